Source: an optimization exercise on an open RTL-to-GDS flow (aim: small area, a short achievable clock period and few clock cycles per item). Production flows keep margins and buffers that such runs may drop. At most, simulation tests tie the RTL to the original design; equivalence was not proved. The runs stand in the order in which they began. Some may have run side by side, so a run need not build on the results above it, and the first need not be the original design. Some runs may be left out. An edit can pass the tests and still lose a function that they never use. The RTL of runs 1, 2, 9 and 13 was laid out without a check of its function. Power figures rest on the tool's default switching activity, not on a simulated workload.

<file path="flow/config.mk">
export PLATFORM = sky130hd
export DESIGN_NAME = icache_refill
export DESIGN_NICKNAME = icache_refill
export VERILOG_FILES = /design/flow/design.v
export SDC_FILE = /design/flow/constraint.sdc
export NUM_CORES = 8
export LEC_CHECK = 0
export CAP_MARGIN = 20
export CORE_MARGIN = 2
export CORE_UTILIZATION = 45
export PLACE_DENSITY = 0.6
export SLEW_MARGIN = 20
export SYNTH_MEMORY_MAX_BITS = 16384
</file>
<file path="flow/constraint.sdc">
create_clock -name core_clock -period 7.0 [get_ports {CLK}]
set_input_delay 1.4000 -clock core_clock [delete_from_list [all_inputs] [get_ports {CLK}]]
set_output_delay 1.4000 -clock core_clock [all_outputs]
set_load 0.01 [all_outputs]
</file>
<file path="flow/design.v">
module icache_refill #(
    parameter int unsigned NUM_SETS        = 16,
    parameter int unsigned WORDS_PER_BLOCK = 8,
    parameter logic [31:0] NOP_INSTR       = 32'h00000013
) (
    input  logic        CLK,
    input  logic        RST,
    input  logic [31:0] PC,
    input  logic        flush,
    output logic [31:0] rd,
    output logic        hit,
    output logic        stall,
    output logic        mem_req,
    output logic [31:0] mem_addr,
    input  logic        mem_ack,
    input  logic [31:0] mem_rdata
);
    localparam int unsigned IDX_W = $clog2(NUM_SETS);
    localparam int unsigned OFF_W = $clog2(WORDS_PER_BLOCK);
    localparam int unsigned TAG_W = 32 - IDX_W - OFF_W - 2;
    typedef enum logic [1:0] {
        IDLE   = 2'd0,
        REFILL = 2'd1,
        DONE   = 2'd2
    } state_t;
    state_t             state;
    logic [NUM_SETS-1:0] valid;
    logic [TAG_W-1:0]   tag_mem  [NUM_SETS];
    logic [31:0]        data_mem [NUM_SETS][WORDS_PER_BLOCK];
    logic [TAG_W-1:0]   fill_tag;
    logic [IDX_W-1:0]   fill_idx;
    logic [OFF_W-1:0]   beat;
    logic [OFF_W-1:0]   beat_nxt;
    logic               last_beat;
    logic [OFF_W-1:0]   pc_off;
    logic [IDX_W-1:0]   pc_idx;
    logic [TAG_W-1:0]   pc_tag;
    logic               unused_pc;
    assign pc_off    = PC[OFF_W+1:2];
    assign pc_idx    = PC[IDX_W+OFF_W+1:OFF_W+2];
    assign pc_tag    = PC[31:IDX_W+OFF_W+2];
    assign unused_pc = ^PC[1:0];
    assign beat_nxt  = beat + OFF_W'(1);
    assign last_beat = (beat == OFF_W'(WORDS_PER_BLOCK - 1));
    assign hit   = valid[pc_idx] && (tag_mem[pc_idx] == pc_tag) && (state == IDLE);
    assign rd    = hit ? data_mem[pc_idx][pc_off] : NOP_INSTR;
    assign stall = !hit;
    always_ff @(posedge CLK) begin
        if (RST) begin
            state    <= IDLE;
            valid    <= '0;
            mem_req  <= 1'b0;
            mem_addr <= '0;
            beat     <= '0;
            fill_tag <= '0;
            fill_idx <= '0;
        end else if (flush) begin
            state    <= IDLE;
            valid    <= '0;
            mem_req  <= 1'b0;
            beat     <= '0;
        end else begin
            case (state)
                IDLE: begin
                    if (!hit) begin
                        fill_tag       <= pc_tag;
                        fill_idx       <= pc_idx;
                        beat           <= '0;
                        valid[pc_idx]  <= 1'b0;   
                        mem_req        <= 1'b1;
                        mem_addr       <= {pc_tag, pc_idx, {OFF_W{1'b0}}, 2'b00};
                        state          <= REFILL;
                    end
                end
                REFILL: begin
                    if (mem_ack) begin
                        beat     <= beat_nxt;
                        mem_addr <= {fill_tag, fill_idx, beat_nxt, 2'b00};
                        if (last_beat) begin
                            valid[fill_idx] <= 1'b1;
                            mem_req         <= 1'b0;
                            state           <= DONE;
                        end
                    end
                end
                DONE: begin
                    state <= IDLE;
                end
                default: begin
                    state   <= IDLE;
                    mem_req <= 1'b0;
                end
            endcase
        end
    end
    always_ff @(posedge CLK) begin
        if (!RST && (state == REFILL) && mem_ack) begin
            data_mem[fill_idx][beat] <= mem_rdata;
            if (last_beat) begin
                tag_mem[fill_idx] <= fill_tag;
            end
        end
    end
endmodule
</file>
<file path="flow/run.sh">
#!/bin/bash
# synth_recipe.tcl (not shown) runs the flow's synth.tcl, then flattens the netlist and writes it again
# the make line also repeats each setting of config.mk as NAME=value (left out here)
make -C /OpenROAD-flow-scripts/flow DESIGN_CONFIG=/design/flow/config.mk WORK_HOME=/design/flow/orfs CLKGATE_MAP_FILE= SYNTH_SCRIPT=/design/flow/synth_recipe.tcl finish
</file>
==> summary.txt, run 1 <==
Status: finished clean
Final Skew: 47.0 ps
Peak supply drop: 0.211 mV
DR DRC count: 0
Slew HR: 20.3%
Utilization after layout: 52.0%
Worst r2r src: tag_mem[6][11]
Leakage Power: 0.0625 uW
Core area: 386000 sq um
Commonest non-fill, non-tap cells in the layout: edfxtp_1 (4464), mux4_2 (1274), buf_4 (483)
WP data arrival: 5450 ps
Per-cell routed wire length: 33.6 um
Worst-case reg-to-reg path depth: 12
H-tree levels: 5
First-pass GRT wire length: 647000 um
Post-Syn Area: 175000 sq um
Top FF cell, synth: edfxtp_1
Unrepaired setup endpoints after global routing: no
RePlAce Congestion: 0.843
Final WL: 461000 um
Worst setup SP type: input pin
Yosys reg bits: 4543
Worst hold-check path type: reg2reg
Ys Warns: 1
Via-to-Cell Ratio: 6.09
Final setup viols: 0
Share of cells above drive strength 1: 31.3%
Hold path depth: 2
CP Data Required Time: 5600 ps
Clock Tree Buf Depth: 4
Distinct cells, synth: 72
Area Overhead vs Synth: 15.0%
Fmax: 146 MHz
Worst skew pair latency: 1000 ps
Minimum clock period: 6850 ps
XOR/XNOR Fraction of Synth Area: 0.100%
Post-Syn Instances: 7475
Initial antenna violation count: 29
Mux cell area share after synthesis: 18.1%
Largest family of logic cells by synthesized area: multiplexers
TritonCTS clock tree: built
CTS hold repair buffers: 0
Adder-Cell Fraction of Synth Area: 0.0788%
Vias in the first global route: 84100
Final net count: 8228
Post-synthesis simple-gate area fraction: 1.44%
R2R Setup Slk: 2610 ps
Fin. max-slew vios: 0
Starting density of the core: 45.2%
Avg Cell Area, Syn: 23.4 sq um
Most common cell after layout, fill and taps aside: edfxtp_1
TritonRoute pass-1 iters: 6
Least-Margin Pin Slew: 1190 ps
Rows: 228
Grt ovf: 0
FF-to-FF End: fill_tag[9]
Setup CP Type: in2out
Detailed Place HPWL: 274000 um
Worst Hold End: mem_addr[3]
Pwr dens: 281 nW/um^2
Root Buffer: clkbuf_16
IO Count: 135
Die area: 393000 sq um
Total power: 56300 uW
CTS Sinks: 4543
Worst Min Path Start: mem_addr[3]
PortBufs: 130
DIE WIDTH: 627 um
CP Max Fanout: 41
Async SR Flop Fraction: 0%
Period utilization: 97.8%
Die Y-Extent: 627 um
CP Capture Type: output port
CTS buffer count: 450
Worst-path clk slew: 60 ps
Total GRT Usage: 23.4%
Post-synth EDFFs: 4464
Final hold vios: 0
Starting DRC count in detailed routing: 10600
Antenna Nets Post-Route: 0
Via count: 83500
Register area share after synthesis: 77.7%
Max cap viols: 0
Post-synthesis compound-gate area fraction: 1.56%
Pin count of the biggest net entering global routing: 113
==> per-layer routing <==
layer / track usage (%) / vias up / wire, um
met2: 37.3 / 3702 / 219000
met1: 32.9 / 45700 / 184000
li1: - / 33500 / -
met3: 4.66 / 639 / 41900
met4: 7.12 / 10 / 15700
met5: 0 / - / 57
==> state kept, by name (all words and copies together), names as in the netlist <==
register	cells
beat	3
data_mem	4096
fill_idx	4
fill_tag	23
mem_addr	30
mem_req	1
state	2
tag_mem	368
valid	16
==> cell families after synthesis <==
logic type,after synthesis
buf+inv,437
compound gates,358
simple gates,550
other cells,1
flops,4543
mux,1555
xor+xnor,20
fa+ha+maj,11
==> Yosys cell counts, types with 6 or more instances <==
master / count / share of area [%]
a21oi_1: 88 / 0.25
a221oi_1: 19 / 0.095
a22o_1: 7 / 0.035
a22oi_1: 25 / 0.11
a311oi_1: 6 / 0.030
a311oi_2: 22 / 0.19
a31oi_1: 9 / 0.032
a32o_1: 15 / 0.086
and2_1: 9 / 0.032
and3_1: 8 / 0.029
buf_1: 67 / 0.14
buf_2: 68 / 0.19
buf_4: 9 / 0.039
buf_6: 7 / 0.045
clkbuf_1: 272 / 0.58
dfxtp_1: 79 / 0.91
edfxtp_1: 4464 / 77
ha_1: 11 / 0.079
inv_1: 10 / 0.021
mux2i_1: 274 / 1.6
mux4_2: 1274 / 16
nand2_1: 128 / 0.28
nand2b_1: 65 / 0.23
nand3_1: 45 / 0.13
nand4_1: 8 / 0.029
nor2_1: 207 / 0.44
nor2b_1: 10 / 0.036
nor3_1: 46 / 0.13
nor4_1: 8 / 0.029
o21ai_0: 19 / 0.054
o221ai_1: 70 / 0.35
o22ai_1: 44 / 0.16
xnor2_1: 11 / 0.055
xor2_1: 9 / 0.045
==> what timing repair did <==
item,4_1_cts,5_1_grt
setup buffers,0,0
pin swaps,1,0
setup endpoints to repair,4,4
gates cloned,0,1
gates resized for setup,3,2
==> power by group <==
part / internal, uW / leakage (uW) / switching [uW]
logic: 1130 / 0.0149 / 1790
registers: 29900 / 0.0406 / 56.7
clock network: 13300 / 0.00696 / 10100
total: 44300 / 0.0625 / 12000
==> area by class of cell <==
type                    instances  area (sq um)
well taps                    5175          6470
diodes                         20          50.0
flip-flops and latches       4543        136000
repair buffers                647          6000
multi-input cells            2496         38400
fillers                     29400        185000
clock inverters               282          2440
clock buffers                 542         11800
inverters                      11          45.0
==> worst max path at each step <==
stage                  end  depth (start not counted)  startpoint
floorplan           rd[25]                         10       PC[2]
global placement    rd[27]                         13       PC[6]
detailed placement  rd[21]                         13       PC[6]
CTS                 rd[21]                         13       PC[6]
global route        rd[21]                         13       PC[7]
finish               rd[1]                         14       PC[7]
==> worst max-delay path, stage by stage <==
cell and delay [ps]:
buf_6 360, mux4_2 390, mux4_2 480, xor2_1 200
nor4_2 230, nand4b_1 290, nor4_2 360, buf_4 230
nand2_8 180, inv_1 190, buf_12 140, o311ai_0 220
buf_4 220, clkdlybuf4s50_1 490
==> metrics by stage <==
stage          cell area [sq um]  worst slack [ps]  hold slack (ps)  instances  TNS (ps)
5_1_grt                   201000              29.8              495      13700         0
6_report                  201000               154              474      13700         0
4_1_cts                   201000              37.7              476      13700         0
3_5_place_dp              186000             -56.8              466      12900      -114
2_1_floorplan             175000              1310              464       7476         0
3_3_place_gp              186000             -55.7              456      12900      -121
==> run 2: changes to the inputs <==
==> flow/design.v (replaced) <==
module icache_refill #(
    parameter int unsigned NUM_SETS        = 16,
    parameter int unsigned WORDS_PER_BLOCK = 8,
    parameter logic [31:0] NOP_INSTR       = 32'h00000013
) (
    input  logic        CLK,
    input  logic        RST,
    input  logic [31:0] PC,
    input  logic        flush,
    output logic [31:0] rd,
    output logic        hit,
    output logic        stall,
    output logic        mem_req,
    output logic [31:0] mem_addr,
    input  logic        mem_ack,
    input  logic [31:0] mem_rdata
);
    localparam int unsigned IDX_W = $clog2(NUM_SETS);
    localparam int unsigned OFF_W = $clog2(WORDS_PER_BLOCK);
    localparam int unsigned TAG_W = 32 - IDX_W - OFF_W - 2;
    logic [TAG_W-1:0]           tag_mem  [NUM_SETS];
    logic [WORDS_PER_BLOCK-1:0] wvalid   [NUM_SETS];
    logic [31:0]                data_mem [NUM_SETS][WORDS_PER_BLOCK];
    logic [OFF_W-1:0]   pc_off;
    logic [IDX_W-1:0]   pc_idx;
    logic [TAG_W-1:0]   pc_tag;
    logic               tag_hit;
    logic               cached;
    logic               fill;
    assign pc_off = PC[OFF_W+1:2];
    assign pc_idx = PC[IDX_W+OFF_W+1:OFF_W+2];
    assign pc_tag = PC[31:IDX_W+OFF_W+2];
    assign tag_hit = (tag_mem[pc_idx] == pc_tag);
    assign cached  = tag_hit && wvalid[pc_idx][pc_off];
    assign mem_req  = !cached;
    assign mem_addr = {PC[31:2], 2'b00};
    assign hit   = cached || mem_ack;
    assign rd    = mem_ack ? mem_rdata : data_mem[pc_idx][pc_off];
    assign stall = !hit;
    assign fill = mem_ack && mem_req && !RST && !flush;
    always_ff @(posedge CLK) begin
        if (RST || flush) begin
            for (int i = 0; i < NUM_SETS; i++) wvalid[i] <= '0;
        end else if (fill) begin
            if (tag_hit) begin
                wvalid[pc_idx][pc_off] <= 1'b1;
            end else begin
                wvalid[pc_idx]         <= '0;
                wvalid[pc_idx][pc_off] <= 1'b1;
            end
        end
    end
    always_ff @(posedge CLK) begin
        if (fill) begin
            data_mem[pc_idx][pc_off] <= mem_rdata;
            if (!tag_hit) begin
                tag_mem[pc_idx] <= pc_tag;
            end
        end
    end
endmodule
--- a/flow/config.mk
+++ b/flow/config.mk
@@ -10,4 +10,5 @@
 export CORE_UTILIZATION = 45
 export PLACE_DENSITY = 0.6
+export SETUP_SLACK_MARGIN = 2.0
 export SLEW_MARGIN = 20
 export SYNTH_MEMORY_MAX_BITS = 16384
==> run 2 against run 1 <==
Effect of this change:
- still clean
- combinational power grew 28%
- area after synthesis grew 1.9%
- routed wire length grew 9.7%
- clock skew grew 70 ps
- cell count grew 3.6%
- sequential share of layout area shrank 2.3 points
- sequential power grew 2%
- critical endpoint is now rd[2]
==> summary.txt, run 2 <==
Status: finished clean (unchanged)
R2R Setup Slk: 2420 ps (was 2610 ps)
Worst r2r src: wvalid[7][5] (was tag_mem[6][11])
Leakage Power: 0.0670 uW (was 0.0625 uW)
Grt ovf: 0 (unchanged)
Async SR Flop Fraction: 0% (unchanged)
CP Max Fanout: 8 (was 41)
Avg Cell Area, Syn: 23.3 sq um (was 23.4 sq um)
Rows: 230 (was 228)
Most frequent cell after synthesis: edfxtp_1 (unchanged)
Max cap viols: 0 (unchanged)
Placed Cells: 13100 (was 12900)
Root Buffer: clkbuf_16 (unchanged)
Worst Hold End: data_mem[86][7] (was mem_addr[3])
Crit path launch: PC[2] (was PC[7])
Register area share after synthesis: 77.5% (was 77.7%)
RePlAce Congestion: 0.799 (was 0.843)
Internal power: 45800 uW (was 44300 uW)
Slew HR: 28.1% (was 20.3%)
Clock Tree Buf Depth: 4 (unchanged)
Die Y-Extent: 633 um (was 627 um)
Pin count of the biggest net entering global routing: 131 (was 113)
Area contributors post-synth: edfxtp_1 (78%), mux4_2 (17%), mux2i_1 (1.3%), nor3_1 (0.80%), clkbuf_1 (0.50%) (was edfxtp_1 (77%), mux4_2 (16%), mux2i_1 (1.6%), dfxtp_1 (0.91%), clkbuf_1 (0.58%))
Peak supply drop: 0.252 mV (was 0.211 mV)
IO Count: 135 (unchanged)
Worst Min Path Start: mem_rdata[7] (was mem_addr[3])
Final std cells w/o fill: 14200 (was 13700)
Final net count: 8666 (was 8228)
Minimum clock period: 6000 ps (was 6850 ps)
Post-DP Area: 190000 sq um (was 186000 sq um)
Area Overhead vs Synth: 18.8% (was 15.0%)
Worst skew pair latency: 1030 ps (was 1000 ps)
WP data arrival: 4600 ps (was 5450 ps)
Setup CP Type: in2out (unchanged)
Die area: 400000 sq um (was 393000 sq um)
Ys Warns: 1 (unchanged)
Per-cell routed wire length: 35.6 um (was 33.6 um)
TritonCTS clock tree: built (unchanged)
CTS buffer count: 460 (was 450)
Total GRT Usage: 25.1% (was 23.4%)
Via count: 88800 (was 83500)
TritonRoute pass-1 iters: 6 (unchanged)
First-pass GRT wire length: 699000 um (was 647000 um)
Worst-case reg-to-reg path depth: 11 (was 12)
Final WL: 506000 um (was 461000 um)
Top FF cell, synth: edfxtp_1 (unchanged)
Starting DRC count in detailed routing: 13000 (was 10600)
Detailed Place HPWL: 277000 um (was 274000 um)
Period utilization: 85.7% (was 97.8%)
Vias in the first global route: 88200 (was 84100)
Max FFs per register: 4096 (unchanged)
CTS Sinks: 4592 (was 4543)
Post-Syn Area: 178000 sq um (was 175000 sq um)
Commonest non-fill, non-tap cells in the layout: edfxtp_1 (4592), mux4_2 (1334), buf_4 (602) (was edfxtp_1 (4464), mux4_2 (1274), buf_4 (483))
Initial antenna violation count: 35 (was 29)
Post-synth EDFFs: 4592 (was 4464)
DIE WIDTH: 633 um (was 627 um)
H-tree levels: 5 (unchanged)
P_sw: 12800 uW (was 12000 uW)
DR DRC count: 0 (unchanged)
Switching Share: 21.8% (was 21.3%)
Share of cells above drive strength 1: 36.9% (was 31.3%)
Unrepaired setup endpoints after global routing: yes (was no)
Clock group share of total power: 41.8% (was 41.7%)
Most common cell after layout, fill and taps aside: edfxtp_1 (unchanged)
Final setup viols: 0 (unchanged)
Final Skew: 117 ps (was 47.0 ps)
Starting density of the core: 45.2% (about the same)
Fill count: 29600 (was 29400)
Yosys top cell area share: 77.5% (was 76.8%)
Post-Syn Instances: 7625 (was 7475)
Final instance area: 211000 sq um (was 201000 sq um)
PortBufs: 130 (unchanged)
Worst-path clk slew: 60 ps (about the same)
Yosys reg bits: 4592 (was 4543)
Via-to-Cell Ratio: 6.25 (was 6.09)
Pwr dens: 277 nW/um^2 (was 281 nW/um^2)
Worst setup SP type: input pin (unchanged)
CP Capture Type: output port (unchanged)
Top reg by flops: data_mem (unchanged)
Synth top cells by count: edfxtp_1 (4592), mux4_2 (1334), nor3_1 (285) (was edfxtp_1 (4464), mux4_2 (1274), mux2i_1 (274))
Utilization after layout: 53.8% (was 52.0%)
Final hold vios: 0 (unchanged)
CP Data Required Time: 5600 ps (about the same)
Hold path depth: 1 (was 2)
Fin. max-slew vios: 0 (unchanged)
Fmax: 167 MHz (was 146 MHz)
Combinational Power Share: 6.4% (was 5.2%)
Worst hold-check path type: in2reg (was reg2reg)
Core area: 393000 sq um (was 386000 sq um)
Antenna Nets Post-Route: 0 (unchanged)
Largest area contributor in the synthesized netlist: edfxtp_1 (unchanged)
Biggest regs: data_mem (4096), tag_mem (368), wvalid (128) (was data_mem (4096), tag_mem (368), mem_addr (30))
FF-to-FF End: data_mem[105][14] (was fill_tag[9])
Least-Margin Pin Slew: 1080 ps (was 1190 ps)
Distinct cells, synth: 68 (was 72)
Share of power burned in registers: 51.8% (was 53.2%)
[run 2: cell types whose count changed in the layout (fill, tap and decap cells not counted), moves of 60 or more]
cell / delta
buf_16: +74
buf_4: +119
buf_6: +89
dfxtp_1: -79
edfxtp_1: +128
mux2i_1: -98
mux4_2: +60
nand2b_1: -63
nor2_4: -136
nor3_1: +95
nor3_2: +119
o221ai_1: -70
[run 2: worst max path at each step]
stage                      endpoint  slack [ps]  cells after the start
floorplan           data_mem[10][0]         600                     13
global placement             rd[24]        -430                     12
detailed placement           rd[24]        -440                     12
CTS                          rd[24]        1080                     14
global route                  rd[2]        1010                     12
finish                        rd[2]        1000                     12
[run 2: layer usage]
layer	track usage, %	vias to the layer above	routed length, um
li1	-	34700	-
met1	35.6	48700	198000
met2	40.9	4746	248000
met4	6.03	6	12200
met5	0	-	36
met3	4.06	646	46600
[run 2: power groups by stage]
| stage | Sequential [uW] | Clock [uW] | Combinational, uW |
|---|---|---|---|
| 3_3_place_gp | 30900 | 0 | 3130 |
| 2_1_floorplan | 30900 | 0 | 1640 |
| 5_1_grt | 30300 | 25800 | 3870 |
| 3_5_place_dp | 30900 | 0 | 3190 |
| 4_1_cts | 30400 | 24800 | 3640 |
| 6_report | 30400 | 24500 | 3730 |
[run 2: per-stage QoR]
stage | hold slack, ps | worst slack, ps | power (uW) | setup TNS, ps
final | 703 | 998 | 58600 | 0
after floorplan | 1200 | 603 | 32600 | 0
after detailed placement | 1540 | -439 | 34100 | -555
after global placement | 1520 | -428 | 34100 | -547
after CTS | 620 | 1080 | 58800 | 0
after global routing | 667 | 1010 | 60000 | 0
[run 2: kinds of logic after synthesis]
| family | after synthesis | synth area share [%] |
|---|---|---|
| compound gates | 284 | 1.05 |
| xor+xnor | 29 | 0.143 |
| simple gates | 600 | 1.58 |
| buf+inv | 531 | 1.35 |
| mux | 1588 | 18.3 |
| flops | 4592 | 77.5 |
| other cells | 1 | 0.00211 |
[run 2: area by class of cell]
type	instances	area, sq um	area share, %
antenna	8	20.0	0.00947
timing repair buffer	1012	11900	5.65
tap	5220	6530	3.09
clock buffer	565	11900	5.65
multi-input combinational	2503	39900	18.9
sequential	4592	138000	65.3
inverter	29	128	0.0604
clock inverter	280	2990	1.41
[run 2: what timing repair did]
| action | CTS | global route |
|---|---|---|
| setup buffers | 164 | 71 |
| gates resized for setup | 596 | 116 |
| pin swaps | 69 | 39 |
| endpoints found under the setup margin | 2766 | 104 |
| hold endpoints to repair | 0 | 0 |
| gates cloned | 52 | 5 |
| hold buffers | 0 | 0 |
[run 2: worst max-delay path: stages]
cell	delay (ps)
buf_16	140
buf_16	160
buf_12	110
buf_16	160
buf_16	160
mux4_2	510
mux4_2	580
mux4_2	610
nand2_2	100
o21ai_1	60
mux2_4	360
buf_6	150
==> run 3: changes to the inputs <==
==> flow/design.v (replaced) <==
module icache_refill #(
    parameter int unsigned NUM_SETS        = 16,
    parameter int unsigned WORDS_PER_BLOCK = 8,
    parameter logic [31:0] NOP_INSTR       = 32'h00000013
) (
    input  logic        CLK,
    input  logic        RST,
    input  logic [31:0] PC,
    input  logic        flush,
    output logic [31:0] rd,
    output logic        hit,
    output logic        stall,
    output logic        mem_req,
    output logic [31:0] mem_addr,
    input  logic        mem_ack,
    input  logic [31:0] mem_rdata
);
    localparam int unsigned IDX_W  = $clog2(NUM_SETS);
    localparam int unsigned OFF_W  = $clog2(WORDS_PER_BLOCK);
    localparam int unsigned TAG_W  = 32 - IDX_W - OFF_W - 2;
    localparam int unsigned ADDR_W = IDX_W + OFF_W;           
    localparam int unsigned RING   = 4;                       
    localparam int unsigned POS_W  = $clog2(RING);
    localparam int unsigned GRP_W  = ADDR_W - POS_W;
    localparam int unsigned NGRP   = NUM_SETS * WORDS_PER_BLOCK / RING;
    localparam int unsigned NWB    = RING - 1;                
    logic [TAG_W-1:0]           tag_mem [NUM_SETS];
    logic [WORDS_PER_BLOCK-1:0] wvalid  [NUM_SETS];
    logic [31:0]                ring [NGRP][RING];
    logic [POS_W-1:0]           phase;
    logic                       wb_v    [1:NWB];
    logic [ADDR_W-1:0]          wb_slot [1:NWB];
    logic [31:0]                wb_data [1:NWB];
    logic [OFF_W-1:0]   pc_off;
    logic [IDX_W-1:0]   pc_idx;
    logic [TAG_W-1:0]   pc_tag;
    logic [ADDR_W-1:0]  pc_slot;
    logic [POS_W-1:0]   pc_pos;
    logic [POS_W-1:0]   pc_wait;
    logic               tag_hit;
    logic               cached;
    logic               blocked;
    logic               fill;
    logic               wr_en;
    logic [GRP_W-1:0]   wr_grp;
    logic [31:0]        wr_data;
    logic [31:0]        rd_pos [RING];
    logic [31:0]        rdata;
    logic [31:0]        wdata;
    logic               wb_any;
    assign pc_off  = PC[OFF_W+1:2];
    assign pc_idx  = PC[IDX_W+OFF_W+1:OFF_W+2];
    assign pc_tag  = PC[31:IDX_W+OFF_W+2];
    assign pc_slot = PC[ADDR_W+1:2];
    assign pc_pos  = pc_slot[POS_W-1:0] - phase;    
    assign pc_wait = pc_pos;                        
    assign tag_hit = (tag_mem[pc_idx] == pc_tag);
    assign cached  = tag_hit && wvalid[pc_idx][pc_off];
    always_comb begin
        blocked = 1'b0;
        for (int k = 1; k <= NWB; k++) begin
            if (pc_wait == POS_W'(k - 1)) blocked = wb_v[k];
        end
    end
    assign mem_req  = !cached && !blocked;
    assign mem_addr = {PC[31:2], 2'b00};
    always_comb begin
        for (int k = 0; k < RING; k++) begin
            rd_pos[k] = '0;
            for (int g = 0; g < NGRP; g++) begin
                rd_pos[k] = rd_pos[k] | (ring[g][k] & {32{pc_slot[ADDR_W-1:POS_W] == GRP_W'(g)}});
            end
        end
        rdata = rd_pos[pc_pos];
    end
    always_comb begin
        wdata  = '0;
        wb_any = 1'b0;
        for (int k = 1; k <= NWB; k++) begin
            if (wb_v[k] && (wb_slot[k] == pc_slot)) begin
                wdata  = wdata | wb_data[k];
                wb_any = 1'b1;
            end
        end
    end
    assign hit   = cached || mem_ack;
    assign rd    = mem_ack ? mem_rdata : (wb_any ? wdata : rdata);
    assign stall = !hit;
    assign fill    = mem_ack && !RST && !flush;
    assign wr_en   = wb_v[1] || (fill && (pc_wait == '0));
    assign wr_grp  = wb_v[1] ? wb_slot[1][ADDR_W-1:POS_W] : pc_slot[ADDR_W-1:POS_W];
    assign wr_data = wb_v[1] ? wb_data[1] : mem_rdata;
    always_ff @(posedge CLK) begin
        if (RST || flush) begin
            for (int i = 0; i < NUM_SETS; i++) wvalid[i] <= '0;
        end else if (fill) begin
            if (tag_hit) begin
                wvalid[pc_idx][pc_off] <= 1'b1;
            end else begin
                wvalid[pc_idx]         <= '0;
                wvalid[pc_idx][pc_off] <= 1'b1;
            end
        end
    end
    always_ff @(posedge CLK) begin
        if (fill && !tag_hit) begin
            tag_mem[pc_idx] <= pc_tag;
        end
    end
    always_ff @(posedge CLK) begin
        if (RST) begin
            phase <= '0;
        end else begin
            phase <= phase + POS_W'(1);
        end
    end
    always_ff @(posedge CLK) begin
        for (int k = 1; k <= NWB; k++) begin
            if (fill && (pc_wait == POS_W'(k))) begin
                wb_slot[k] <= pc_slot;
                wb_data[k] <= mem_rdata;
            end else if (k < NWB) begin
                wb_slot[k] <= wb_slot[k+1];
                wb_data[k] <= wb_data[k+1];
            end
        end
        if (RST) begin
            for (int k = 1; k <= NWB; k++) wb_v[k] <= 1'b0;
        end else begin
            for (int k = 1; k <= NWB; k++) begin
                wb_v[k] <= (fill && (pc_wait == POS_W'(k))) || ((k < NWB) ? wb_v[k+1] : 1'b0);
            end
        end
    end
    always_ff @(posedge CLK) begin
        for (int g = 0; g < NGRP; g++) begin
            for (int k = 0; k < RING - 1; k++) begin
                ring[g][k] <= ring[g][k+1];
            end
            ring[g][RING-1] <= (wr_en && (wr_grp == GRP_W'(g))) ? wr_data : ring[g][0];
        end
    end
endmodule
--- a/flow/config.mk
+++ b/flow/config.mk
@@ -8,6 +8,9 @@
 export CAP_MARGIN = 20
 export CORE_MARGIN = 2
-export CORE_UTILIZATION = 45
-export PLACE_DENSITY = 0.6
+export CORE_UTILIZATION = 55
+export CTS_BUF_LIST = sky130_fd_sc_hd__clkbuf_16
+export CTS_CLUSTER_DIAMETER = 80
+export CTS_CLUSTER_SIZE = 20
+export PLACE_DENSITY = 0.65
 export SETUP_SLACK_MARGIN = 2.0
 export SLEW_MARGIN = 20
==> run 3 against run 2 <==
Effect of this change:
- setup slack better by 73 ps
- register-to-register slack better by 20 ps
- maximum frequency is 1.2% higher
- largest cell class unchanged
- die area is 34% lower
- cell count is 12% higher
==> summary.txt, run 3 <==
Status: finished clean (unchanged)
Detailed Place HPWL: 337000 um (was 277000 um)
IO Count: 135 (unchanged)
Max FFs per register: 4096 (unchanged)
Setup CP Type: in2out (unchanged)
Clock Tree Buf Depth: 4 (unchanged)
Biggest regs: ring (4096), tag_mem (368), wvalid (128) (was data_mem (4096), tag_mem (368), wvalid (128))
PortBufs: 130 (unchanged)
Final std cells w/o fill: 15900 (was 14200)
Critical path's most frequent cell: buf_12 (was buf_16)
Commonest non-fill, non-tap cells in the layout: dfxtp_1 (4178), a22oi_1 (1703), a21oi_1 (1258) (was edfxtp_1 (4592), mux4_2 (1334), buf_4 (602))
CP Capture Type: output port (unchanged)
Total GRT Usage: 42.9% (was 25.1%)
Fill count: 19600 (was 29600)
Pin count of the biggest net entering global routing: 81 (was 131)
Crit path launch: PC[5] (was PC[2])
Total Neg Setup Slack: 0 ps (unchanged)
Combinational Power Share: 5.9% (was 6.4%)
TritonRoute pass-1 iters: 8 (was 6)
CP Data Required Time: 5600 ps (about the same)
Register area share after synthesis: 69.6% (was 77.5%)
Via-to-Cell Ratio: 6.83 (was 6.25)
Ys Warns: 6 (was 1)
Worst skew pair latency: 990 ps (was 1030 ps)
Worst-path clk slew: 90 ps (was 60 ps)
Via count: 109000 (was 88800)
Placed Cells: 15100 (was 13100)
GRT met2 Usage: 63.3% (was 40.9%)
Period utilization: 84.7% (was 85.7%)
Core area: 259000 sq um (was 393000 sq um)
Most frequent cell after synthesis: dfxtp_1 (was edfxtp_1)
FF/Latch Area: 99700 sq um (was 138000 sq um)
Final WL: 587000 um (was 506000 um)
Least-Margin Pin Slew: 1270 ps (was 1080 ps)
Fmax: 169 MHz (was 167 MHz)
Per-cell routed wire length: 36.8 um (was 35.6 um)
Peak supply drop: 0.316 mV (was 0.252 mV)
Minimum clock period: 5930 ps (was 6000 ps)
Footprint of the multi-input gates: 42200 sq um (was 39900 sq um)
Unrepaired setup endpoints after global routing: yes (unchanged)
Biggest cell delay along the critical path: 890 ps (was 610 ps)
Top reg by flops: ring (was data_mem)
Synth top cells by count: dfxtp_1 (4179), a22oi_1 (1783), nor2_1 (1283) (was edfxtp_1 (4592), mux4_2 (1334), nor3_1 (285))
Area contributors post-synth: dfxtp_1 (58%), edfxtp_1 (11%), a22oi_1 (9.3%), a21oi_1 (4.4%), nor2_1 (3.4%) (was edfxtp_1 (78%), mux4_2 (17%), mux2i_1 (1.3%), nor3_1 (0.80%), clkbuf_1 (0.50%))
Internal power: 36900 uW (was 45800 uW)
RePlAce Congestion: 0.947 (was 0.799)
Antenna Nets Post-Route: 0 (unchanged)
Final setup viols: 0 (unchanged)
WP data arrival: 4530 ps (was 4600 ps)
DR DRC count: 0 (unchanged)
Grt met3 use: 12.3% (was 4.06%)
Largest area contributor in the synthesized netlist: dfxtp_1 (was edfxtp_1)
Async SR Flop Fraction: 0% (unchanged)
Die Y-Extent: 514 um (was 633 um)
Share of cells above drive strength 1: 15.2% (was 36.9%)
Total power: 48200 uW (was 58600 uW)
Yosys reg bits: 4714 (was 4592)
Most common cell after layout, fill and taps aside: dfxtp_1 (was edfxtp_1)
Switching Share: 23.5% (was 21.8%)
P_sw: 11300 uW (was 12800 uW)
Top FF cell, synth: dfxtp_1 (was edfxtp_1)
Worst r2r src: wb_v[1] (was wvalid[7][5])
Met1 GRT Util: 57.9% (was 35.6%)
CP max stage cell: o211ai_1 (was mux4_2)
CTS Sinks: 4714 (was 4592)
Die area: 265000 sq um (was 400000 sq um)
DP Worst Slack: 312 ps (was -439 ps)
DIE WIDTH: 514 um (was 633 um)
Worst Min Path Start: ring[113][23] (was mem_rdata[7])
Max cap viols: 0 (unchanged)
Post-Syn Area: 143000 sq um (was 178000 sq um)
Post-Syn Instances: 12100 (was 7625)
GR peak layer: met2 (unchanged)
Critical path cell sequence: buf_16, buf_12, or3b_4, buf_12, nor2_4, buf_12, buf_4, buf_6, a22oi_1, nand3_1, nor4_1, a31oi_1, o211ai_1, nand2_1, buf_6 (was buf_16, buf_16, buf_12, buf_16, buf_16, mux4_2, mux4_2, mux4_2, nand2_2, o21ai_1, mux2_4, buf_6)
Final net count: 12500 (was 8666)
CTS buffer count: 286 (was 460)
CP Max Fanout: 7 (was 8)
Fin. max-slew vios: 0 (unchanged)
Starting DRC count in detailed routing: 18100 (was 13000)
Final Skew: 67.5 ps (was 117 ps)
Vias in the first global route: 103000 (was 88200)
Final hold vios: 0 (unchanged)
Avg Cell Area, Syn: 11.9 sq um (was 23.3 sq um)
Yosys top cell area share: 58.4% (was 77.5%)
Post-synth EDFFs: 535 (was 4592)
First-pass GRT wire length: 801000 um (was 699000 um)
Share of power burned in registers: 60.1% (was 51.8%)
Distinct cells, synth: 71 (was 68)
Worst Slack Setup Final: 1070 ps (was 998 ps)
Grt ovf: 0 (unchanged)
Leakage Power: 0.0627 uW (was 0.0670 uW)
TritonCTS clock tree: built (unchanged)
Clock group share of total power: 34.1% (was 41.8%)
Rows: 187 (was 230)
Starting density of the core: 55.2% (was 45.2%)
Worst hold-check path type: reg2reg (was in2reg)
H-tree levels: 5 (unchanged)
Area Overhead vs Synth: 17.0% (was 18.8%)
Slew HR: 14.8% (was 28.1%)
Root Buffer: clkbuf_16 (unchanged)
Initial antenna violation count: 48 (was 35)
Pwr dens: 288 nW/um^2 (was 277 nW/um^2)
Worst setup SP type: input pin (unchanged)
-- run 3: changes by cell type after synthesis, sizes merged, moves of 286 or more --
cell    delta
dfxtp   +4179
edfxtp  -4057
a22oi   +1763
mux4    -1229
a21oi   +1218
nor2    +1165
nand2    +294
nand3    +286
-- run 3: logic make-up (layout without fill, tap and decap cells) --
kind of cell               after synthesis  after routing  share of synthesized area, %
DFF                                   4714           4714                          69.6
xor gates and xnor gates                61             61                         0.373
other                                    1             30                       0.00262
AOI/OAI and AO/OA                     3381           3381                          15.5
and+or+nand+nor                       2655           2656                          8.43
adders and majority gates                1              1                       0.00873
buffers and inverters                  952           1396                          2.95
muxes                                  300            300                          3.10
-- run 3: metal layers --
| metal | share of wire [%] | vias up | wire length [um] |
|---|---|---|---|
| met5 | 0.032 | - | 189 |
| met4 | 5.9 | 30 | 34800 |
| met3 | 14 | 1737 | 79300 |
| met2 | 43 | 8490 | 250000 |
| met1 | 38 | 54000 | 223000 |
| li1 | - | 44600 | - |
-- run 3: final cells by class --
| cell class | count | share of cell area, % |
|---|---|---|
| multi-input combinational | 6401 | 25.2 |
| timing repair buffer | 1048 | 8.17 |
| clock buffer | 294 | 4.39 |
| antenna | 28 | 0.0418 |
| inverter | 9 | 0.0231 |
| clock inverter | 45 | 0.162 |
| tap | 3402 | 2.54 |
| sequential | 4714 | 59.5 |
-- run 3: stage by stage --
step	utilization, %	hold slack [ps]	area (sq um)
global route	64.6	321	168000
global placement	58.0	327	151000
finish	64.6	317	168000
floorplan	-	323	144000
detailed placement	58.1	329	151000
CTS	64.0	306	166000
-- run 3: path summary, 6_finish.rpt --
check                  endpoint  slack, ps  cells after the start
setup reg to reg   ring[91][20]       2440                      7
setup / recovery         rd[20]       1070                     15
hold / removal    ring[112][23]        320                      0
hold reg to reg   ring[112][23]        320                      0
-- run 3: power by group through the flow --
stage          Combinational (uW)  Clock, uW  Sequential (uW)
6_report                     2830      16400            29000
5_1_grt                      2880      17300            29000
4_1_cts                      2630      16400            28900
3_5_place_dp                 2190          0            29500
3_3_place_gp                 2160          0            29500
2_1_floorplan                1130          0            29300
-- run 3: timing repair --
action                     in CTS  in global routing
setup endpoints to repair     467                407
hold buffers                    0                  0
cloned                         69                  1
pin swaps                     209                135
resized for setup             743                172
setup buffers                 341                 48
-- run 3: worst max-delay path: cells and delay by family --
kind / cells / cell delay [ps]
AOI/OAI and AO/OA: 3 / 1190
buffers and inverters: 7 / 1020
and+or+nand+nor: 5 / 860
Testbench counts for the RTL of run 3, summed over its fixed seeds: cycles 72,820, fetches 64,000.
==> run 4: changes to the inputs <==
--- a/flow/config.mk
+++ b/flow/config.mk
@@ -10,6 +10,6 @@
 export CORE_UTILIZATION = 55
 export CTS_BUF_LIST = sky130_fd_sc_hd__clkbuf_16
-export CTS_CLUSTER_DIAMETER = 80
-export CTS_CLUSTER_SIZE = 20
+export CTS_CLUSTER_DIAMETER = 90
+export CTS_CLUSTER_SIZE = 25
 export PLACE_DENSITY = 0.65
 export SETUP_SLACK_MARGIN = 2.0
==> run 4 against run 3 <==
Effect of this change:
- register-to-register slack improved by 110 ps
- synthesized cell count unchanged
- combinational power hardly changed
- area after synthesis is the same
- setup slack better by 130 ps
- highest routed layer unchanged
- largest cell class unchanged
- via count shrank 1.3%
- power decreased by 5.2%
- still clean
- cell count is 0.73% lower
- non-clock buffer count is 37 lower
==> summary.txt, run 4 <==
Peak supply drop: 0.319 mV (was 0.316 mV)
Biggest regs: ring (4096), tag_mem (368), wvalid (128) (unchanged)
Worst-case reg-to-reg path depth: 7 (unchanged)
Hold path depth: 0 (unchanged)
Pin count of the biggest net entering global routing: 81 (unchanged)
DP Worst Slack: 312 ps (unchanged)
Rows: 187 (unchanged)
Fin. max-slew vios: 0 (unchanged)
Final WL: 579000 um (was 587000 um)
Worst Min Path Start: ring[2][19] (was ring[113][23])
TritonRoute pass-1 iters: 9 (was 8)
Adder-Cell Fraction of Synth Area: 0.00873% (unchanged)
Distinct cells, synth: 71 (unchanged)
Area contributors post-synth: dfxtp_1 (58%), edfxtp_1 (11%), a22oi_1 (9.3%), a21oi_1 (4.4%), nor2_1 (3.4%) (unchanged)
WP data arrival: 4400 ps (was 4530 ps)
CTS buffer count: 207 (was 286)
Antenna Nets Post-Route: 0 (unchanged)
Register area share after synthesis: 69.6% (unchanged)
Post-synthesis simple-gate area fraction: 8.43% (unchanged)
Core area: 259000 sq um (unchanged)
Area Overhead vs Synth: 15.1% (was 17.0%)
Worst-path clk slew: 100 ps (was 90 ps)
Via-to-Cell Ratio: 6.79 (was 6.83)
Post-synthesis compound-gate area fraction: 15.5% (unchanged)
Worst skew pair latency: 930 ps (was 990 ps)
Starting DRC count in detailed routing: 17400 (was 18100)
FF-to-FF End: ring[91][20] (unchanged)
Synth top cells by count: dfxtp_1 (4179), a22oi_1 (1783), nor2_1 (1283) (unchanged)
CTS Sinks: 4714 (unchanged)
Total GRT Usage: 42.5% (was 42.9%)
Largest area contributor in the synthesized netlist: dfxtp_1 (unchanged)
Fmax: 172 MHz (was 169 MHz)
CP Capture Type: output port (unchanged)
Die area: 265000 sq um (unchanged)
Per-cell routed wire length: 36.6 um (was 36.8 um)
Max cap viols: 0 (unchanged)
XOR/XNOR Fraction of Synth Area: 0.373% (unchanged)
Minimum clock period: 5800 ps (was 5930 ps)
Worst setup SP type: input pin (unchanged)
IO Count: 135 (unchanged)
Final net count: 12400 (was 12500)
Post-synth EDFFs: 535 (unchanged)
DR DRC count: 0 (unchanged)
Async SR Flop Fraction: 0% (unchanged)
Initial antenna violation count: 49 (was 48)
Largest family of logic cells by synthesized area: compound AO/OA/AOI/OAI gates (unchanged)
Setup CP Type: in2out (unchanged)
Status: finished clean (unchanged)
Grt ovf: 0 (unchanged)
Unrepaired setup endpoints after global routing: yes (unchanged)
RePlAce Congestion: 0.947 (unchanged)
Final Skew: 42.1 ps (was 67.5 ps)
Period utilization: 82.9% (was 84.7%)
Clock Tree Buf Depth: 3 (was 4)
Worst Hold End: ring[1][19] (was ring[112][23])
Slew HR: 19.3% (was 14.8%)
First-pass GRT wire length: 793000 um (was 801000 um)
Critical path cell sequence: bufbuf_16, nand3b_1, buf_6, nor2_4, buf_12, buf_4, buf_4, a22oi_2, nand3_1, nor4_1, a31oi_1, o211ai_1, nand2_1, buf_6 (was buf_16, buf_12, or3b_4, buf_12, nor2_4, buf_12, buf_4, buf_6, a22oi_1, nand3_1, nor4_1, a31oi_1, o211ai_1, nand2_1, buf_6)
Post-Syn Area: 143000 sq um (unchanged)
Die Y-Extent: 514 um (unchanged)
PortBufs: 130 (unchanged)
Least-Margin Pin Slew: 1210 ps (was 1270 ps)
DIE WIDTH: 514 um (unchanged)
Commonest non-fill, non-tap cells in the layout: dfxtp_1 (4178), a22oi_1 (1707), a21oi_1 (1260) (was dfxtp_1 (4178), a22oi_1 (1703), a21oi_1 (1258))
Final setup viols: 0 (unchanged)
Post-Syn Instances: 12100 (unchanged)
Fill count: 19900 (was 19600)
Via count: 107000 (was 109000)
Yosys top cell area share: 58.4% (unchanged)
TritonCTS clock tree: built (unchanged)
CP Max Fanout: 11 (was 7)
Ys Warns: 6 (unchanged)
CP max stage cell: o211ai_1 (unchanged)
Pwr dens: 277 nW/um^2 (was 288 nW/um^2)
Biggest cell delay along the critical path: 820 ps (was 890 ps)
Worst hold-check path type: reg2reg (unchanged)
Leakage Power: 0.0615 uW (was 0.0627 uW)
Vias in the first global route: 102000 (was 103000)
Starting density of the core: 55.2% (unchanged)
Top reg by flops: ring (unchanged)
Total Neg Setup Slack: 0 ps (unchanged)
Detailed Place HPWL: 337000 um (unchanged)
Share of cells above drive strength 1: 14.3% (was 15.2%)
Final hold vios: 0 (unchanged)
R2R Setup Slk: 2550 ps (was 2440 ps)
Most common cell after layout, fill and taps aside: dfxtp_1 (unchanged)
Top FF cell, synth: dfxtp_1 (unchanged)
CP Data Required Time: 5600 ps (about the same)
Worst Slack Setup Final: 1200 ps (was 1070 ps)
Mux cell area share after synthesis: 3.10% (unchanged)
Yosys reg bits: 4714 (unchanged)
Max FFs per register: 4096 (unchanged)
Root Buffer: clkbuf_16 (unchanged)
Worst r2r src: wb_v[1] (unchanged)
H-tree levels: 4 (was 5)
Avg Cell Area, Syn: 11.9 sq um (unchanged)
Most frequent cell after synthesis: dfxtp_1 (unchanged)
## run 4: final cells by class
class                           instances  area (sq um)  area share [%]
Antenna cell                           20          50.0          0.0303
Clock buffer                          214          5360            3.25
Clock inverter                         53           338           0.205
Inverter                                9          38.8          0.0235
Multi-Input combinational cell       6401         42100            25.5
Sequential cell                      4714         99700            60.4
Tap cell                             3402          4260            2.58
Timing Repair Buffer                 1011         13100            7.94
## run 4: worst max-delay path by stage
| stage | startpoint | end | slack (ps) | cells after the start |
|---|---|---|---|---|
| after floorplan | PC[5] | tag_mem[10][0] | 1720 | 9 |
| after global placement | PC[4] | rd[22] | 310 | 11 |
| after detailed placement | PC[4] | rd[22] | 310 | 11 |
| after CTS | PC[5] | rd[15] | 1370 | 15 |
| after global routing | PC[5] | rd[15] | 1260 | 15 |
| final | PC[8] | rd[20] | 1200 | 14 |
## run 4: logic make-up (layout without fill, tap and decap cells)
logic type                 count (synthesis)  in the layout
buffers and inverters                    952           1287
muxes                                    300            300
AOI/OAI and AO/OA                       3381           3381
xor gates and xnor gates                  61             61
adders and majority gates                  1              1
other                                      1             22
DFF                                     4714           4714
and+or+nand+nor                         2655           2656
## run 4: critical path: cells and delay by family
kind	cells	cell delay, ps
buf+inv	6	1100
compound gates	3	1100
simple gates	5	790
## run 4: what timing repair did
action	4_1_cts	5_1_grt
gates cloned	64	1
setup endpoints to repair	467	245
setup buffers	326	30
resized for setup	661	180
hold buffers	0	0
pin swaps	191	143
## run 4: report_power, final
part	total, uW	switching (uW)	internal [uW]
sequential	29000	661	28300
combinational	2810	1770	1040
clock	14000	8430	5530
## run 4: routing by layer
layer  routed length (um)  track usage, %  part of all wire [%]  vias to the layer above
li1                     -               -                     -                    44300
met1               223000            57.7                    38                    53500
met2               246000            62.9                    43                     8013
met3                77100            12.2                    13                     1571
met4                32700            19.2                   5.7                       52
met5                  392               0                 0.068                        -
## run 4: through the flow
stage | std cells | instance area, sq um | util [%] | hold WS, ps | total power (uW)
after global routing | 15800 | 165000 | 63.6 | 340 | 46700
after floorplan | 12100 | 144000 | - | 323 | 30400
after global placement | 15100 | 151000 | 58.0 | 327 | 31700
final | 15800 | 165000 | 63.6 | 336 | 45800
after detailed placement | 15100 | 151000 | 58.1 | 329 | 31700
after CTS | 15800 | 163000 | 63.0 | 326 | 45400
==> run 5: changes to the inputs <==
--- a/flow/config.mk
+++ b/flow/config.mk
@@ -8,9 +8,9 @@
 export CAP_MARGIN = 20
 export CORE_MARGIN = 2
-export CORE_UTILIZATION = 55
+export CORE_UTILIZATION = 60
 export CTS_BUF_LIST = sky130_fd_sc_hd__clkbuf_16
 export CTS_CLUSTER_DIAMETER = 90
 export CTS_CLUSTER_SIZE = 25
-export PLACE_DENSITY = 0.65
+export PLACE_DENSITY = 0.7
 export SETUP_SLACK_MARGIN = 2.0
 export SLEW_MARGIN = 20
==> run 5 against run 4 <==
Effect of this change:
- cell count down 0.54%
- core utilization up 6.9 points
- setup slack better by 140 ps
- die area down 8.3%
- maximum frequency up 2.6%
==> summary.txt, run 5 <==
Status: finished clean (unchanged)
CTS Sinks: 4714 (unchanged)
Period utilization: 80.8% (was 82.9%)
Least-Margin Pin Slew: 1280 ps (was 1210 ps)
WP data arrival: 4260 ps (was 4400 ps)
Area Overhead vs Synth: 16.9% (was 15.1%)
Die area: 243000 sq um (was 265000 sq um)
First-pass GRT wire length: 795000 um (was 793000 um)
Unrepaired setup endpoints after global routing: yes (unchanged)
Largest area contributor in the synthesized netlist: dfxtp_1 (unchanged)
Final hold vios: 0 (unchanged)
Starting DRC count in detailed routing: 21100 (was 17400)
Worst hold-check path type: reg2reg (unchanged)
Grt ovf: 0 (unchanged)
XOR/XNOR Fraction of Synth Area: 0.373% (unchanged)
Worst skew pair latency: 920 ps (was 930 ps)
Vias in the first global route: 105000 (was 102000)
Pin count of the biggest net entering global routing: 144 (was 81)
Root Buffer: clkbuf_16 (unchanged)
Total Neg Setup Slack: 0 ps (unchanged)
Total GRT Usage: 46.3% (was 42.5%)
Fill count: 16600 (was 19900)
CTS buffer count: 207 (unchanged)
DR DRC count: 0 (unchanged)
Post-synthesis compound-gate area fraction: 15.5% (unchanged)
Adder-Cell Fraction of Synth Area: 0.00873% (unchanged)
Post-Syn Instances: 12100 (unchanged)
Via-to-Cell Ratio: 7.10 (was 6.79)
Worst Slack Setup Final: 1340 ps (was 1200 ps)
Distinct cells, synth: 71 (unchanged)
DIE WIDTH: 493 um (was 514 um)
Fin. max-slew vios: 0 (unchanged)
Per-cell routed wire length: 37.9 um (was 36.6 um)
Register area share after synthesis: 69.6% (unchanged)
RePlAce Congestion: 0.985 (was 0.947)
Leakage Power: 0.0627 uW (was 0.0615 uW)
Initial antenna violation count: 53 (was 49)
Max FFs per register: 4096 (unchanged)
TritonCTS clock tree: built (unchanged)
Post-synthesis simple-gate area fraction: 8.43% (unchanged)
Post-Syn Area: 143000 sq um (unchanged)
Most common cell after layout, fill and taps aside: dfxtp_1 (unchanged)
Fmax: 177 MHz (was 172 MHz)
Final WL: 597000 um (was 579000 um)
PortBufs: 130 (unchanged)
Max cap viols: 0 (unchanged)
Area contributors post-synth: dfxtp_1 (58%), edfxtp_1 (11%), a22oi_1 (9.3%), a21oi_1 (4.4%), nor2_1 (3.4%) (unchanged)
CP Max Fanout: 19 (was 11)
Biggest regs: ring (4096), tag_mem (368), wvalid (128) (unchanged)
Pwr dens: 273 nW/um^2 (was 277 nW/um^2)
Peak supply drop: 0.269 mV (was 0.319 mV)
IO Count: 135 (unchanged)
CP Capture Type: output port (unchanged)
Final setup viols: 0 (unchanged)
Synth top cells by count: dfxtp_1 (4179), a22oi_1 (1783), nor2_1 (1283) (unchanged)
Setup CP Type: in2out (unchanged)
Avg Cell Area, Syn: 11.9 sq um (unchanged)
Minimum clock period: 5660 ps (was 5800 ps)
Slew HR: 14.3% (was 19.3%)
Async SR Flop Fraction: 0% (unchanged)
Worst setup SP type: input pin (unchanged)
Most frequent cell after synthesis: dfxtp_1 (unchanged)
H-tree levels: 4 (unchanged)
Yosys reg bits: 4714 (unchanged)
Top FF cell, synth: dfxtp_1 (unchanged)
Mux cell area share after synthesis: 3.10% (unchanged)
CP Data Required Time: 5600 ps (about the same)
Detailed Place HPWL: 334000 um (was 337000 um)
Top reg by flops: ring (unchanged)
Final net count: 12600 (was 12400)
Share of cells above drive strength 1: 15.8% (was 14.3%)
Yosys top cell area share: 58.4% (unchanged)
Ys Warns: 6 (unchanged)
Antenna Nets Post-Route: 0 (unchanged)
Worst-path clk slew: 100 ps (about the same)
DP Worst Slack: 60.0 ps (was 312 ps)
Commonest non-fill, non-tap cells in the layout: dfxtp_1 (4178), a22oi_1 (1678), a21oi_1 (1250) (was dfxtp_1 (4178), a22oi_1 (1707), a21oi_1 (1260))
Post-synth EDFFs: 535 (unchanged)
Rows: 179 (was 187)
Core area: 238000 sq um (was 259000 sq um)
Via count: 112000 (was 107000)
Die Y-Extent: 493 um (was 514 um)
Largest family of logic cells by synthesized area: compound AO/OA/AOI/OAI gates (unchanged)
TritonRoute pass-1 iters: 7 (was 9)
Final Skew: 31.7 ps (was 42.1 ps)
Clock Tree Buf Depth: 3 (unchanged)
Starting density of the core: 60.3% (was 55.2%)
## run 5: cell count changes in the layout (fill, tap and decap cells not counted), sizes merged
cell / change
bufbuf: +5
clkinv: -3
buf: +119
diode: +9
clkdlybuf4s15: +2
inv: -4
clkbuf: +20
and2: +1
## run 5: final cells by class
| type | instances | area, sq um | area share, % |
|---|---|---|---|
| flip-flops and latches | 4714 | 99700 | 59.5 |
| multi-input cells | 6402 | 42600 | 25.4 |
| repair buffers | 1158 | 15700 | 9.34 |
| clock buffers | 213 | 5330 | 3.18 |
| well taps | 3167 | 3960 | 2.36 |
| clock inverters | 46 | 246 | 0.147 |
| diodes | 29 | 72.6 | 0.0433 |
| inverters | 9 | 38.8 | 0.0231 |
## run 5: logic make-up (layout without fill, tap and decap cells)
group	after synthesis	in the layout
flip-flops	4714	4714
AO/OA/AOI/OAI	3381	3381
AND/OR/NAND/NOR	2655	2657
buffers and inverters	952	1426
multiplexers	300	300
XOR/XNOR	61	61
adder cells (fa/ha/maj)	1	1
other	1	31
## run 5: critical path, stage by stage
cell and delay [ps]:
buf_16 120, or2_4 180, buf_6 110, buf_6 90, nor2_4 50, buf_12 180
bufbuf_16 340, a22oi_2 230, nand3_1 100, or4_1 560, a222oi_1 450, o21ai_1 200
buf_4 190
## run 5: path summary, 6_finish.rpt
check	start	to	slack, ps	depth (start not counted)
hold / removal	ring[6][13]	ring[5][13]	330	0
setup / recovery	PC[7]	rd[15]	1340	13
hold reg to reg	ring[6][13]	ring[5][13]	330	0
setup reg to reg	wb_v[1]	ring[67][3]	2790	7
## run 5: routing by layer
| metal | global-route usage, % | vias to the layer above | wire (um) |
|---|---|---|---|
| met5 | 0 | - | 358 |
| met4 | 29.6 | 44 | 48400 |
| met3 | 15.6 | 2386 | 90600 |
| met2 | 65.7 | 10000 | 245000 |
| met1 | 60.5 | 54600 | 213000 |
| li1 | - | 44700 | - |
## run 5: stage by stage
step	area [sq um]	total power, uW	hold slack (ps)	std cells	utilization [%]
floorplan	144000	30400	323	12100	-
global placement	150000	31700	325	14900	63.3
detailed placement	150000	31700	331	14900	63.3
CTS	164000	45200	323	15600	69.1
global route	168000	46600	336	15700	70.5
finish	168000	45700	332	15700	70.5
## run 5: where the power goes
group | switching [uW] | internal (uW)
logic | 1820 | 1070
clock network | 8360 | 5480
registers | 672 | 28300
total | 10900 | 34900
## run 5: what timing repair did
item,4_1_cts,5_1_grt
hold buffers,0,0
pin swaps,247,216
resized for setup,808,252
setup endpoints to repair,35,35
cloned,77,27
setup buffers,336,125
==> run 6: changes to the inputs <==
--- a/flow/config.mk
+++ b/flow/config.mk
@@ -13,5 +13,5 @@
 export CTS_CLUSTER_SIZE = 25
 export PLACE_DENSITY = 0.7
-export SETUP_SLACK_MARGIN = 2.0
+export SETUP_SLACK_MARGIN = 1.5
 export SLEW_MARGIN = 20
 export SYNTH_MEMORY_MAX_BITS = 16384
==> run 6 against run 5 <==
Effect of this change:
- critical path depth rose by 2
- sequential cell count is the same
- combinational power decreased by 4%
- largest power group unchanged
- highest routed layer unchanged
- critical path type unchanged
==> summary.txt, run 6 <==
Critical path's most frequent cell: buf_12 (was buf_6)
Synth top cells by count: dfxtp_1 (4179), a22oi_1 (1783), nor2_1 (1283) (unchanged)
Critical path cell sequence: buf_12, buf_12, nand2b_4, buf_12, nor2_4, buf_12, buf_16, a22oi_1, nand3_1, nor4_2, a311oi_2, o211ai_1, a2bb2oi_2, buf_6, buf_6 (was buf_16, or2_4, buf_6, buf_6, nor2_4, buf_12, bufbuf_16, a22oi_2, nand3_1, or4_1, a222oi_1, o21ai_1, buf_4)
Per-cell routed wire length: 36.4 um (was 37.9 um)
DIE WIDTH: 493 um (unchanged)
Final WL: 567000 um (was 597000 um)
Final hold vios: 0 (unchanged)
Area Overhead vs Synth: 14.6% (was 16.9%)
Biggest regs: ring (4096), tag_mem (368), wvalid (128) (unchanged)
Leakage Power: 0.0614 uW (was 0.0627 uW)
Async SR Flop Fraction: 0% (unchanged)
Total Neg Setup Slack: 0 ps (unchanged)
Period utilization: 82.8% (was 80.8%)
Antenna Nets Post-Route: 0 (unchanged)
TritonCTS clock tree: built (unchanged)
Share of power burned in registers: 63.6% (was 63.4%)
PortBufs: 130 (unchanged)
CP Data Required Time: 5600 ps (about the same)
Most frequent cell after synthesis: dfxtp_1 (unchanged)
Area contributors post-synth: dfxtp_1 (58%), edfxtp_1 (11%), a22oi_1 (9.3%), a21oi_1 (4.4%), nor2_1 (3.4%) (unchanged)
Setup CP Type: in2out (unchanged)
Top reg by flops: ring (unchanged)
Register area share after synthesis: 69.6% (unchanged)
Final net count: 12400 (was 12600)
Clock group share of total power: 30.4% (was 30.3%)
Largest area contributor in the synthesized netlist: dfxtp_1 (unchanged)
Share of cells above drive strength 1: 13.9% (was 15.8%)
Most common cell after layout, fill and taps aside: dfxtp_1 (unchanged)
Utilization after layout: 69.1% (was 70.5%)
CP max stage cell: a311oi_2 (was or4_1)
Yosys top cell area share: 58.4% (unchanged)
Root Buffer: clkbuf_16 (unchanged)
Combinational Power Share: 6.1% (was 6.3%)
Initial antenna violation count: 37 (was 53)
First-pass GRT wire length: 765000 um (was 795000 um)
Die area: 243000 sq um (unchanged)
Total GRT Usage: 44.3% (was 46.3%)
Fmax: 173 MHz (was 177 MHz)
CP Capture Type: output port (unchanged)
Via-to-Cell Ratio: 7.00 (was 7.10)
RePlAce Congestion: 0.966 (was 0.985)
Worst setup SP type: input pin (unchanged)
Status: finished clean (unchanged)
Crit path buf inv count: 7 (was 6)
Top FF cell, synth: dfxtp_1 (unchanged)
Final setup viols: 0 (unchanged)
Minimum clock period: 5800 ps (was 5660 ps)
Commonest non-fill, non-tap cells in the layout: dfxtp_1 (4178), a22oi_1 (1745), a21oi_1 (1252) (was dfxtp_1 (4178), a22oi_1 (1678), a21oi_1 (1250))
WP data arrival: 4400 ps (was 4260 ps)
Grt ovf: 0 (unchanged)
Worst hold-check path type: reg2reg (unchanged)
Vias in the first global route: 103000 (was 105000)
P_sw: 10800 uW (was 10900 uW)
Least-Margin Pin Slew: 1300 ps (was 1280 ps)
Worst-path clk slew: 100 ps (about the same)
Peak supply drop: 0.287 mV (was 0.269 mV)
Slew HR: 13.3% (was 14.3%)
H-tree levels: 4 (unchanged)
Starting DRC count in detailed routing: 19700 (was 21100)
Clock Tree Buf Depth: 3 (unchanged)
CTS Sinks: 4714 (unchanged)
Avg Cell Area, Syn: 11.9 sq um (unchanged)
Switching Share: 23.6% (was 23.7%)
Core area: 238000 sq um (unchanged)
Via count: 109000 (was 112000)
Yosys reg bits: 4714 (unchanged)
Ys Warns: 6 (unchanged)
Biggest cell delay along the critical path: 360 ps (was 560 ps)
Pin count of the biggest net entering global routing: 76 (was 144)
DR DRC count: 0 (unchanged)
Die Y-Extent: 493 um (unchanged)
Top delay family on crit path: buffers and inverters (unchanged)
IO Count: 135 (unchanged)
Unrepaired setup endpoints after global routing: yes (unchanged)
Worst skew pair latency: 950 ps (was 920 ps)
Post-Syn Instances: 12100 (unchanged)
Pwr dens: 278 nW/um^2 (was 273 nW/um^2)
Max FFs per register: 4096 (unchanged)
TritonRoute pass-1 iters: 7 (unchanged)
Post-synth EDFFs: 535 (unchanged)
CTS buffer count: 207 (unchanged)
Max cap viols: 0 (unchanged)
Distinct cells, synth: 71 (unchanged)
Detailed Place HPWL: 334000 um (about the same)
Starting density of the core: 60.3% (unchanged)
Fin. max-slew vios: 0 (unchanged)
CP Max Fanout: 25 (was 19)
Rows: 179 (unchanged)
Post-Syn Area: 143000 sq um (unchanged)
CTS hold repair buffers: 0 (unchanged)
Internal power: 34800 uW (was 34900 uW)
Final Skew: 49.7 ps (was 31.7 ps)
Fill count: 16800 (was 16600)
## run 6: through the flow
stage	instances	hold slack (ps)	total power [uW]	cell area (sq um)	setup WS [ps]
floorplan	12100	323	30400	143000	1550
global placement	14900	327	31700	150000	31.6
detailed placement	14900	327	31700	151000	145
CTS	15500	342	45100	162000	1280
global route	15600	336	46500	164000	1240
finish	15600	331	45600	164000	1200
## run 6: worst reg2reg max path: cells and delay by family, from the launching register on
family | cells | cell delay, ps
simple gates | 4 | 1960
buf+inv | 5 | 1150
flops | 1 | 360
compound gates | 2 | 300
xor+xnor | 2 | 280
fa+ha+maj | 1 | 170
## run 6: logic make-up (layout without fill, tap and decap cells)
kind of cell	Yosys count	after routing	share of synthesized area, %
buf+inv	952	1268	2.95
flops	4714	4714	69.6
simple gates	2655	2657	8.43
xor+xnor	61	61	0.373
mux	300	300	3.10
fa+ha+maj	1	1	0.00873
other cells	1	23	0.00262
compound gates	3381	3381	15.5
## run 6: layout make-up
| type | count | area [sq um] | area share [%] |
|---|---|---|---|
| antenna | 21 | 52.6 | 0.0320 |
| clock inverter | 53 | 339 | 0.207 |
| multi-input combinational | 6402 | 41900 | 25.5 |
| clock buffer | 211 | 5280 | 3.22 |
| timing repair buffer | 995 | 12900 | 7.83 |
| tap | 3167 | 3960 | 2.41 |
| sequential | 4714 | 99700 | 60.7 |
| inverter | 9 | 36.3 | 0.0221 |
## run 6: power groups by stage
stage               Clock [uW]  Combinational [uW]  Sequential (uW)
floorplan                    0                1110            29300
global placement             0                2160            29500
detailed placement           0                2200            29500
CTS                      13700                2490            28900
global route             14600                2800            29000
finish                   13800                2770            29000
## run 6: path summary, 6_finish.rpt
kind                       end  cells past startpoint    startpoint  slack (ps)
hold / removal    ring[76][18]                      0  ring[77][18]         330
hold reg to reg   ring[76][18]                      0  ring[77][18]         330
setup / recovery        rd[21]                     15         PC[7]        1200
setup reg to reg   ring[63][1]                     14      phase[0]        2710
## run 6: per-layer routing
layer	GRT usage, %	up-vias	share of wire, %
li1	-	44300	-
met3	13.9	2040	15
met4	24.5	38	7.0
met2	64.0	9246	42
met5	0	-	0.051
met1	59.3	53400	37
## run 6: what timing repair did
item                                    CTS  global route
gates resized for setup                 500           240
gates cloned                             48            23
endpoints found under the setup margin   35            35
pin swaps                               123           124
setup buffers                           237            69
==> run 7: changes to the inputs <==
==> flow/flow/run.sh (new file) <==
#!/bin/bash
# The standard layout (standard.sh: ORFS from synthesis to the final layout),
# with gate sizing allowed to change a cell's footprint (the platform default restricts
# timing repair to swaps between cells of the same width). ORFS writes each step's log
# under orfs/logs; make's own output goes to standard_flow.log here.
set -euo pipefail
bash standard.sh MATCH_CELL_FOOTPRINT=0 finish > standard_flow.log 2>&1
==> flow/standard.sh (new file) <==
#!/bin/bash
# synth_recipe.tcl (not shown) runs the flow's synth.tcl, then flattens the netlist and writes it again
# the make line also repeats each setting of config.mk as NAME=value (left out here)
make -C /OpenROAD-flow-scripts/flow DESIGN_CONFIG=/design/flow/config.mk WORK_HOME=/design/flow/orfs CLKGATE_MAP_FILE= SYNTH_SCRIPT=/design/flow/synth_recipe.tcl "${@:-finish}"
--- a/flow/config.mk
+++ b/flow/config.mk
@@ -13,5 +13,5 @@
 export CTS_CLUSTER_SIZE = 25
 export PLACE_DENSITY = 0.7
-export SETUP_SLACK_MARGIN = 1.5
+export SETUP_SLACK_MARGIN = 2.0
 export SLEW_MARGIN = 20
 export SYNTH_MEMORY_MAX_BITS = 16384
removed: flow/run.sh
==> run 7 against run 6 <==
Effect of this change:
- cell count grew 0.49%
- largest cell class unchanged
- maximum frequency increased by 1.9%
- routed wire length rose by 2.6%
- first-iteration DRC count shrank 2.1%
- clock skew decreased by 4.2 ps
- highest routed layer unchanged
- power up 0.31%
- non-clock buffer count up 77
- still clean
- register-to-register slack worse by 330 ps
==> summary.txt, run 7 <==
Via count: 110000 (was 109000)
Starting density of the core: 60.3% (unchanged)
CTS buffer count: 207 (unchanged)
Async SR Flop Fraction: 0% (unchanged)
Avg Cell Area, Syn: 11.9 sq um (unchanged)
GR peak layer: met2 (unchanged)
DP Worst Slack: -131 ps (was 145 ps)
Final WL: 582000 um (was 567000 um)
Total power: 45700 uW (was 45600 uW)
CP Capture Type: output port (unchanged)
Most common cell after layout, fill and taps aside: dfxtp_1 (unchanged)
Clock Tree Buf Depth: 3 (unchanged)
Hold path depth: 0 (unchanged)
Root Buffer: clkbuf_16 (unchanged)
Yosys reg bits: 4714 (unchanged)
WP data arrival: 4290 ps (was 4400 ps)
Total GRT Usage: 45.8% (was 44.3%)
Worst-case reg-to-reg path depth: 7 (was 14)
Synth top cells by count: dfxtp_1 (4179), a22oi_1 (1783), nor2_1 (1283) (unchanged)
Register area share after synthesis: 69.6% (unchanged)
Placed Cells: 14900 (about the same)
Distinct cells, synth: 71 (unchanged)
Pin count of the biggest net entering global routing: 141 (was 76)
Area contributors post-synth: dfxtp_1 (58%), edfxtp_1 (11%), a22oi_1 (9.3%), a21oi_1 (4.4%), nor2_1 (3.4%) (unchanged)
Top FF cell, synth: dfxtp_1 (unchanged)
Worst hold-check path type: reg2reg (unchanged)
Area Overhead vs Synth: 15.4% (was 14.6%)
TritonCTS clock tree: built (unchanged)
Min Hold Slack: 317 ps (was 331 ps)
Worst Slack Setup Final: 1310 ps (was 1200 ps)
Final std cells w/o fill: 15600 (about the same)
CP Max Fanout: 6 (was 25)
Biggest regs: ring (4096), tag_mem (368), wvalid (128) (unchanged)
Worst setup SP type: input pin (unchanged)
Utilization after layout: 69.6% (was 69.1%)
Grt ovf: 0 (unchanged)
Starting DRC count in detailed routing: 19300 (was 19700)
Post-synth EDFFs: 535 (unchanged)
Share of cells above drive strength 1: 14.9% (was 13.9%)
Final hold vios: 0 (unchanged)
Peak supply drop: 0.324 mV (was 0.287 mV)
First-pass GRT wire length: 789000 um (was 765000 um)
Yosys top cell area share: 58.4% (unchanged)
Rows: 179 (unchanged)
Antenna Nets Post-Route: 0 (unchanged)
Met1 GRT Util: 60.5% (was 59.3%)
Top reg by flops: ring (unchanged)
Commonest non-fill, non-tap cells in the layout: dfxtp_1 (4178), a22oi_1 (1704), a21oi_1 (1256) (was dfxtp_1 (4178), a22oi_1 (1745), a21oi_1 (1252))
Final setup viols: 0 (unchanged)
Worst skew pair latency: 920 ps (was 950 ps)
Fmax: 176 MHz (was 173 MHz)
H-tree levels: 4 (unchanged)
DR DRC count: 0 (unchanged)
Vias in the first global route: 104000 (was 103000)
Post-Syn Instances: 12100 (unchanged)
Max cap viols: 0 (unchanged)
Unrepaired setup endpoints after global routing: yes (unchanged)
CP Data Required Time: 5600 ps (about the same)
Worst-path clk slew: 110 ps (was 100 ps)
PortBufs: 130 (unchanged)
Via-to-Cell Ratio: 7.02 (was 7.00)
Largest area contributor in the synthesized netlist: dfxtp_1 (unchanged)
Period utilization: 81.3% (was 82.8%)
Slew HR: 15.6% (was 13.3%)
CTS Sinks: 4714 (unchanged)
Least-Margin Pin Slew: 1260 ps (was 1300 ps)
Minimum clock period: 5690 ps (was 5800 ps)
Die area: 243000 sq um (unchanged)
Setup CP Type: in2out (unchanged)
Final Skew: 45.5 ps (was 49.7 ps)
Post-Syn Area: 143000 sq um (unchanged)
DIE WIDTH: 493 um (unchanged)
Pwr dens: 276 nW/um^2 (was 278 nW/um^2)
Leakage Power: 0.0619 uW (was 0.0614 uW)
Ys Warns: 6 (unchanged)
Most frequent cell after synthesis: dfxtp_1 (unchanged)
Final net count: 12500 (was 12400)
IO Count: 135 (unchanged)
Fin. max-slew vios: 0 (unchanged)
Initial antenna violation count: 46 (was 37)
TritonRoute pass-1 iters: 9 (was 7)
Detailed Place HPWL: 337000 um (was 334000 um)
Max FFs per register: 4096 (unchanged)
Status: finished clean (unchanged)
Grt met3 use: 14.6% (was 13.9%)
Core area: 238000 sq um (unchanged)
Per-cell routed wire length: 37.2 um (was 36.4 um)
Die Y-Extent: 493 um (unchanged)
GRT met2 Usage: 66.2% (was 64.0%)
RePlAce Congestion: 0.983 (was 0.966)
==> run 7: timing repair <==
item                       4_1_cts  5_1_grt
resized for setup              621      287
pin swaps                      176      204
cloned                          70       16
setup buffers                  302       81
hold buffers                     0        0
setup endpoints to repair       36       35
==> run 7: worst paths after layout <==
kind,from,endpoint,slack (ps)
setup / recovery,PC[7],rd[6],1310
setup reg to reg,wb_v[1],ring[7][2],2380
hold / removal,ring[22][25],ring[21][25],320
hold reg to reg,ring[22][25],ring[21][25],320
==> run 7: area by class of cell <==
class	count	area, sq um
clock buffers	214	5360
multi-input cells	6401	42300
flip-flops and latches	4714	99700
inverters	9	38.8
fillers	17000	72200
well taps	3167	3960
diodes	22	55.1
repair buffers	1072	13600
clock inverters	49	335
==> run 7: metrics by stage <==
stage	cell area, sq um	TNS (ps)
2_1_floorplan	144000	0
3_3_place_gp	150000	-70.3
3_5_place_dp	150000	-131
4_1_cts	163000	0
5_1_grt	165000	0
6_report	165000	0
==> run 7: kinds of logic after synthesis <==
kind of cell	Yosys count	synth area share, %
fa+ha+maj	1	0.00873
flops	4714	69.6
xor+xnor	61	0.373
compound gates	3381	15.5
mux	300	3.10
simple gates	2655	8.43
other cells	1	0.00262
buf+inv	952	2.95
==> run 7: metal layers <==
layer  part of all wire, %  vias up
met5                 0.051        -
met1                    37    54000
met3                    14     2058
met4                   7.3       46
met2                    42     9274
li1                      -    44500
==> run 7: worst max-delay path: stages <==
cell      delay, ps
buf_16          130
buf_12          140
nand2b_4         70
buf_12          140
buf_12          140
nor2_4           60
buf_6           120
buf_8           130
a22o_1          220
a221oi_2        270
nand4_1         160
or4_4           530
o221ai_4        190
buf_6           160
a31oi_1          90
buf_4           180
buf_6           120
==> run 7: report_power, final <==
part | total (uW) | switching [uW] | internal (uW)
clock network | 13900 | 8410 | 5530
logic | 2790 | 1770 | 1020
registers | 29000 | 670 | 28300
==> run 8: changes to the inputs <==
==> flow/run.sh (new file) <==
#!/bin/bash
# synth_recipe.tcl (not shown) runs the flow's synth.tcl, then flattens the netlist and writes it again
# the make line also repeats each setting of config.mk as NAME=value (left out here)
make -C /OpenROAD-flow-scripts/flow DESIGN_CONFIG=/design/flow/config.mk WORK_HOME=/design/flow/orfs CLKGATE_MAP_FILE= SYNTH_SCRIPT=/design/flow/synth_recipe.tcl finish
--- a/flow/config.mk
+++ b/flow/config.mk
@@ -14,4 +14,4 @@
 export PLACE_DENSITY = 0.7
 export SETUP_SLACK_MARGIN = 2.0
-export SLEW_MARGIN = 20
+export SLEW_MARGIN = 60
 export SYNTH_MEMORY_MAX_BITS = 16384
removed: flow/flow/run.sh
removed: flow/standard.sh
==> run 8 against run 7 <==
Effect of this change:
- still clean
- area after synthesis is the same
- die area unchanged
- combinational power about the same
- setup slack better by 89 ps
==> summary.txt, run 8 <==
Starting density of the core: 60.3% (unchanged)
WP data arrival: 4200 ps (was 4290 ps)
Least-Margin Pin Slew: 684 ps (was 1260 ps)
Final instance area: 166000 sq um (was 165000 sq um)
Pin count of the biggest net entering global routing: 82 (was 141)
Initial antenna violation count: 47 (was 46)
CP Max Fanout: 18 (was 6)
Die Y-Extent: 493 um (unchanged)
Crit path launch: PC[8] (was PC[7])
Top delay family on crit path: simple AND/OR/NAND/NOR gates (was buffers and inverters)
Vias in the first global route: 104000 (about the same)
Area contributors post-synth: dfxtp_1 (58%), edfxtp_1 (11%), a22oi_1 (9.3%), a21oi_1 (4.4%), nor2_1 (3.4%) (unchanged)
Clock Tree Buf Depth: 3 (unchanged)
CP Capture Type: output port (unchanged)
First-pass GRT wire length: 778000 um (was 789000 um)
Worst setup SP type: input pin (unchanged)
Antenna Nets Post-Route: 0 (unchanged)
Final net count: 12400 (was 12500)
Area Overhead vs Synth: 15.8% (was 15.4%)
Peak supply drop: 0.282 mV (was 0.324 mV)
Die area: 243000 sq um (unchanged)
DIE WIDTH: 493 um (unchanged)
Per-cell routed wire length: 37.1 um (was 37.2 um)
Critical path cell sequence: buf_16, or3b_4, buf_12, nor2_4, buf_12, a22oi_1, nand4_1, nor2_1, a311oi_2, o211ai_1, buf_4, a2bb2oi_2, buf_6 (was buf_16, buf_12, nand2b_4, buf_12, buf_12, nor2_4, buf_6, buf_8, a22o_1, a221oi_2, nand4_1, or4_4, o221ai_4, buf_6, a31oi_1, buf_4, buf_6)
CTS hold repair buffers: 0 (unchanged)
Distinct cells, synth: 71 (unchanged)
Pwr dens: 275 nW/um^2 (was 276 nW/um^2)
Post-Syn Area: 143000 sq um (unchanged)
Core area: 238000 sq um (unchanged)
Post-Syn Instances: 12100 (unchanged)
Final Skew: 36.5 ps (was 45.5 ps)
CP Data Required Time: 5600 ps (about the same)
H-tree levels: 4 (unchanged)
Detailed Place HPWL: 340000 um (was 337000 um)
Worst r2r src: tag_mem[11][6] (was wb_v[1])
CTS buffer count: 207 (unchanged)
Max cap viols: 0 (unchanged)
DR DRC count: 0 (unchanged)
Unrepaired setup endpoints after global routing: yes (unchanged)
RePlAce Congestion: 0.985 (was 0.983)
CTS Sinks: 4714 (unchanged)
TritonRoute pass-1 iters: 9 (unchanged)
Via count: 110000 (about the same)
Top reg by flops: ring (unchanged)
Commonest non-fill, non-tap cells in the layout: dfxtp_1 (4178), a22oi_1 (1695), a21oi_1 (1246) (was dfxtp_1 (4178), a22oi_1 (1704), a21oi_1 (1256))
Critical path's most frequent cell: buf_12
Total Neg Setup Slack: 0 ps (unchanged)
PortBufs: 130 (unchanged)
Yosys reg bits: 4714 (unchanged)
Crit path buf inv count: 5 (was 9)
Final WL: 579000 um (was 582000 um)
Root Buffer: clkbuf_16 (unchanged)
Slew HR: 53.9% (was 15.6%)
Register area share after synthesis: 69.6% (unchanged)
Final hold vios: 0 (unchanged)
Share of cells above drive strength 1: 15.3% (was 14.9%)
Ys Warns: 6 (unchanged)
Starting DRC count in detailed routing: 20000 (was 19300)
IO Count: 135 (unchanged)
Status: finished clean (unchanged)
Async SR Flop Fraction: 0% (unchanged)
Rows: 179 (unchanged)
Worst-path clk slew: 100 ps (was 110 ps)
Most common cell after layout, fill and taps aside: dfxtp_1 (unchanged)
Fmax: 179 MHz (was 176 MHz)
Biggest cell delay along the critical path: 480 ps (was 530 ps)
Post-synth EDFFs: 535 (unchanged)
Period utilization: 80.0% (was 81.3%)
Yosys top cell area share: 58.4% (unchanged)
Total GRT Usage: 45.1% (was 45.8%)
Most frequent cell after synthesis: dfxtp_1 (unchanged)
CP max stage cell: or3b_4 (was or4_4)
Leakage Power: 0.0619 uW (about the same)
TritonCTS clock tree: built (unchanged)
Max FFs per register: 4096 (unchanged)
R2R Setup Slk: 3040 ps (was 2380 ps)
Fin. max-slew vios: 0 (unchanged)
Worst Min Path Start: ring[6][13] (was ring[22][25])
Grt ovf: 0 (unchanged)
Post-DP Area: 152000 sq um (was 150000 sq um)
Via-to-Cell Ratio: 7.02 (about the same)
Minimum clock period: 5600 ps (was 5690 ps)
Worst skew pair latency: 930 ps (was 920 ps)
Setup CP Type: in2out (unchanged)
Final setup viols: 0 (unchanged)
Avg Cell Area, Syn: 11.9 sq um (unchanged)
Worst hold-check path type: reg2reg (unchanged)
Biggest regs: ring (4096), tag_mem (368), wvalid (128) (unchanged)
Largest area contributor in the synthesized netlist: dfxtp_1 (unchanged)
Synth top cells by count: dfxtp_1 (4179), a22oi_1 (1783), nor2_1 (1283) (unchanged)
Top FF cell, synth: dfxtp_1 (unchanged)
==> run 8: cell counts after synthesis <==
Identical to the previous run, type by type.
==> run 8: what timing repair did <==
action	4_1_cts	5_1_grt
setup endpoints to repair	35	35
endpoints found under the hold margin	0	0
setup buffers	212	88
resized for setup	678	222
gates cloned	61	26
pin swaps	194	172
==> run 8: report_power, final <==
group	switching, uW	internal, uW	total, uW
clock network	8330	5500	13800
logic	1760	1010	2780
registers	669	28300	29000
total	10800	34800	45600
==> run 8: layer usage <==
metal / vias to the layer above / routed length, um / GRT usage (%)
li1: 44400 / - / -
met1: 53900 / 211000 / 59.9
met2: 9238 / 242000 / 65.1
met3: 2097 / 84100 / 14.1
met4: 54 / 41200 / 26.5
met5: - / 414 / 0
==> run 8: final cells by class <==
type	instances	area, sq um
multi-input cells	6400	42600
inverters	9	33.8
clock buffers	213	5330
repair buffers	1047	14000
fillers	16900	71600
flip-flops and latches	4714	99700
well taps	3167	3960
clock inverters	48	268
diodes	21	52.6
==> run 8: worst reg2reg max path: cells and delay by family (launching register included) <==
| kind | cells | cell delay, ps |
|---|---|---|
| flip-flops | 1 | 370 |
| buffers and inverters | 5 | 1310 |
| AND/OR/NAND/NOR | 4 | 730 |
| XOR/XNOR | 1 | 250 |
| multiplexers | 2 | 670 |
| AO/OA/AOI/OAI | 1 | 270 |
==> run 8: through the flow <==
step | total power [uW] | setup slack [ps] | util, % | hold slack, ps | cells
after floorplan | 30400 | 1720 | - | 323 | 12100
after CTS | 45100 | 1480 | 68.8 | 336 | 15500
final | 45600 | 1400 | 69.9 | 328 | 15600
after detailed placement | 31800 | 176 | 63.8 | 329 | 14900
after global placement | 31700 | 56.2 | 63.3 | 325 | 14900
after global routing | 46500 | 1430 | 69.8 | 338 | 15600
==> run 8: cell families (layout without fill, tap and decap cells) <==
family | Yosys count | in the layout | synth area share (%)
flip-flops | 4714 | 4714 | 69.6
AND/OR/NAND/NOR | 2655 | 2655 | 8.43
XOR/XNOR | 61 | 61 | 0.373
multiplexers | 300 | 300 | 3.10
buffers and inverters | 952 | 1317 | 2.95
other | 1 | 23 | 0.00262
adder cells (fa/ha/maj) | 1 | 1 | 0.00873
AO/OA/AOI/OAI | 3381 | 3381 | 15.5
==> run 8: path summary, 6_finish.rpt <==
| kind | to | cells after the start |
|---|---|---|
| max reg2reg | tag_mem[10][15] | 13 |
| max | rd[21] | 13 |
| min | ring[5][13] | 0 |
| min reg2reg | ring[5][13] | 0 |
==> run 9: changes to the inputs <==
==> flow/design.v (replaced) <==
module icache_refill #(
    parameter int unsigned NUM_SETS        = 16,
    parameter int unsigned WORDS_PER_BLOCK = 8,
    parameter logic [31:0] NOP_INSTR       = 32'h00000013
) (
    input  logic        CLK,
    input  logic        RST,
    input  logic [31:0] PC,
    input  logic        flush,
    output logic [31:0] rd,
    output logic        hit,
    output logic        stall,
    output logic        mem_req,
    output logic [31:0] mem_addr,
    input  logic        mem_ack,
    input  logic [31:0] mem_rdata
);
    localparam int unsigned IDX_W  = $clog2(NUM_SETS);
    localparam int unsigned OFF_W  = $clog2(WORDS_PER_BLOCK);
    localparam int unsigned TAG_W  = 32 - IDX_W - OFF_W - 2;
    localparam int unsigned ADDR_W = IDX_W + OFF_W;           
    localparam int unsigned NPAIR  = NUM_SETS * WORDS_PER_BLOCK / 2;
    logic [TAG_W-1:0]           tag_mem [NUM_SETS];
    logic [WORDS_PER_BLOCK-1:0] wvalid  [NUM_SETS];
    logic [31:0]                ent [NPAIR];
    logic [31:0]                oth [NPAIR];
    logic                       phase;
    logic                       wb_valid;
    logic [ADDR_W-1:0]          wb_slot;
    logic [31:0]                wb_data;
    logic [OFF_W-1:0]   pc_off;
    logic [IDX_W-1:0]   pc_idx;
    logic [TAG_W-1:0]   pc_tag;
    logic [ADDR_W-1:0]  pc_slot;
    logic               tag_hit;
    logic               cached;
    logic               fill;
    logic               fill_now;
    logic               wr_en;
    logic [ADDR_W-2:0]  wr_pair;
    logic [31:0]        wr_data;
    logic [31:0]        rdata;
    logic               wb_hit;
    assign pc_off  = PC[OFF_W+1:2];
    assign pc_idx  = PC[IDX_W+OFF_W+1:OFF_W+2];
    assign pc_tag  = PC[31:IDX_W+OFF_W+2];
    assign pc_slot = PC[ADDR_W+1:2];
    assign tag_hit = (tag_mem[pc_idx] == pc_tag);
    assign cached  = tag_hit && wvalid[pc_idx][pc_off];
    assign mem_req  = !cached && !(wb_valid && (PC[2] == wb_slot[0]));
    assign mem_addr = {PC[31:2], 2'b00};
    logic [31:0] rd_ent;
    logic [31:0] rd_oth;
    always_comb begin
        rd_ent = '0;
        rd_oth = '0;
        for (int p = 0; p < NPAIR; p++) begin
            rd_ent = rd_ent | (ent[p] & {32{pc_slot[ADDR_W-1:1] == (ADDR_W-1)'(p)}});
            rd_oth = rd_oth | (oth[p] & {32{pc_slot[ADDR_W-1:1] == (ADDR_W-1)'(p)}});
        end
    end
    assign rdata = (PC[2] == phase) ? rd_ent : rd_oth;
    assign wb_hit = wb_valid && (wb_slot == pc_slot);
    assign hit    = cached || mem_ack;
    assign rd     = mem_ack ? mem_rdata : (wb_hit ? wb_data : rdata);
    assign stall  = !hit;
    assign fill     = mem_ack && !RST && !flush;
    assign fill_now = fill && (PC[2] != phase);
    assign wr_en    = wb_valid || fill_now;
    assign wr_pair  = wb_valid ? wb_slot[ADDR_W-1:1] : pc_slot[ADDR_W-1:1];
    assign wr_data  = wb_valid ? wb_data : mem_rdata;
    always_ff @(posedge CLK) begin
        if (RST || flush) begin
            for (int i = 0; i < NUM_SETS; i++) wvalid[i] <= '0;
        end else if (fill) begin
            if (tag_hit) begin
                wvalid[pc_idx][pc_off] <= 1'b1;
            end else begin
                wvalid[pc_idx]         <= '0;
                wvalid[pc_idx][pc_off] <= 1'b1;
            end
        end
    end
    always_ff @(posedge CLK) begin
        if (fill && !tag_hit) begin
            tag_mem[pc_idx] <= pc_tag;
        end
    end
    always_ff @(posedge CLK) begin
        if (RST) begin
            phase    <= 1'b0;
            wb_valid <= 1'b0;
        end else begin
            phase    <= !phase;
            wb_valid <= fill && !fill_now;
        end
        wb_slot <= pc_slot;
        wb_data <= mem_rdata;
    end
    always_ff @(posedge CLK) begin
        for (int p = 0; p < NPAIR; p++) begin
            ent[p] <= (wr_en && (wr_pair == (ADDR_W-1)'(p))) ? wr_data : oth[p];
            oth[p] <= ent[p];
        end
    end
endmodule
==> run 9 against run 8 <==
Effect of this change:
- sequential cell count shrank 81
- first-iteration DRC count rose by 37%
- power is 1.2% higher
- largest cell class unchanged
- highest routed layer unchanged
- setup slack worse by 23 ps
- sequential power about the same
- critical endpoint is now rd[7]
- largest power group unchanged
- non-clock buffer count rose by 214
- cell count increased by 15%
- critical path type unchanged
==> summary.txt, run 9 <==
Status: finished clean (unchanged)
Yosys top cell area share: 55.5% (was 58.4%)
Starting density of the core: 60.1% (was 60.3%)
Antenna Nets Post-Route: 0 (unchanged)
Rows: 183 (was 179)
Synth top cells by count: dfxtp_1 (4137), a22oi_1 (1930), nor2_1 (1572) (was dfxtp_1 (4179), a22oi_1 (1783), nor2_1 (1283))
Most frequent cell after synthesis: dfxtp_1 (unchanged)
Final setup viols: 0 (unchanged)
DIE WIDTH: 503 um (was 493 um)
TritonRoute pass-1 iters: 13 (was 9)
Per-cell routed wire length: 38.6 um (was 37.1 um)
Register area share after synthesis: 65.5% (was 69.6%)
TritonCTS clock tree: built (unchanged)
Post-DP Area: 160000 sq um (was 152000 sq um)
Setup CP Type: in2out (unchanged)
Final WL: 690000 um (was 579000 um)
CP Data Required Time: 5600 ps (about the same)
Detailed Place HPWL: 390000 um (was 340000 um)
Slew HR: 50.4% (was 53.9%)
Core area: 248000 sq um (was 238000 sq um)
Starting DRC count in detailed routing: 27300 (was 20000)
Die Y-Extent: 503 um (was 493 um)
Final Skew: 59.7 ps (was 36.5 ps)
CP Max Fanout: 19 (was 18)
Largest area contributor in the synthesized netlist: dfxtp_1 (unchanged)
Area Overhead vs Synth: 18.0% (was 15.8%)
Worst setup SP type: input pin (unchanged)
Via count: 130000 (was 110000)
PortBufs: 130 (unchanged)
Worst skew pair latency: 970 ps (was 930 ps)
Leakage Power: 0.0669 uW (was 0.0619 uW)
Commonest non-fill, non-tap cells in the layout: dfxtp_1 (4136), a22oi_1 (1802), a21oi_1 (1486) (was dfxtp_1 (4178), a22oi_1 (1695), a21oi_1 (1246))
Total GRT Usage: 51.7% (was 45.1%)
Die area: 253000 sq um (was 243000 sq um)
Final net count: 14500 (was 12400)
Least-Margin Pin Slew: 738 ps (was 684 ps)
CP Capture Type: output port (unchanged)
Period utilization: 80.3% (was 80.0%)
Initial antenna violation count: 55 (was 47)
Peak supply drop: 0.275 mV (was 0.282 mV)
Max cap viols: 0 (unchanged)
Ys Warns: 3 (was 6)
Root Buffer: clkbuf_16 (unchanged)
First-pass GRT wire length: 911000 um (was 778000 um)
CTS Sinks: 4633 (was 4714)
Biggest regs: ent (2048), oth (2048), tag_mem (368) (was ring (4096), tag_mem (368), wvalid (128))
Async SR Flop Fraction: 0% (unchanged)
Fmax: 178 MHz (was 179 MHz)
Avg Cell Area, Syn: 10.5 sq um (was 11.9 sq um)
H-tree levels: 4 (unchanged)
Area contributors post-synth: dfxtp_1 (56%), edfxtp_1 (10%), a22oi_1 (9.7%), a21oi_1 (5.0%), nor2_1 (4.0%) (was dfxtp_1 (58%), edfxtp_1 (11%), a22oi_1 (9.3%), a21oi_1 (4.4%), nor2_1 (3.4%))
CTS buffer count: 204 (was 207)
Clock Tree Buf Depth: 3 (unchanged)
Pin count of the biggest net entering global routing: 129 (was 82)
Unrepaired setup endpoints after global routing: yes (unchanged)
Post-synth EDFFs: 496 (was 535)
Via-to-Cell Ratio: 7.24 (was 7.02)
Worst-path clk slew: 100 ps (about the same)
CTS hold repair buffers: 0 (unchanged)
Pwr dens: 262 nW/um^2 (was 275 nW/um^2)
Grt ovf: 0 (unchanged)
Most common cell after layout, fill and taps aside: dfxtp_1 (unchanged)
RePlAce Congestion: 0.989 (was 0.985)
Share of cells above drive strength 1: 14.4% (was 15.3%)
Final hold vios: 0 (unchanged)
Distinct cells, synth: 64 (was 71)
DR DRC count: 0 (unchanged)
IO Count: 135 (unchanged)
Yosys reg bits: 4633 (was 4714)
Minimum clock period: 5620 ps (was 5600 ps)
Fin. max-slew vios: 0 (unchanged)
Vias in the first global route: 118000 (was 104000)
Final instance area: 176000 sq um (was 166000 sq um)
Worst hold-check path type: reg2reg (unchanged)
Worst Slack Setup Final: 1380 ps (was 1400 ps)
WP data arrival: 4220 ps (was 4200 ps)
Top FF cell, synth: dfxtp_1 (unchanged)
DP Worst Slack: -23.0 ps (was 176 ps)
Post-Syn Area: 149000 sq um (was 143000 sq um)
Post-Syn Instances: 14100 (was 12100)
Fill count: 17300 (was 16900)
[run 9: changes by cell type after synthesis, sizes merged, moves of 73 or more]
cell    before   now
a21oi     1269  1497
a22oi     1783  1930
nor2      1315  1591
nor4        71   164
nand2      389  1499
o21ai       61   771
buf        542   262
and3        92    19
mux2       101    10
nand3      310   177
clkbuf     401   895
nand4      295   185
[run 9: repair_timing]
action / CTS / global route
gates resized for setup: 517 / 347
endpoints found under the setup margin: 35 / 35
cloned: 63 / 18
setup buffers: 289 / 103
pin swaps: 144 / 204
[run 9: worst max-delay path: stages]
cell and delay [ps]:
buf_16 140, buf_16 140, buf_4 120, nand4bb_4 200
buf_12 170, nor2_4 190, buf_12 200, buf_12 350
a22o_1 250, nor4_1 90, and4_1 180, o31ai_2 290
buf_4 200, o21a_1 130, buf_6 120
[run 9: area by class of cell]
cell class                 instances  area (sq um)  share of cell area [%]
clock inverter                    34           198                   0.112
sequential                      4633         97700                    55.5
timing repair buffer            1261         17800                    10.1
multi-input combinational       8353         50600                    28.7
tap                             3330          4170                    2.37
inverter                           5          20.0                  0.0114
clock buffer                     214          5360                    3.04
antenna                           65           163                  0.0924
[run 9: logic make-up after synthesis]
logic type / after synthesis / synth area share, %
buffers and inverters: 1162 / 3.26
AO/OA/AOI/OAI: 4332 / 18.1
XOR/XNOR: 32 / 0.188
other: 1 / 0.00251
flip-flops: 4633 / 65.5
multiplexers: 217 / 2.37
AND/OR/NAND/NOR: 3769 / 10.6
[run 9: report_power, final]
group / internal (uW) / leakage (uW) / switching (uW) / total (uW)
combinational: 1120 / 0.0253 / 1800 / 2920
clock: 5490 / 0.00282 / 8400 / 13900
sequential: 28400 / 0.0387 / 966 / 29300
[run 9: worst paths after layout]
| check | cells past startpoint | slack, ps | end | from |
|---|---|---|---|---|
| worst max-delay path | 15 | 1380 | rd[7] | PC[5] |
| worst min-delay path | 0 | 330 | oth[37][9] | ent[37][9] |
| worst max register to register | 12 | 3440 | tag_mem[12][16] | tag_mem[12][14] |
| worst min register to register | 0 | 330 | oth[37][9] | ent[37][9] |
[run 9: layer usage]
metal	wire [um]	global-route usage [%]	part of all wire, %
met5	814	0.419	0.12
met4	72800	40.7	11
met3	127000	23.2	18
met2	266000	69.7	38
met1	224000	64.0	32
[run 9: stage by stage]
stage               total power [uW]  cells  setup TNS, ps  hold WS (ps)  util [%]
global placement               32100  17000          -35.0           331      63.7
global route                   47000  17800              0           342      70.9
finish                         46100  17900              0           331      71.0
CTS                            45500  17700              0           333      69.7
floorplan                      31000  14100              0           323         -
detailed placement             32200  17100          -23.0           335      64.6
==> run 10: changes to the inputs <==
==> flow/design.v: back to that of run 3 <==
--- a/flow/config.mk
+++ b/flow/config.mk
@@ -6,5 +6,5 @@
 export NUM_CORES = 8
 export LEC_CHECK = 0
-export CAP_MARGIN = 20
+export CAP_MARGIN = 40
 export CORE_MARGIN = 2
 export CORE_UTILIZATION = 60
@@ -14,4 +14,4 @@
 export PLACE_DENSITY = 0.7
 export SETUP_SLACK_MARGIN = 2.0
-export SLEW_MARGIN = 60
+export SLEW_MARGIN = 80
 export SYNTH_MEMORY_MAX_BITS = 16384
==> run 10 against run 9 <==
Effect of this change:
- cell count is 9.6% lower
- routed wire length decreased by 15%
- critical path depth is the same
- cell area decreased by 1.0%
- area after synthesis shrank 3.9%
- maximum frequency shrank 4.4%
- first-iteration DRC count is 25% lower
- clock power about the same
- clock skew decreased by 25 ps
==> summary.txt, run 10 <==
Final instance area: 174000 sq um (was 176000 sq um)
Yosys top cell area share: 58.4% (was 55.5%)
Unrepaired setup endpoints after global routing: yes (unchanged)
Most frequent cell after synthesis: dfxtp_1 (unchanged)
CP Capture Type: output port (unchanged)
Worst-path clk slew: 100 ps (about the same)
Die Y-Extent: 493 um (was 503 um)
Fmax: 170 MHz (was 178 MHz)
Final hold vios: 0 (unchanged)
Max FFs per register: 4096
Placed Cells: 15400 (was 17100)
Root Buffer: clkbuf_16 (unchanged)
Ys Warns: 6 (was 3)
Rows: 179 (was 183)
Register area share after synthesis: 69.6% (was 65.5%)
Biggest regs: ring (4096), tag_mem (368), wvalid (128) (was ent (2048), oth (2048), tag_mem (368))
Final net count: 13000 (was 14500)
DIE WIDTH: 493 um (was 503 um)
Peak supply drop: 0.318 mV (was 0.275 mV)
Commonest non-fill, non-tap cells in the layout: dfxtp_1 (4178), a22oi_1 (1681), a21oi_1 (1229) (was dfxtp_1 (4136), a22oi_1 (1802), a21oi_1 (1486))
Clock Tree Buf Depth: 3 (unchanged)
Vias in the first global route: 107000 (was 118000)
Initial antenna violation count: 47 (was 55)
Via count: 113000 (was 130000)
Largest area contributor in the synthesized netlist: dfxtp_1 (unchanged)
Top FF cell, synth: dfxtp_1 (unchanged)
Min Hold Slack: 334 ps (was 331 ps)
Top reg by flops: ring
Fin. max-slew vios: 0 (unchanged)
XOR/XNOR Fraction of Synth Area: 0.373% (was 0.188%)
Total power: 45800 uW (was 46100 uW)
Combinational Power Share: 6.7% (was 6.3%)
Starting density of the core: 60.3% (was 60.1%)
Distinct cells, synth: 71 (was 64)
Final WL: 588000 um (was 690000 um)
Pin count of the biggest net entering global routing: 49 (was 129)
CTS Sinks: 4714 (was 4633)
Worst Hold End: ring[100][30] (was oth[37][9])
FF-to-FF End: ring[35][2] (was tag_mem[12][16])
Post-synthesis simple-gate area fraction: 8.43% (was 10.6%)
Antenna Nets Post-Route: 0 (unchanged)
Worst skew pair latency: 930 ps (was 970 ps)
Final setup viols: 0 (unchanged)
Worst Min Path Start: ring[101][30] (was ent[37][9])
Share of power burned in registers: 63.3% (was 63.6%)
Period utilization: 84.0% (was 80.3%)
WP data arrival: 4480 ps (was 4220 ps)
Status: finished clean (unchanged)
Worst hold-check path type: reg2reg (unchanged)
Adder-Cell Fraction of Synth Area: 0.00873% (was 0%)
Detailed Place HPWL: 373000 um (was 390000 um)
Starting DRC count in detailed routing: 20600 (was 27300)
Area Overhead vs Synth: 21.5% (was 18.0%)
Switching Share: 23.8% (was 24.2%)
Post-synthesis compound-gate area fraction: 15.5% (was 18.1%)
Per-cell routed wire length: 36.3 um (was 38.6 um)
Mux cell area share after synthesis: 3.10% (was 2.37%)
P_sw: 10900 uW (was 11200 uW)
Total GRT Usage: 45.5% (was 51.7%)
Post-synth EDFFs: 535 (was 496)
Via-to-Cell Ratio: 6.96 (was 7.24)
Most common cell after layout, fill and taps aside: dfxtp_1 (unchanged)
DR DRC count: 0 (unchanged)
Internal power: 34900 uW (was 35000 uW)
Area contributors post-synth: dfxtp_1 (58%), edfxtp_1 (11%), a22oi_1 (9.3%), a21oi_1 (4.4%), nor2_1 (3.4%) (was dfxtp_1 (56%), edfxtp_1 (10%), a22oi_1 (9.7%), a21oi_1 (5.0%), nor2_1 (4.0%))
Worst r2r src: phase[0] (was tag_mem[12][14])
CTS buffer count: 207 (was 204)
Final Skew: 34.5 ps (was 59.7 ps)
Post-Syn Area: 143000 sq um (was 149000 sq um)
PortBufs: 130 (unchanged)
Clock group share of total power: 30.1% (about the same)
TritonRoute pass-1 iters: 9 (was 13)
Die area: 243000 sq um (was 253000 sq um)
Async SR Flop Fraction: 0% (unchanged)
H-tree levels: 4 (unchanged)
Final std cells w/o fill: 16200 (was 17900)
Share of cells above drive strength 1: 19.4% (was 14.4%)
Max cap viols: 0 (unchanged)
Setup CP Type: in2out (unchanged)
RePlAce Congestion: 0.985 (was 0.989)
Worst-case reg-to-reg path depth: 20 (was 12)
Post-Syn Instances: 12100 (was 14100)
R2R Setup Slk: 2630 ps (was 3440 ps)
Largest family of logic cells by synthesized area: compound AO/OA/AOI/OAI gates (unchanged)
CP Data Required Time: 5600 ps (about the same)
Yosys reg bits: 4714 (was 4633)
TritonCTS clock tree: built (unchanged)
Synth top cells by count: dfxtp_1 (4179), a22oi_1 (1783), nor2_1 (1283) (was dfxtp_1 (4137), a22oi_1 (1930), nor2_1 (1572))
Pwr dens: 263 nW/um^2 (was 262 nW/um^2)
Worst setup SP type: input pin (unchanged)
Worst Slack Setup Final: 1120 ps (was 1380 ps)
Avg Cell Area, Syn: 11.9 sq um (was 10.5 sq um)
CP Max Fanout: 10 (was 19)
Core area: 238000 sq um (was 248000 sq um)
IO Count: 135 (unchanged)
CTS hold repair buffers: 0 (unchanged)
DP Worst Slack: -296 ps (was -23.0 ps)
Hold path depth: 0 (unchanged)
Leakage Power: 0.0657 uW (was 0.0669 uW)
First-pass GRT wire length: 790000 um (was 911000 um)
Grt ovf: 0 (unchanged)
Minimum clock period: 5880 ps (was 5620 ps)
Post-DP Area: 158000 sq um (was 160000 sq um)
==> run 10: changes by cell type in the layout (fill, tap and decap cells not counted), moves of 121 or more <==
cell,delta
a21oi_1,-257
a22oi_1,-121
buf_2,+159
nand2_1,-1121
nand3_1,+170
nor2_1,-246
o21ai_0,-750
==> run 10: area by class of cell <==
type,instances,area (sq um)
clock inverters,44,246
well taps,3167,3960
repair buffers,1618,20900
flip-flops and latches,4714,99700
diodes,20,50.0
inverters,9,43.8
multi-input cells,6400,44000
clock buffers,211,5280
fillers,15600,63500
==> run 10: worst max-delay path: stages <==
cell,delay [ps]
buf_8,100
buf_16,150
buf_16,160
or3b_4,270
buf_12,110
nor2_4,80
buf_4,180
clkbuf_16,200
a22oi_1,300
nand4_1,200
or4_4,570
o21ai_4,320
o21ai_4,130
buf_6,140
buf_2,130
==> run 10: how the worst max path moves through the flow <==
stage,endpoint,slack [ps],from,depth (start not counted)
CTS,hit,1310,PC[8],16
global route,hit,1070,PC[5],16
finish,rd[13],1120,PC[8],15
floorplan,tag_mem[10][0],1720,PC[5],9
global placement,rd[0],60,PC[2],15
detailed placement,rd[0],-300,PC[8],18
==> run 10: metrics by stage <==
step | TNS [ps] | util, %
final | 0 | 73.3
after detailed placement | -751 | 66.6
after floorplan | 0 | -
after CTS | 0 | 71.3
after global routing | 0 | 73.3
after global placement | 0 | 63.3
==> run 10: logic make-up after synthesis <==
group	Yosys count
xor gates and xnor gates	61
buffers and inverters	952
other	1
AOI/OAI and AO/OA	3381
DFF	4714
and+or+nand+nor	2655
adders and majority gates	1
muxes	300
==> run 10: power groups by stage <==
stage / registers [uW] / logic (uW) / clock network (uW)
finish: 29000 / 3050 / 13800
global route: 29100 / 3100 / 14600
CTS: 28900 / 2710 / 13600
detailed placement: 29500 / 2460 / 0
global placement: 29500 / 2160 / 0
floorplan: 29300 / 1130 / 0
==> run 10: per-layer routing <==
| layer | routed length [um] | vias to the layer above | global-route usage [%] | part of all wire, % |
|---|---|---|---|---|
| met2 | 246000 | 9953 | 66.3 | 42 |
| met1 | 209000 | 54800 | 59.8 | 36 |
| met3 | 86500 | 2306 | 14.1 | 15 |
| met4 | 45600 | 46 | 27.2 | 7.8 |
| li1 | - | 45600 | - | - |
| met5 | 296 | - | 0 | 0.050 |
==> run 10: timing repair <==
item | in CTS | in global routing
pin swaps | 162 | 235
gates resized for setup | 668 | 419
setup endpoints to repair | 356 | 35
cloned | 52 | 24
setup buffers | 247 | 158
Testbench counts for the RTL of run 10, summed over its fixed seeds: cycles 72,820, fetches 64,000.
==> run 11: changes to the inputs <==
--- a/flow/config.mk
+++ b/flow/config.mk
@@ -6,5 +6,5 @@
 export NUM_CORES = 8
 export LEC_CHECK = 0
-export CAP_MARGIN = 40
+export CAP_MARGIN = 20
 export CORE_MARGIN = 2
 export CORE_UTILIZATION = 60
@@ -13,5 +13,5 @@
 export CTS_CLUSTER_SIZE = 25
 export PLACE_DENSITY = 0.7
-export SETUP_SLACK_MARGIN = 2.0
-export SLEW_MARGIN = 80
+export SETUP_SLACK_MARGIN = 2.5
+export SLEW_MARGIN = 60
 export SYNTH_MEMORY_MAX_BITS = 16384
==> run 11 against run 10 <==
Effect of this change:
- clock-buffer cell count decreased by 1
- die area stayed put
- combinational power fell by 4%
- global-route usage fell by 0.58 points
- non-clock buffer count decreased by 425
- clock power about the same
- area after synthesis stayed put
- power decreased by 0.15%
- still clean
- first-iteration DRC count shrank 4.9%
- synthesized cell count stayed put
- worst hold slack lost 7.3 ps
- highest routed layer unchanged
==> summary.txt, run 11 <==
Via-to-Cell Ratio: 7.04 (was 6.96)
Synth top cells by count: dfxtp_1 (4179), a22oi_1 (1783), nor2_1 (1283) (unchanged)
Final Skew: 40.6 ps (was 34.5 ps)
Die area: 243000 sq um (unchanged)
PortBufs: 130 (unchanged)
Starting density of the core: 60.3% (unchanged)
Critical path's most frequent cell: buf_12
CP max stage cell: nor4_2 (was or4_4)
Period utilization: 82.0% (was 84.0%)
CTS buffer count: 206 (was 207)
FF-to-FF End: tag_mem[7][2] (was ring[35][2])
Critical path cell sequence: buf_4, inv_8, ha_4, xnor2_4, buf_12, xor2_4, buf_12, buf_12, buf_12, a21oi_2, nand4_1, nor4_2, a21oi_1, o211ai_1, buf_4, a2bb2oi_4, buf_2 (was buf_8, buf_16, buf_16, or3b_4, buf_12, nor2_4, buf_4, clkbuf_16, a22oi_1, nand4_1, or4_4, o21ai_4, o21ai_4, buf_6, buf_2)
Biggest regs: ring (4096), tag_mem (368), wvalid (128) (unchanged)
Core area: 238000 sq um (unchanged)
Area Overhead vs Synth: 17.4% (was 21.5%)
Grt ovf: 0 (unchanged)
Commonest non-fill, non-tap cells in the layout: dfxtp_1 (4178), a22oi_1 (1660), a21oi_1 (1240) (was dfxtp_1 (4178), a22oi_1 (1681), a21oi_1 (1229))
Least-Margin Pin Slew: 673 ps
DR DRC count: 0 (unchanged)
RePlAce Congestion: 0.965 (was 0.985)
Detailed Place HPWL: 338000 um (was 373000 um)
Ys Warns: 6 (unchanged)
Clock Tree Buf Depth: 3 (unchanged)
Distinct cells, synth: 71 (unchanged)
Final WL: 582000 um (was 588000 um)
Share of cells above drive strength 1: 16.8% (was 19.4%)
Register area share after synthesis: 69.6% (unchanged)
Die Y-Extent: 493 um (unchanged)
Final hold vios: 0 (unchanged)
WP data arrival: 4340 ps (was 4480 ps)
CTS Sinks: 4714 (unchanged)
Max cap viols: 0 (unchanged)
Area contributors post-synth: dfxtp_1 (58%), edfxtp_1 (11%), a22oi_1 (9.3%), a21oi_1 (4.4%), nor2_1 (3.4%) (unchanged)
Worst hold-check path type: reg2reg (unchanged)
Rows: 179 (unchanged)
Post-Syn Area: 143000 sq um (unchanged)
Hold path depth: 0 (unchanged)
CP Max Fanout: 5 (was 10)
First-pass GRT wire length: 776000 um (was 790000 um)
Final std cells w/o fill: 15800 (was 16200)
Peak supply drop: 0.319 mV (was 0.318 mV)
Antenna Nets Post-Route: 0 (unchanged)
Total Neg Setup Slack: 0 ps (unchanged)
Most frequent cell after synthesis: dfxtp_1 (unchanged)
IO Count: 135 (unchanged)
CTS hold repair buffers: 0 (unchanged)
Starting DRC count in detailed routing: 19600 (was 20600)
Pin count of the biggest net entering global routing: 75 (was 49)
Status: finished clean (unchanged)
Fin. max-slew vios: 0 (unchanged)
TritonRoute pass-1 iters: 9 (unchanged)
Leakage Power: 0.0629 uW (was 0.0657 uW)
Initial antenna violation count: 41 (was 47)
Post-synth EDFFs: 535 (unchanged)
Avg Cell Area, Syn: 11.9 sq um (unchanged)
Total GRT Usage: 44.9% (was 45.5%)
Most common cell after layout, fill and taps aside: dfxtp_1 (unchanged)
Async SR Flop Fraction: 0% (unchanged)
Yosys top cell area share: 58.4% (unchanged)
Vias in the first global route: 104000 (was 107000)
CP Capture Type: output port (unchanged)
Per-cell routed wire length: 36.9 um (was 36.3 um)
Slew HR: 55.2%
Final setup viols: 0 (unchanged)
Worst-path clk slew: 90 ps (was 100 ps)
Fmax: 174 MHz (was 170 MHz)
Final net count: 12600 (was 13000)
Worst setup SP type: input pin (unchanged)
Biggest cell delay along the critical path: 300 ps (was 570 ps)
DIE WIDTH: 493 um (unchanged)
Unrepaired setup endpoints after global routing: yes (unchanged)
Worst-case reg-to-reg path depth: 13 (was 20)
Worst r2r src: tag_mem[11][16] (was phase[0])
Post-Syn Instances: 12100 (unchanged)
Setup CP Type: in2out (unchanged)
Yosys reg bits: 4714 (unchanged)
Fill count: 16500 (was 15600)
Max FFs per register: 4096 (unchanged)
CP Data Required Time: 5600 ps (about the same)
Pwr dens: 272 nW/um^2 (was 263 nW/um^2)
Worst Hold End: ring[109][18] (was ring[100][30])
Top FF cell, synth: dfxtp_1 (unchanged)
Largest area contributor in the synthesized netlist: dfxtp_1 (unchanged)
H-tree levels: 4 (unchanged)
Via count: 111000 (was 113000)
Worst skew pair latency: 950 ps (was 930 ps)
Top reg by flops: ring (unchanged)
Root Buffer: clkbuf_16 (unchanged)
Placed Cells: 15000 (was 15400)
TritonCTS clock tree: built (unchanged)
Worst Min Path Start: ring[110][18] (was ring[101][30])
Minimum clock period: 5740 ps (was 5880 ps)
R2R Setup Slk: 3030 ps (was 2630 ps)
==> run 11: logic make-up (layout without fill, tap and decap cells) <==
kind of cell / Yosys count / count (layout) / synth area share (%)
XOR/XNOR: 61 / 61 / 0.373
multiplexers: 300 / 300 / 3.10
buffers and inverters: 952 / 1467 / 2.95
AND/OR/NAND/NOR: 2655 / 2657 / 8.43
other: 1 / 19 / 0.00262
flip-flops: 4714 / 4714 / 69.6
adder cells (fa/ha/maj): 1 / 1 / 0.00873
AO/OA/AOI/OAI: 3381 / 3381 / 15.5
==> run 11: final cells by class <==
type / instances / area (sq um) / area share (%)
Antenna cell: 17 / 42.5 / 0.0253
Clock buffer: 210 / 5260 / 3.12
Inverter: 9 / 43.8 / 0.0260
Sequential cell: 4714 / 99700 / 59.3
Multi-Input combinational cell: 6402 / 43200 / 25.7
Tap cell: 3167 / 3960 / 2.36
Clock inverter: 55 / 343 / 0.204
Timing Repair Buffer: 1193 / 15600 / 9.29
==> run 11: worst max path at each step <==
stage          startpoint  cells past startpoint  endpoint
6_report            PC[2]                     17    rd[21]
5_1_grt             PC[4]                     15    rd[21]
4_1_cts             PC[5]                     13   mem_req
3_5_place_dp        PC[6]                     13    rd[21]
3_3_place_gp        PC[4]                     11     rd[9]
2_1_floorplan       PC[5]                     10   mem_req
==> run 11: through the flow <==
step	util [%]	total power (uW)	worst slack, ps	instance area, sq um	hold slack, ps
after floorplan	-	30500	2150	146000	323
after CTS	69.0	45200	1450	164000	333
after global routing	70.8	46600	1350	168000	337
after detailed placement	63.9	31800	323	152000	327
after global placement	63.3	31700	182	151000	326
final	70.8	45800	1260	168000	327
==> run 11: repair_timing <==
item	4_1_cts	5_1_grt
cloned	63	34
setup buffers	255	171
setup endpoints to repair	433	265
pin swaps	193	221
gates resized for setup	693	317
==> run 11: worst max-delay path, delay by kind of cell <==
| family | cells | cell delay, ps |
|---|---|---|
| XOR/XNOR | 2 | 380 |
| AO/OA/AOI/OAI | 4 | 700 |
| AND/OR/NAND/NOR | 2 | 490 |
| adder cells (fa/ha/maj) | 1 | 180 |
| buffers and inverters | 8 | 1160 |
==> run 11: report_power, final <==
part	switching [uW]	internal, uW
Sequential	668	28300
Clock	8420	5450
Combinational	1830	1090
Total	10900	34900
==> run 11: metal layers <==
metal,GRT usage [%],vias to the layer above,wire [um]
met5,0,-,320
met4,25.1,46,44300
met3,13.3,2217,86400
met2,65.6,9648,242000
met1,60.0,54300,209000
li1,-,44700,-
==> run 12: changes to the inputs <==
--- a/flow/config.mk
+++ b/flow/config.mk
@@ -8,10 +8,10 @@
 export CAP_MARGIN = 20
 export CORE_MARGIN = 2
-export CORE_UTILIZATION = 60
+export CORE_UTILIZATION = 57
 export CTS_BUF_LIST = sky130_fd_sc_hd__clkbuf_16
 export CTS_CLUSTER_DIAMETER = 90
 export CTS_CLUSTER_SIZE = 25
 export PLACE_DENSITY = 0.7
-export SETUP_SLACK_MARGIN = 2.5
+export SETUP_SLACK_MARGIN = 2.0
 export SLEW_MARGIN = 60
 export SYNTH_MEMORY_MAX_BITS = 16384
==> run 12 against run 11 <==
Effect of this change:
- combinational power down 4%
- area after synthesis unchanged
- critical path depth down 2
- clock-buffer cell count down 1
- synthesized cell count unchanged
- via count down 2.1%
- sequential power about the same
- sequential cell count unchanged
- non-clock buffer count down 142
- critical endpoint is now rd[15]
==> summary.txt, run 12 <==
Status: finished clean (unchanged)
Final net count: 12500 (was 12600)
Vias in the first global route: 103000 (was 104000)
CTS Sinks: 4714 (unchanged)
Post-Syn Instances: 12100 (unchanged)
Core area: 251000 sq um (was 238000 sq um)
Post-Syn Area: 143000 sq um (unchanged)
H-tree levels: 4 (unchanged)
Starting DRC count in detailed routing: 18900 (was 19600)
TritonCTS clock tree: built (unchanged)
Initial antenna violation count: 25 (was 41)
Total GRT Usage: 43.0% (was 44.9%)
Detailed Place HPWL: 350000 um (was 338000 um)
Utilization after layout: 66.0% (was 70.8%)
Total Neg Setup Slack: 0 ps (unchanged)
Leakage Power: 0.0617 uW (was 0.0629 uW)
Yosys top cell area share: 58.4% (unchanged)
Worst setup SP type: input pin (unchanged)
Ys Warns: 6 (unchanged)
Unrepaired setup endpoints after global routing: yes (unchanged)
Yosys reg bits: 4714 (unchanged)
Slew HR: 54.5% (was 55.2%)
IO Count: 135 (unchanged)
Root Buffer: clkbuf_16 (unchanged)
TritonRoute pass-1 iters: 9 (unchanged)
Avg Cell Area, Syn: 11.9 sq um (unchanged)
Post-synth EDFFs: 535 (unchanged)
Worst skew pair latency: 930 ps (was 950 ps)
Period utilization: 82.7% (was 82.0%)
Post-DP Area: 152000 sq um (about the same)
Area Overhead vs Synth: 15.5% (was 17.4%)
Final instance area: 165000 sq um (was 168000 sq um)
R2R Setup Slk: 3070 ps (was 3030 ps)
Worst-path clk slew: 100 ps (was 90 ps)
Share of cells above drive strength 1: 15.2% (was 16.8%)
DIE WIDTH: 505 um (was 493 um)
Top FF cell, synth: dfxtp_1 (unchanged)
Final Skew: 49.1 ps (was 40.6 ps)
Least-Margin Pin Slew: 680 ps (was 673 ps)
Commonest non-fill, non-tap cells in the layout: dfxtp_1 (4178), a22oi_1 (1707), a21oi_1 (1249) (was dfxtp_1 (4178), a22oi_1 (1660), a21oi_1 (1240))
Max cap viols: 0 (unchanged)
Final hold vios: 0 (unchanged)
Worst Slack Setup Final: 1210 ps (was 1260 ps)
Area contributors post-synth: dfxtp_1 (58%), edfxtp_1 (11%), a22oi_1 (9.3%), a21oi_1 (4.4%), nor2_1 (3.4%) (unchanged)
Rows: 184 (was 179)
WP data arrival: 4390 ps (was 4340 ps)
Final WL: 576000 um (was 582000 um)
Per-cell routed wire length: 36.5 um (was 36.9 um)
CP Max Fanout: 5 (unchanged)
Worst hold-check path type: reg2reg (unchanged)
Max FFs per register: 4096 (unchanged)
Synth top cells by count: dfxtp_1 (4179), a22oi_1 (1783), nor2_1 (1283) (unchanged)
RePlAce Congestion: 0.968 (was 0.965)
Die area: 255000 sq um (was 243000 sq um)
Pwr dens: 276 nW/um^2 (was 272 nW/um^2)
DR DRC count: 0 (unchanged)
Via count: 109000 (was 111000)
Via-to-Cell Ratio: 6.87 (was 7.04)
Total power: 45600 uW (was 45800 uW)
CTS buffer count: 207 (was 206)
Most common cell after layout, fill and taps aside: dfxtp_1 (unchanged)
Biggest regs: ring (4096), tag_mem (368), wvalid (128) (unchanged)
Minimum clock period: 5790 ps (was 5740 ps)
CP Capture Type: output port (unchanged)
Top reg by flops: ring (unchanged)
DP Worst Slack: 266 ps (was 323 ps)
Grt ovf: 0 (unchanged)
Distinct cells, synth: 71 (unchanged)
Fin. max-slew vios: 0 (unchanged)
Peak supply drop: 0.293 mV (was 0.319 mV)
Setup CP Type: in2out (unchanged)
Most frequent cell after synthesis: dfxtp_1 (unchanged)
PortBufs: 130 (unchanged)
Pin count of the biggest net entering global routing: 74 (was 75)
First-pass GRT wire length: 782000 um (was 776000 um)
CP Data Required Time: 5600 ps (about the same)
Async SR Flop Fraction: 0% (unchanged)
Die Y-Extent: 505 um (was 493 um)
Clock Tree Buf Depth: 3 (unchanged)
Final setup viols: 0 (unchanged)
Register area share after synthesis: 69.6% (unchanged)
Fmax: 173 MHz (was 174 MHz)
Antenna Nets Post-Route: 0 (unchanged)
Starting density of the core: 57.2% (was 60.3%)
Largest area contributor in the synthesized netlist: dfxtp_1 (unchanged)
==> run 12: cell counts after synthesis <==
Identical to the previous run, type by type.
==> run 12: layout make-up <==
class,instances,area (sq um)
inverters,9,36.3
clock inverters,56,364
diodes,21,52.6
clock buffers,209,5230
repair buffers,1051,13300
flip-flops and latches,4714,99700
fillers,18700,85200
multi-input cells,6401,42600
well taps,3348,4190
==> run 12: metrics by stage <==
step,instances,hold WS [ps]
floorplan,12100,323
global placement,15100,324
detailed placement,15200,329
CTS,15700,317
global route,15800,333
finish,15800,320
==> run 12: worst max-delay path, cell delays in order <==
cell and delay, ps:
buf_8 100, buf_12 130, buf_4 150, nand2b_4 90, buf_8 150, nor2_4 70, buf_6 160, clkbuf_16 170
a221oi_4 300, nand3_2 120, or4_1 490, a222oi_1 520, o21ai_1 160, buf_4 210, buf_6 130
==> run 12: worst paths after layout <==
| kind | from | to | cells past startpoint |
|---|---|---|---|
| worst max-delay path | PC[7] | rd[15] | 15 |
| worst min-delay path | ring[3][21] | ring[2][21] | 0 |
| worst min register to register | ring[3][21] | ring[2][21] | 0 |
| worst max register to register | phase[0] | ring[31][15] | 15 |
==> run 12: layer usage <==
metal	global-route usage, %	vias up	share of wire (%)
li1	-	44400	-
met1	58.9	54000	38
met2	62.5	8430	42
met3	11.5	1712	14
met4	22.1	26	6.2
met5	0	-	0.025
==> run 12: cells by family (layout without fill, tap and decap cells) <==
group | after synthesis | after routing | share of synthesized area (%)
buf+inv | 952 | 1325 | 2.95
flops | 4714 | 4714 | 69.6
other cells | 1 | 23 | 0.00262
mux | 300 | 300 | 3.10
xor+xnor | 61 | 61 | 0.373
fa+ha+maj | 1 | 1 | 0.00873
simple gates | 2655 | 2656 | 8.43
compound gates | 3381 | 3381 | 15.5
==> run 12: timing repair <==
action | in CTS | in global routing
pin swaps | 180 | 166
setup endpoints to repair | 35 | 35
hold buffers | 0 | 0
gates cloned | 45 | 14
gates resized for setup | 626 | 235
setup buffers | 231 | 69
==> run 12: where the power goes <==
group / internal (uW) / total [uW] / switching, uW
logic: 1030 / 2820 / 1790
clock network: 5420 / 13800 / 8390
registers: 28300 / 29000 / 665
==> run 13: changes to the inputs <==
--- a/flow/design.v
+++ b/flow/design.v
@@ -39,5 +39,4 @@
     logic [POS_W-1:0]   pc_wait;
     logic               tag_hit;
-    logic               cached;
     logic               blocked;
     logic               fill;
@@ -45,6 +44,4 @@
     logic [GRP_W-1:0]   wr_grp;
     logic [31:0]        wr_data;
-    logic [31:0]        rd_pos [RING];
-    logic [31:0]        rdata;
     logic [31:0]        wdata;
     logic               wb_any;
@@ -55,6 +52,53 @@
     assign pc_pos  = pc_slot[POS_W-1:0] - phase;    
     assign pc_wait = pc_pos;                        
-    assign tag_hit = (tag_mem[pc_idx] == pc_tag);
-    assign cached  = tag_hit && wvalid[pc_idx][pc_off];
+    logic [3:0]          lhi_n;
+    logic [3:0]          llo_n;
+    logic [NUM_SETS-1:0] line_sel;
+    for (genvar j = 0; j < 4; j++) begin : g_line_pre
+        icache_g_nand2 u_hi (.a(j[1] ? pc_idx[3] : !pc_idx[3]), .b(j[0] ? pc_idx[2] : !pc_idx[2]), .y(lhi_n[j]));
+        icache_g_nand2 u_lo (.a(j[1] ? pc_idx[1] : !pc_idx[1]), .b(j[0] ? pc_idx[0] : !pc_idx[0]), .y(llo_n[j]));
+    end
+    for (genvar i = 0; i < NUM_SETS; i++) begin : g_line_sel
+        icache_g_nor2 u_sel (.a(lhi_n[i / 4]), .b(llo_n[i % 4]), .y(line_sel[i]));
+    end
+    logic [WORDS_PER_BLOCK-1:0] word_sel;
+    for (genvar j = 0; j < WORDS_PER_BLOCK; j++) begin : g_word_sel
+        icache_g_nor3 u_sel (
+            .a(j[2] ? !pc_off[2] : pc_off[2]),
+            .b(j[1] ? !pc_off[1] : pc_off[1]),
+            .c(j[0] ? !pc_off[0] : pc_off[0]),
+            .y(word_sel[j])
+        );
+    end
+    logic [NUM_SETS-1:0] line_wv;
+    logic [NUM_SETS-1:0] tag_eq;
+    logic [NUM_SETS-1:0] line_hit_n;
+    for (genvar i = 0; i < NUM_SETS; i++) begin : g_line
+        logic [TAG_W-1:0] beq;
+        logic [5:0]       beq_n;
+        logic [1:0]       eq;
+        icache_g_ao8 u_wv (.d(wvalid[i]), .s(word_sel), .y(line_wv[i]));
+        for (genvar b = 0; b < TAG_W; b++) begin : g_beq
+            icache_g_xnor2 u_x (.a(tag_mem[i][b]), .b(pc_tag[b]), .y(beq[b]));
+        end
+        for (genvar q = 0; q < 5; q++) begin : g_beq4
+            icache_g_nand4 u_n (.a(beq[4*q]), .b(beq[4*q+1]), .c(beq[4*q+2]), .d(beq[4*q+3]), .y(beq_n[q]));
+        end
+        icache_g_nand3 u_n5 (.a(beq[20]), .b(beq[21]), .c(beq[22]), .y(beq_n[5]));
+        icache_g_nor3 u_e0 (.a(beq_n[0]), .b(beq_n[1]), .c(beq_n[2]), .y(eq[0]));
+        icache_g_nor3 u_e1 (.a(beq_n[3]), .b(beq_n[4]), .c(beq_n[5]), .y(eq[1]));
+        assign tag_eq[i] = eq[0] && eq[1];
+        icache_g_nand4 u_hit (.a(eq[0]), .b(eq[1]), .c(line_sel[i]), .d(line_wv[i]), .y(line_hit_n[i]));
+    end
+    assign tag_hit = |(tag_eq & line_sel);
+    logic [3:0] cached_part;
+    logic       cached_n;
+    for (genvar q = 0; q < 4; q++) begin : g_cached
+        icache_g_nand4 u_n (
+            .a(line_hit_n[4*q]), .b(line_hit_n[4*q+1]), .c(line_hit_n[4*q+2]), .d(line_hit_n[4*q+3]),
+            .y(cached_part[q])
+        );
+    end
+    icache_g_nor4 u_cached (.a(cached_part[0]), .b(cached_part[1]), .c(cached_part[2]), .d(cached_part[3]), .y(cached_n));
     always_comb begin
         blocked = 1'b0;
@@ -63,6 +107,10 @@
         end
     end
-    assign mem_req  = !cached && !blocked;
+    icache_g_and2 u_req   (.a(cached_n), .b(!blocked), .y(mem_req));
+    icache_g_nand2 u_hit  (.a(cached_n), .b(!mem_ack), .y(hit));
+    icache_g_and2 u_stall (.a(cached_n), .b(!mem_ack), .y(stall));
     assign mem_addr = {PC[31:2], 2'b00};
+    logic [31:0] rd_pos [RING];
+    logic [31:0] rdata;
     always_comb begin
         for (int k = 0; k < RING; k++) begin
@@ -84,7 +132,5 @@
         end
     end
-    assign hit   = cached || mem_ack;
-    assign rd    = mem_ack ? mem_rdata : (wb_any ? wdata : rdata);
-    assign stall = !hit;
+    assign rd = mem_ack ? mem_rdata : (wb_any ? wdata : rdata);
     assign fill    = mem_ack && !RST && !flush;
     assign wr_en   = wb_v[1] || (fill && (pc_wait == '0));
@@ -142,2 +188,29 @@
     end
 endmodule
+module icache_g_nand2 (input logic a, b, output logic y);
+    assign y = !(a && b);
+endmodule
+module icache_g_nand3 (input logic a, b, c, output logic y);
+    assign y = !(a && b && c);
+endmodule
+module icache_g_nand4 (input logic a, b, c, d, output logic y);
+    assign y = !(a && b && c && d);
+endmodule
+module icache_g_nor2 (input logic a, b, output logic y);
+    assign y = !(a || b);
+endmodule
+module icache_g_nor3 (input logic a, b, c, output logic y);
+    assign y = !(a || b || c);
+endmodule
+module icache_g_nor4 (input logic a, b, c, d, output logic y);
+    assign y = !(a || b || c || d);
+endmodule
+module icache_g_and2 (input logic a, b, output logic y);
+    assign y = a && b;
+endmodule
+module icache_g_xnor2 (input logic a, b, output logic y);
+    assign y = !(a ^ b);
+endmodule
+module icache_g_ao8 (input logic [7:0] d, input logic [7:0] s, output logic y);
+    assign y = |(d & s);
+endmodule
--- a/flow/config.mk
+++ b/flow/config.mk
@@ -8,5 +8,5 @@
 export CAP_MARGIN = 20
 export CORE_MARGIN = 2
-export CORE_UTILIZATION = 57
+export CORE_UTILIZATION = 60
 export CTS_BUF_LIST = sky130_fd_sc_hd__clkbuf_16
 export CTS_CLUSTER_DIAMETER = 90
@@ -15,3 +15,5 @@
 export SETUP_SLACK_MARGIN = 2.0
 export SLEW_MARGIN = 60
+export SYNTH_HIERARCHICAL = 1
 export SYNTH_MEMORY_MAX_BITS = 16384
+export SYNTH_MINIMUM_KEEP_SIZE = 0
==> run 13 against run 12 <==
Effect of this change:
- first-iteration DRC count grew 12%
- critical endpoint is now rd[21]
- largest cell class unchanged
- power grew 1.0%
- area after synthesis grew 2.1%
- die area fell by 3.0%
- sequential cell count unchanged
- clock power is essentially flat
- register-to-register slack gained 240 ps
- clock-buffer cell count is 2 lower
==> summary.txt, run 13 <==
Minimum clock period: 5820 ps (was 5790 ps)
Vias in the first global route: 108000 (was 103000)
H-tree levels: 4 (unchanged)
Area Overhead vs Synth: 17.8% (was 15.5%)
Total power: 46100 uW (was 45600 uW)
PortBufs: 130 (unchanged)
Final hold vios: 0 (unchanged)
Period utilization: 83.1% (was 82.7%)
Worst setup SP type: input pin (unchanged)
Die Y-Extent: 498 um (was 505 um)
CP max stage cell: a222oi_1 (unchanged)
Clock Tree Buf Depth: 3 (unchanged)
Slew HR: 54.4% (was 54.5%)
Final WL: 641000 um (was 576000 um)
Yosys reg bits: 4714 (unchanged)
Peak supply drop: 0.305 mV (was 0.293 mV)
Placed Cells: 15600 (was 15200)
IO Count: 135 (unchanged)
Setup CP Type: in2out (unchanged)
DIE WIDTH: 498 um (was 505 um)
Initial antenna violation count: 68 (was 25)
Unrepaired setup endpoints after global routing: yes (unchanged)
Leakage Power: 0.0654 uW (was 0.0617 uW)
Antenna Nets Post-Route: 0 (unchanged)
Pwr dens: 267 nW/um^2 (was 276 nW/um^2)
Share of cells above drive strength 1: 16.3% (was 15.2%)
Max cap viols: 0 (unchanged)
Post-synth EDFFs: 535 (unchanged)
Final net count: 13100 (was 12500)
Final std cells w/o fill: 16300 (was 15800)
Pin count of the biggest net entering global routing: 129 (was 74)
Root Buffer: clkbuf_16 (unchanged)
Max FFs per register: 4096 (unchanged)
WP data arrival: 4420 ps (was 4390 ps)
Via count: 117000 (was 109000)
Worst-path clk slew: 100 ps (about the same)
Per-cell routed wire length: 39.2 um (was 36.5 um)
Top reg by flops: ring (unchanged)
CTS hold repair buffers: 0 (unchanged)
Utilization after layout: 71.0% (was 66.0%)
Final setup viols: 0 (unchanged)
Status: finished clean (unchanged)
CP Max Fanout: 25 (was 5)
Post-Syn Area: 146000 sq um (was 143000 sq um)
Synth top cells by count: dfxtp_1 (4179), a22oi_1 (1426), nor2_1 (1232) (was dfxtp_1 (4179), a22oi_1 (1783), nor2_1 (1283))
Total Neg Setup Slack: 0 ps (unchanged)
Top FF cell, synth: dfxtp_1 (unchanged)
Commonest non-fill, non-tap cells in the layout: dfxtp_1 (4178), a22oi_1 (1352), nor2_1 (1180) (was dfxtp_1 (4178), a22oi_1 (1707), a21oi_1 (1249))
Total GRT Usage: 48.8% (was 43.0%)
CP Capture Type: output port (unchanged)
Rows: 181 (was 184)
Largest area contributor in the synthesized netlist: dfxtp_1 (unchanged)
Footprint of the multi-input gates: 47300 sq um (was 42600 sq um)
Biggest regs: ring (4096), tag_mem (368), wvalid (128) (unchanged)
RePlAce Congestion: 0.984 (was 0.968)
Detailed Place HPWL: 380000 um (was 350000 um)
FF/Latch Area: 99700 sq um (unchanged)
TritonRoute pass-1 iters: 9 (unchanged)
Register area share after synthesis: 68.2% (was 69.6%)
Async SR Flop Fraction: 0% (unchanged)
Fmax: 172 MHz (was 173 MHz)
Most common cell after layout, fill and taps aside: dfxtp_1 (unchanged)
CTS buffer count: 207 (unchanged)
Worst skew pair latency: 940 ps (was 930 ps)
DR DRC count: 0 (unchanged)
Most frequent cell after synthesis: dfxtp_1 (unchanged)
Top delay family on crit path: buffers and inverters (unchanged)
Grt ovf: 0 (unchanged)
CP Data Required Time: 5600 ps (about the same)
CTS Sinks: 4714 (unchanged)
TritonCTS clock tree: built (unchanged)
Starting DRC count in detailed routing: 21200 (was 18900)
Worst hold-check path type: reg2reg (unchanged)
Ys Warns: 17 (was 6)
Final Skew: 55.4 ps (was 49.1 ps)
First-pass GRT wire length: 852000 um (was 782000 um)
Core area: 243000 sq um (was 251000 sq um)
Avg Cell Area, Syn: 11.7 sq um (was 11.9 sq um)
Least-Margin Pin Slew: 685 ps (was 680 ps)
Post-Syn Instances: 12500 (was 12100)
DP Worst Slack: 140 ps (was 266 ps)
Crit path buf inv count: 7 (was 8)
Yosys top cell area share: 57.2% (was 58.4%)
Fill count: 17000 (was 18700)
Area contributors post-synth: dfxtp_1 (57%), edfxtp_1 (11%), a22oi_1 (7.3%), a21oi_1 (3.6%), nor2_1 (3.2%) (was dfxtp_1 (58%), edfxtp_1 (11%), a22oi_1 (9.3%), a21oi_1 (4.4%), nor2_1 (3.4%))
Distinct cells, synth: 93 (was 71)
Starting density of the core: 60.3% (was 57.2%)
Critical path cell sequence: buf_16, buf_12, buf_4, nand3b_4, nor2_4, buf_12, buf_8, a22oi_2, nand3_1, or4_4, a222oi_1, o31ai_4, buf_4, buf_6 (was buf_8, buf_12, buf_4, nand2b_4, buf_8, nor2_4, buf_6, clkbuf_16, a221oi_4, nand3_2, or4_1, a222oi_1, o21ai_1, buf_4, buf_6)
Fin. max-slew vios: 0 (unchanged)
Biggest cell delay along the critical path: 550 ps (was 520 ps)
Worst Slack Setup Final: 1180 ps (was 1210 ps)
Die area: 248000 sq um (was 255000 sq um)
Via-to-Cell Ratio: 7.15 (was 6.87)
[run 13: layout make-up]
type | instances | share of cell area [%]
Timing Repair Buffer | 1221 | 8.95
Antenna cell | 63 | 0.0915
Sequential cell | 4714 | 57.9
Multi-Input combinational cell | 6863 | 27.5
Clock inverter | 52 | 0.250
Clock buffer | 207 | 3.01
Inverter | 13 | 0.0472
Tap cell | 3202 | 2.32
[run 13: worst reg2reg max path: stages, from the launching register on]
cell and delay, ps:
dfxtp_1 370, ha_4 200, xor2_4 160, xnor2_4 370, and2_4 270, buf_4 130, buf_12 140, buf_4 230
a21oi_4 100, buf_8 280, nor3_4 450, buf_6 390, buf_12 300, nor2_1 100, a21oi_1 140
[run 13: Yosys stat by module, one instance, submodules excluded]
module,cells,flops+latches,cell area [sq um]
icache_g_and2,1,0,6.26
icache_g_nand4,1,0,6.26
icache_refill,11900,4714,141000
icache_g_nor2,1,0,3.75
icache_g_nand3,1,0,5.00
icache_g_nor3,1,0,10.0
icache_g_ao8,5,0,36.3
icache_g_xnor2,1,0,8.76
icache_g_nand2,1,0,3.75
icache_g_nor4,1,0,12.5
[run 13: worst paths after layout]
path / start / to / slack, ps / cells past startpoint
max reg2reg: phase[0] / ring[51][5] / 3310 / 14
max: PC[4] / rd[21] / 1180 / 14
min: ring[11][10] / ring[10][10] / 330 / 0
min reg2reg: ring[11][10] / ring[10][10] / 330 / 0
[run 13: power by group]
group	total, uW	internal, uW	switching (uW)
Sequential	29000	28300	665
Clock	13900	5390	8480
Combinational	3260	1180	2080
[run 13: routing by layer]
layer	track usage (%)	part of all wire, %
met5	0	0.058
met3	16.3	15
met2	68.6	40
met4	32.9	8.4
met1	63.7	36
[run 13: logic make-up after synthesis]
kind of cell,count (synthesis),share of synthesized area (%)
other cells,1,0.00256
buf+inv,969,2.83
simple gates,3101,10.7
compound gates,3204,14.7
flops,4714,68.2
xor+xnor,393,2.36
fa+ha+maj,1,0.00855
mux,162,1.18
[run 13: what timing repair did]
item / in CTS / in global routing
resized for setup: 857 / 383
cloned: 57 / 18
endpoints found under the setup margin: 35 / 35
setup buffers: 234 / 108
pin swaps: 224 / 223
[run 13: stage by stage]
step | cell area, sq um | hold slack, ps
6_report | 172000 | 326
3_3_place_gp | 154000 | 324
3_5_place_dp | 156000 | 327
5_1_grt | 172000 | 323
2_1_floorplan | 146000 | 323
4_1_cts | 169000 | 307

-- what the ideal ports hide --
Ports are ideal in the flow. The routed layouts listed here were re-timed in OpenROAD. Step 1 assumes that a clkbuf_16 drives the clock port and a buf_2 every other input. Step 2 times the ports against the registers' clock, not the clock port: input delays grow and output delays shrink by t, the midpoint of the rising clock arrivals with the driver on. Three values: ideal ports, drivers, drivers and shift; two values: the first two.
run	t, ns	setup slack, ns	hold WS [ns]	worst slew at a driven data input, ns	pins driven straight from the clock port
run 1	1.114	0.154 / 0.114 / 0.114	0.474 / 0.474 / 0.474	0.16	1
run 2	1.087	0.998 / 0.797 / 0.790	0.703 / 0.647 / 1.562	0.31	1
run 3	1.060	1.071 / 0.812 / 0.812	0.317 / 0.317 / 0.317	0.42	1
run 4	1.010	1.200 / 0.868 / 0.868	0.336 / 0.336 / 0.336	0.41	1
run 5	1.006	1.345 / 1.018 / 1.018	0.332 / 0.332 / 0.332	0.48	1
run 6	1.030	1.203 / 0.955 / 0.772	0.331 / 0.331 / 0.331	0.38	1
run 7	0.999	1.311 / 0.981 / 0.981	0.317 / 0.317 / 0.317	0.53	1
run 8	1.014	1.400 / 1.065 / 1.065	0.328 / 0.328 / 0.328	0.44	1
run 9	1.046	1.377 / 1.096 / 1.096	0.331 / 0.331 / 0.331	0.30	1
run 10	1.014	1.120 / 0.931 / 0.931	0.334 / 0.334 / 0.334	0.28	1
run 11	1.028	1.263 / 1.019 / 1.019	0.327 / 0.327 / 0.327	0.36	1
run 12	1.018	1.211 / 0.865 / 0.865	0.320 / 0.320 / 0.320	0.46	1
run 13	1.010	1.183 / 0.817 / 0.817	0.326 / 0.326 / 0.326	0.46	1
After both steps setup and hold are still met in every run listed. The setup slack of run 6, which loses most, moves by -0.248 ns with the drivers and by -0.431 ns with both steps.
